Context: an optimization exercise on an open-source flow, tuned for small area and few clock cycles. The choices shown serve that exercise and are no tape-out recipe.
Where RTL was checked, it was by simulation tests only, not by an equivalence proof against the original.
Order is by start time. A run may have started before the one above it ended, and the first run may already hold edits.
Not every run is shown, and edits may drop behaviour that the tests do not exercise.
The RTL of runs 1 to 6 was laid out without a check of its function.
No activity file was given, so power comes from the tool's default toggle rates.

==> design.v <==
package bst_pkg;
  localparam int unsigned OFFSET_BITS_DEF = 24;
  localparam int unsigned LINE_BITS_DEF   = 20;
  localparam int unsigned COLUMN_BITS_DEF = 16;
  localparam int unsigned QUEUE_DEPTH     = 2;
  localparam int unsigned KIND_W = 5;
  localparam int unsigned IVAL_W = 31;
  localparam int unsigned NKW    = 10;
  localparam logic [4:0] KIND_INT    = 5'd26;
  localparam logic [4:0] KIND_STRING = 5'd27;
  localparam logic [4:0] KIND_IDENT  = 5'd29;
  localparam logic [4:0] KIND_EOF    = 5'd30;
  localparam logic [4:0] KIND_ERROR  = 5'd31;
  localparam logic [4:0] KIND_LPAREN = 5'd0;
  localparam logic [4:0] KIND_RPAREN = 5'd1;
  localparam logic [4:0] KIND_COLON  = 5'd17;
  localparam logic [1:0] ERR_UNTERM = 2'd1;
  localparam logic [1:0] ERR_BANG   = 2'd2;
  localparam logic [1:0] ERR_SYMBOL = 2'd3;
  function automatic logic [2:0] kw_len(input logic [3:0] k);
    case (k)
      4'd0, 4'd3, 4'd4, 4'd9: kw_len = 3'd4;
      4'd1:                   kw_len = 3'd5;
      4'd2:                   kw_len = 3'd2;
      default:                kw_len = 3'd3;
    endcase
  endfunction
  function automatic logic [4:0] kw_kind(input logic [3:0] k);
    kw_kind = (k <= 4'd1) ? 5'd28 : 5'd16 + 5'(k);
  endfunction
  function automatic logic [7:0] kw_char(input logic [3:0] k, input logic [2:0] i);
    logic [39:0] txt;
    case (k)
      4'd0:    txt = "true ";
      4'd1:    txt = "false";
      4'd2:    txt = "if   ";
      4'd3:    txt = "else ";
      4'd4:    txt = "then ";
      4'd5:    txt = "end  ";
      4'd6:    txt = "not  ";
      4'd7:    txt = "var  ";
      4'd8:    txt = "int  ";
      default: txt = "bool ";
    endcase
    case (i)
      3'd0:    kw_char = txt[39:32];
      3'd1:    kw_char = txt[31:24];
      3'd2:    kw_char = txt[23:16];
      3'd3:    kw_char = txt[15:8];
      default: kw_char = txt[7:0];
    endcase
  endfunction
endpackage
module byte_stream_tokenizer (
  input  logic         clk_i,
  input  logic         rst_ni,
  input  logic         s_axis_tvalid,
  output logic         s_axis_tready,
  input  logic [7:0]   s_axis_tdata,
  output logic         m_axis_tvalid,
  input  logic         m_axis_tready,
  output logic [127:0] m_axis_tdata,
  output logic [4:0]   m_axis_tuser,
  output logic         m_axis_tlast
);
  localparam logic [2:0] M_IDLE = 3'd0, M_WORD = 3'd1, M_NUM = 3'd2, M_STR = 3'd3,
                         M_OP = 3'd4, M_HALT = 3'd5;
  logic [2:0]  mode_q, mode_d;
  logic        rep_q;                    
  logic [7:0]  pb_q;                     
  logic [9:0]  kwm_q;                    
  logic [23:0] so_q;                     
  logic [23:0] wl_q;                     
  logic [6:0]  vh_q;                     
  logic        sat_q, ddone_q;
  logic [19:0] sl_q, cl_q;
  logic [15:0] sc_q, cc_q;
  logic [23:0] co_q;
  logic [7:0]  c;
  logic        ev, fire;
  logic        is_space, is_digit, is_alpha, is_wordch, is_single, is_opch, is_q, is_z, is_nl;
  logic        is_eq, pb_bang, b_class;
  logic        m_idle, m_word, m_num, m_str, m_op, m_halt;
  logic        word_end, num_end, str_z, str_q, str_cont, op_eq, op_bang, op_single;
  logic        tok_a, tok_b, run_idle, split, start, cons, clr, halt_set, num_acc;
  assign ev   = rep_q || s_axis_tvalid;
  assign c    = rep_q ? pb_q : s_axis_tdata;
  assign fire = ev && m_axis_tready;
  assign s_axis_tready = m_axis_tready && !rep_q;
  assign is_space  = (c == " ") || (c >= 8'd9 && c <= 8'd13);
  assign is_nl     = (c == 8'd10);
  assign is_digit  = (c >= "0") && (c <= "9");
  assign is_alpha  = (c >= "a" && c <= "z") || (c >= "A" && c <= "Z");
  assign is_wordch = is_alpha || is_digit || (c == "_");
  assign is_single = (c == "(") || (c == ")") || (c == ":");
  assign is_opch   = (c == "=") || (c == "!") || (c == "<") || (c == ">") ||
                     (c == "+") || (c == "-") || (c == "*") || (c == "/");
  assign is_q      = (c == "\"");
  assign is_z      = (c == 8'd0);
  assign is_eq     = (c == "=");
  assign pb_bang   = !pb_q[4] && !pb_q[3];    
  assign b_class   = !(is_space || is_alpha || is_digit || is_opch || is_q);
  assign m_idle = (mode_q == M_IDLE);
  assign m_word = (mode_q == M_WORD);
  assign m_num  = (mode_q == M_NUM);
  assign m_str  = (mode_q == M_STR);
  assign m_op   = (mode_q == M_OP);
  assign m_halt = (mode_q == M_HALT);
  assign word_end  = m_word && !is_wordch;
  assign num_end   = m_num && !is_wordch;
  assign str_z     = m_str && is_z;
  assign str_q     = m_str && is_q;
  assign str_cont  = m_str && !is_z && !is_q;
  assign op_eq     = m_op && is_eq;
  assign op_bang   = m_op && !is_eq && pb_bang;
  assign op_single = m_op && !is_eq && !pb_bang;
  assign tok_a     = word_end || num_end || str_z || str_q || m_op;
  assign run_idle  = m_idle || word_end || num_end || op_single;
  assign tok_b     = run_idle && b_class;
  assign split     = tok_a && tok_b;
  assign start     = run_idle && !is_space && !b_class;
  assign num_acc   = m_num && is_digit && !ddone_q;
  assign cons      = (m_word && is_wordch) || (m_num && is_wordch) || str_q || str_cont || op_eq ||
                     (run_idle && (is_space || start || (is_single && !tok_a)));
  assign clr       = (m_halt && is_z) || str_z || (op_bang && is_z) || (run_idle && is_z && !tok_a);
  assign halt_set  = (op_bang && !is_z) || (run_idle && b_class && !is_single && !is_z && !tok_a);
  always_comb begin
    if (m_halt && !is_z) mode_d = M_HALT;
    else if (halt_set)   mode_d = M_HALT;
    else if (start) begin
      if (is_q)          mode_d = M_STR;
      else if (is_digit) mode_d = M_NUM;
      else if (is_alpha) mode_d = M_WORD;
      else               mode_d = M_OP;
    end
    else if (m_word && is_wordch) mode_d = M_WORD;
    else if (m_num && is_wordch)  mode_d = M_NUM;
    else if (str_cont)            mode_d = M_STR;
    else                          mode_d = M_IDLE;
  end
  logic cc_sat, cl_sat, co_sat, cc_ci, cl_ci, co_ci, cc_zero, wl_sat;
  logic [15:0] cc_n;
  logic [19:0] cl_n;
  logic [23:0] co_n;
  assign cc_sat  = &cc_q;
  assign cl_sat  = &cl_q;
  assign co_sat  = &co_q;
  assign wl_sat  = &wl_q;
  assign cc_ci   = fire && cons && !is_nl && !cc_sat;
  assign cl_ci   = fire && cons && is_nl && !cl_sat;
  assign co_ci   = fire && cons && !co_sat;
  assign cc_zero = fire && (clr || (cons && is_nl));
  logic [16:0] cc_cy;
  logic [20:0] cl_cy;
  logic [24:0] co_cy, wl_cy;
  logic [23:0] wl_inc;
  always_comb begin
    cc_cy[0] = cc_ci; cl_cy[0] = cl_ci; co_cy[0] = co_ci; wl_cy[0] = 1'b1;
    for (int i = 0; i < 16; i++) begin
      cc_cy[i+1] = cc_cy[i] & cc_q[i];
      cc_n[i] = (cc_q[i] ^ cc_cy[i]) & !cc_zero;
    end
    for (int i = 0; i < 20; i++) begin
      cl_cy[i+1] = cl_cy[i] & cl_q[i];
      cl_n[i] = (cl_q[i] ^ cl_cy[i]) & !(fire && clr);
    end
    for (int i = 0; i < 24; i++) begin
      co_cy[i+1] = co_cy[i] & co_q[i];
      co_n[i] = (co_q[i] ^ co_cy[i]) & !(fire && clr);
      wl_cy[i+1] = wl_cy[i] & wl_q[i];
      wl_inc[i] = wl_q[i] ^ wl_cy[i];
    end
  end
  logic [30:0] val, mx, my, msum;
  logic [31:0] mcy;
  logic        nsat, big, eqk;
  assign val = {vh_q, wl_q};
  logic [30:0] pg_g, pg_p;
  always_comb begin
    mx = {val[27:0], (c[3] ? 3'd7 : c[2:0])};
    my = {val[29:0], c[3]};
    mcy = '0;
  end
  always_comb begin
    logic [30:0] g, p, gg, pp;
    g = mx & my; p = mx ^ my;
    g[0] = g[0] | (p[0] & c[3] & c[0]);
    gg = g; pp = p;
    for (int l = 1; l < 32; l = l * 2) begin
      for (int i = 2 * l - 1; i < 31; i += 2 * l) begin
        gg[i] = gg[i] | (pp[i] & gg[i-l]);
        pp[i] = pp[i] & pp[i-l];
      end
    end
    for (int l = 8; l >= 1; l = l / 2) begin
      for (int i = 3 * l - 1; i < 31; i += 2 * l) begin
        gg[i] = gg[i] | (pp[i] & gg[i-l]);
        pp[i] = pp[i] & pp[i-l];
      end
    end
    pg_g = gg; pg_p = pp;
    msum[0] = p[0] ^ (c[3] & c[0]);
    for (int i = 1; i < 31; i++) msum[i] = p[i] ^ gg[i-1];
  end
  localparam logic [30:0] K = 31'd214748364;
  always_comb begin
    big = 1'b0; eqk = 1'b1;
    for (int i = 30; i >= 0; i--) begin
      if (K[i]) begin
        eqk = eqk & val[i];
      end else begin
        big = big | (eqk & val[i]);
        eqk = eqk & !val[i];
      end
    end
    nsat = big || (eqk && c[3]);
  end
  function automatic logic [7:0] kwc(input int k, input int p);
    logic [39:0] txt;
    case (k)
      0: txt = "true ";  1: txt = "false"; 2: txt = "if   "; 3: txt = "else ";
      4: txt = "then ";  5: txt = "end  "; 6: txt = "not  "; 7: txt = "var  ";
      8: txt = "int  ";  default: txt = "bool ";
    endcase
    kwc = txt[39 - 8 * p -: 8];
  endfunction
  logic [9:0] kwm_next, kwm_first, kw_hit;
  always_comb begin
    for (int k = 0; k < 10; k++) begin
      kwm_next[k] = 1'b0;
      for (int p = 1; p < bst_pkg::kw_len(4'(k)); p++) begin
        if (wl_q[2:0] == 3'(p) && c == kwc(k, p)) kwm_next[k] = kwm_q[k];
      end
      kwm_first[k] = (c == kwc(k, 0));
      kw_hit[k] = kwm_q[k] && wl_q[2:0] == bst_pkg::kw_len(4'(k));
    end
  end
  function automatic logic [4:0] op_kind(input logic [7:0] s, input logic eq);
    logic [4:0] k;
    if (s[4]) begin
      case (s[1:0])
        2'b01:   k = 5'd2;      
        2'b00:   k = 5'd5;      
        default: k = 5'd7;      
      endcase
    end else begin
      if (!s[3])     k = 5'd3;        
      else if (!s[2]) k = s[0] ? 5'd9 : 5'd13;     
      else            k = s[1] ? 5'd15 : 5'd11;    
    end
    op_kind = k + 5'(eq);
  endfunction
  logic [4:0]  kind_a, kind_b;
  logic        true_a, offl_a, int_a, err_b;
  logic [1:0]  err_a;
  always_comb begin
    kind_a = bst_pkg::KIND_IDENT; true_a = 1'b0; offl_a = 1'b0; int_a = 1'b0; err_a = 2'd0;
    if (m_word) begin
      offl_a = 1'b1;
      for (int k = 9; k >= 0; k--) begin
        if (kw_hit[k]) begin
          kind_a = bst_pkg::kw_kind(4'(k));
          true_a = (k == 0);
          offl_a = 1'b0;
        end
      end
    end else if (m_num) begin
      kind_a = bst_pkg::KIND_INT;
      int_a = 1'b1;
    end else if (m_str) begin
      if (is_z) begin
        kind_a = bst_pkg::KIND_ERROR;
        err_a = bst_pkg::ERR_UNTERM;
      end else begin
        kind_a = bst_pkg::KIND_STRING;
        offl_a = 1'b1;
      end
    end else if (op_bang) begin
      kind_a = bst_pkg::KIND_ERROR;
      err_a = bst_pkg::ERR_BANG;
    end else begin
      kind_a = op_kind(pb_q, is_eq);
    end
    err_b = 1'b0;
    if (c == "(")      kind_b = bst_pkg::KIND_LPAREN;
    else if (c == ")") kind_b = bst_pkg::KIND_RPAREN;
    else if (c == ":") kind_b = bst_pkg::KIND_COLON;
    else if (is_z)     kind_b = bst_pkg::KIND_EOF;
    else begin
      kind_b = bst_pkg::KIND_ERROR;
      err_b = 1'b1;
    end
  end
  assign m_axis_tvalid = ev && (tok_a || tok_b);
  assign m_axis_tlast  = !split;
  assign m_axis_tuser  = tok_a ? kind_a : kind_b;
  assign m_axis_tdata  = {2'b00,
                          tok_a ? (op_bang ? 8'h21 : 8'h00) : (err_b ? c : 8'h00),
                          tok_a ? err_a : (err_b ? bst_pkg::ERR_SYMBOL : 2'd0),
                          sc_q,
                          sl_q,
                          offl_a ? wl_q : 24'd0,
                          offl_a ? so_q : 24'd0,
                          int_a & sat_q,
                          int_a ? val : {30'd0, true_a}};
  always_ff @(posedge clk_i or negedge rst_ni) begin
    if (!rst_ni) begin
      mode_q <= M_IDLE; rep_q <= 1'b0;
      cl_q <= '0; cc_q <= '0; co_q <= '0; sl_q <= '0; sc_q <= '0;
    end else begin
      cl_q <= cl_n; cc_q <= cc_n; co_q <= co_n;
      if (fire) begin
        mode_q <= mode_d; rep_q <= split;
      end
      if (fire && (start || mode_d == M_IDLE)) begin
        sl_q <= cl_n;
        sc_q <= start ? cc_q : cc_n;
      end
    end
  end
  always_ff @(posedge clk_i) begin
    if (fire) begin
      kwm_q <= m_word ? kwm_next : kwm_first;
    end
    if (fire && run_idle) begin
      pb_q <= c;
    end
    if (fire && start) begin
      so_q <= is_q ? co_n : co_q;
    end
    if (fire && (start || (((m_word && is_wordch) || str_cont) && !wl_sat) || num_acc)) begin
      wl_q <= start ? {20'd0, is_digit ? c[3:0] : {3'd0, is_alpha}} :
              m_num ? (msum[23:0] | {24{nsat}}) : wl_inc;
    end
    if (fire && (start || num_acc)) begin
      vh_q  <= start ? 7'd0 : (msum[30:24] | {7{nsat}});
      sat_q <= start ? 1'b0 : nsat;
    end
    if (fire && (start || (m_num && is_wordch && !is_digit))) begin
      ddone_q <= !start;
    end
  end
endmodule
==> flow/run.sh <==
#!/bin/bash
# Layout flow: the standard flow, with the port buffers made from the
# smallest buffer cell.
set -e
export BUFFER_PORTS_ARGS="-buffer_cell sky130_fd_sc_hd__buf_1"
bash standard.sh > standard.log 2>&1
==> standard.sh <==
#!/bin/bash
# synth_recipe.tcl (not shown) runs the flow's synth.tcl, then flattens the netlist and writes it again
# the make line also repeats each setting of config.mk as NAME=value (left out here)
make -C /OpenROAD-flow-scripts/flow DESIGN_CONFIG=/design/flow/config.mk WORK_HOME=/design/flow/orfs CLKGATE_MAP_FILE= SYNTH_SCRIPT=/design/flow/synth_recipe.tcl "${@:-finish}"
==> config.mk <==
export PLATFORM = sky130hd
export DESIGN_NAME = byte_stream_tokenizer
export DESIGN_NICKNAME = byte_stream_tokenizer
export VERILOG_FILES = /design/flow/design.v
export SDC_FILE = /design/flow/constraint.sdc
export NUM_CORES = 4
export LEC_CHECK = 0
export CAP_MARGIN = 20
export CORE_MARGIN = 2
export CORE_UTILIZATION = 40
export SLEW_MARGIN = 20
==> constraint.sdc <==
create_clock -name core_clock -period 6.0 [get_ports {clk_i}]
set_input_delay 1.2000 -clock core_clock [delete_from_list [all_inputs] [get_ports {clk_i}]]
set_output_delay 1.2000 -clock core_clock [all_outputs]
set_load 0.01 [all_outputs]
==> results of run 1 <==
[worst max-delay path: cells and delay by family]
family,cells,cell delay [ns]
buf+inv,30,3.75
compound gates,2,0.28
simple gates,2,0.34
[power by group]
group          internal (mW)  switching [mW]
Clock                  0.589           0.563
Sequential              1.40           0.114
Combinational          0.837            1.13
[cell families (layout without fill, tap and decap cells)]
family,after synthesis,in the layout
simple gates,409,409
mux,81,81
other cells,1,2
buf+inv,71,345
compound gates,186,186
xor+xnor,21,21
fa+ha+maj,128,128
flops,175,175
[registers in the layout, indices dropped and copies added (netlist names), 10 cells and up]
name and cells:
cc_q 16, sc_q 16, so_q 24, co_q 24, kwm_q 10, sl_q 20
cl_q 20, wl_q 24
[worst paths after layout]
check	cells past startpoint	endpoint
worst max-delay path	34	m_axis_tuser[0]
worst min-delay path	1	sc_q[8]
worst max register to register	36	so_q[23]
worst min register to register	1	sc_q[8]
max in group asynchronous	2	co_q[17]
min in group asynchronous	1	sl_q[7]
[metal layers]
layer	part of all wire (%)	track usage (%)	vias up
met5	0	0	-
met4	2.5	5.92	0
met3	5.9	4.32	63
met2	46	33.5	280
met1	45	28.3	4518
li1	-	-	4452
[cells in the mapped netlist (all sizes together), types with 9 or more instances]
cell type | number | area, um^2
inv | 17 | 63.8
dfrtp | 100 | 2500
xnor2 | 16 | 140
o211ai | 9 | 72.6
mux2 | 76 | 965
o22ai | 11 | 82.6
a21oi | 47 | 235
nor2 | 69 | 259
a31oi | 9 | 56.3
a21o | 17 | 128
nand4 | 25 | 156
fa | 15 | 300
nor2b | 9 | 56.3
ha | 113 | 1410
buf | 20 | 185
edfxtp | 75 | 2250
clkbuf | 34 | 128
a311oi | 12 | 105
o21ai | 37 | 185
and2 | 139 | 870
nand3 | 22 | 115
nor3 | 44 | 220
nand2 | 54 | 208
[metrics by stage]
stage          setup slack (ns)  instance area [um^2]  std cells  util [%]  hold slack (ns)
2_1_floorplan            -0.884                 12100       1073         -            0.547
3_3_place_gp              -1.21                 13600       1648      47.8            0.493
3_5_place_dp              -1.30                 13600       1648      47.8            0.492
4_1_cts                  -0.636                 14800       1720      51.7            0.514
5_1_grt                  -0.852                 15100       1731      52.7            0.527
6_report                 -0.774                 15100       1731      52.7            0.509
[what timing repair did]
action	CTS	global route
cloned	0	0
pin swaps	16	21
endpoints found under the setup margin	17	17
resized for setup	47	42
setup buffers	40	12
endpoints found under the hold margin	0	0
[layout make-up]
cell class              count  area [um^2]  share of cell area [%]
clock buffers              18          450                    2.99
clock inverters            14          161                    1.07
inverters                  17         71.3                   0.474
multi-input cells         827         7350                    48.8
flip-flops and latches    175         4750                    31.6
well taps                 384          480                    3.19
repair buffers            296         1790                    11.9
==> flow_metrics.env, run 1 <==
export IMPL_status="failed layout checks"
export IMPL_violations="negative setup slack"
export IMPL_synthDistinctLibCells=75
export IMPL_rows=62
export IMPL_synth_edf_count=75
export IMPL_cts_clk_slew_worst_paths_ns=0.08
export IMPL_arrival_ns=5.57
export IMPL_antenna_found_initial=0
export IMPL_yosysWarnings=1
export IMPL_avgSynthCellArea_um2=10.8
export IMPL_wl_per_cell_um=18.1
export IMPL_p_leak_nw=6.39
export IMPL_fin_skew_ns=0.0145
export IMPL_fin_crit_ns=6.77
export IMPL_r2r_slack_ns=-0.60
export IMPL_cts_tree="built"
export IMPL_grt_use_total_pct=20.8
export IMPL_end_kind="primary output"
export IMPL_hold_path_class="reg2reg"
export IMPL_hold_buffers=0
export IMPL_cp_start_kind="input pin"
export IMPL_slew_viol_final=0
export IMPL_finalNetCount=1474
export IMPL_fp_dieW_um=174
export IMPL_critPathMaxStageDelay_ns=0.26
export IMPL_cts_sinks=175
export IMPL_grt_pass1_wl_um=50400
export IMPL_dpl_hpwl_um=21300
export IMPL_clock_path_buffers=2
export IMPL_setup_tns_final_ns=-3.51
export IMPL_initial_utilization_pct=40.4
export IMPL_core_area_um2=28500
export IMPL_num_vias=9313
export IMPL_worst_slew_pin_slew_ns=0.868
export IMPL_layout_drive_gt1_share_pct=29.5
export IMPL_hold_viol=0
export IMPL_die_area_um2=30200
export IMPL_synth_simple_area_share_pct=19.4
export IMPL_cp_common_cell="buf_4"
export IMPL_cts_root_buf="clkbuf_16"
export IMPL_clk_latency_ns=0.44
export IMPL_place_gp_congestion=0.938
export IMPL_r2r_start="rep_q"
export IMPL_max_freq_mhz=148
export IMPL_drtAntennaViolNets=0
export IMPL_power_per_cell_area_nw_per_um2=307
export IMPL_muxShareOfSynthArea_pct=8.84
export IMPL_overflow=0
export IMPL_layout_setup_ws_ns=-0.774
export IMPL_nFillCells=2578
export IMPL_cap_violations=0
export IMPL_worstPathMaxFanout=6
export IMPL_rsz0062_at_grt="yes"
export IMPL_syn_area_um2=11500
export IMPL_synth_compound_area_share_pct=10.8
export IMPL_first_global_vias=9366
export IMPL_synth_async_reset_ratio_pct=57.1
export IMPL_portBuffers=145
export IMPL_numCtsBuffers=17
export IMPL_via_per_inst=5.38
export IMPL_n_antenna_cell=0
export IMPL_first_iter_violations=746
export IMPL_synthFlopType="dfrtp_1"
export IMPL_synth_cells=1072
export IMPL_drc=0
export IMPL_final_cell_mix="buf_4 (144), buf_1 (137), and2_1 (127)"
export IMPL_synth_comb_area_leader="simple AND/OR/NAND/NOR gates"
export IMPL_grt_max_degree=68
export IMPL_vdd_drop_max_mv=0.189
export IMPL_maxSlewHeadroom_pct=41.8
export IMPL_h_tree_depth=4
export IMPL_final_common_cell="buf_4"
export IMPL_synthAdderAreaFrac_pct=14.9
export IMPL_hold_start="sc_q[8]"
export IMPL_power_total_mw=4.63
export IMPL_first_pass_iters=5
export IMPL_cp_required_ns=4.80
export IMPL_die_h_um=174
export IMPL_worstSetupPathType="in2out"
export IMPL_cp_startpoint="s_axis_tdata[0]"
export IMPL_setup_viol_count_final=10
export IMPL_seq_area_frac_synth_pct=41.2
export IMPL_num_io_pins=148
export IMPL_cpMaxStageDelayCell="nor3_4"
export IMPL_fin_crit_sh_pct=113
export IMPL_area_delta_synth_final_pct=30.6
export IMPL_synth_xor_area_share_pct=1.60
export IMPL_ys_ff_latch=175
export IMPL_totalWireLength_um=31400
==> run 2, diff against run 1 <==
--- a/design.v
+++ b/design.v
@@ -175,32 +175,33 @@
   logic [31:0] mcy;
   logic        nsat, big, eqk;
   assign val = {vh_q, wl_q};
-  logic [30:0] pg_g, pg_p;
   always_comb begin
+    logic [30:0] p, s0;
+    logic [31:0] c0, t;
+    logic        cb, pb;
     mx = {val[27:0], (c[3] ? 3'd7 : c[2:0])};
     my = {val[29:0], c[3]};
+    p = mx ^ my;
     mcy = '0;
-  end
-  always_comb begin
-    logic [30:0] g, p, gg, pp;
-    g = mx & my; p = mx ^ my;
-    g[0] = g[0] | (p[0] & c[3] & c[0]);
-    gg = g; pp = p;
-    for (int l = 1; l < 32; l = l * 2) begin
-      for (int i = 2 * l - 1; i < 31; i += 2 * l) begin
-        gg[i] = gg[i] | (pp[i] & gg[i-l]);
-        pp[i] = pp[i] & pp[i-l];
-      end
+    c0[0] = c[3] & c[0];
+    for (int i = 0; i < 9; i++) begin
+      msum[i] = p[i] ^ c0[i];
+      c0[i+1] = (mx[i] & my[i]) | (c0[i] & p[i]);
     end
-    for (int l = 8; l >= 1; l = l / 2) begin
-      for (int i = 3 * l - 1; i < 31; i += 2 * l) begin
-        gg[i] = gg[i] | (pp[i] & gg[i-l]);
-        pp[i] = pp[i] & pp[i-l];
+    cb = c0[9];
+    t = '0;
+    pb = 1'b1;
+    for (int i = 9; i < 31; i++) begin
+      if (i == 16 || i == 23) cb = c0[i] | (pb & cb);
+      if (i == 9 || i == 16 || i == 23) begin
+        c0[i] = 1'b0; t[i] = cb; pb = 1'b1;
       end
+      s0[i] = p[i] ^ c0[i];
+      c0[i+1] = (mx[i] & my[i]) | (c0[i] & p[i]);
+      t[i+1] = t[i] & p[i];
+      msum[i] = s0[i] ^ t[i];
+      pb = pb & p[i];
     end
-    pg_g = gg; pg_p = pp;
-    msum[0] = p[0] ^ (c[3] & c[0]);
-    for (int i = 1; i < 31; i++) msum[i] = p[i] ^ gg[i-1];
   end
   localparam logic [30:0] K = 31'd214748364;
   always_comb begin
==> run 2 against run 1 <==
Compared with the run above: still fails the layout checks on negative setup slack; synthesized cell count is 1.9% higher; via count hardly changed; flip-flop and latch count stayed put; highest routed layer unchanged; largest power group unchanged; maximum frequency hardly changed.
==> flow_metrics.env, run 2 <==
export IMPL_rsz0062_at_grt="yes"
export IMPL_synth_cells=1092
export IMPL_placed_area_um2=13500
export IMPL_grt_use_total_pct=21.1
export IMPL_vdd_drop_max_mv=0.169
export IMPL_hold_viol=0
export IMPL_drtAntennaViolNets=0
export IMPL_yosys_top_cells_area="dfrtp_1 (22%), edfxtp_1 (20%), ha_1 (12%), and2_1 (7.1%), fa_1 (4.6%)"
export IMPL_cts_clk_slew_worst_paths_ns=0.07
export IMPL_overflow=0
export IMPL_numCtsBuffers=17
export IMPL_synth_area_leader_cell="dfrtp_1"
export IMPL_wl_per_cell_um=17.8
export IMPL_synthDistinctLibCells=78
export IMPL_num_vias=9320
export IMPL_portBuffers=145
export IMPL_final_cell_mix="buf_4 (147), buf_1 (140), and2_1 (122)"
export IMPL_clock_path_buffers=2
export IMPL_synth_top_area_share_pct=21.9
export IMPL_first_global_vias=9473
export IMPL_arrival_ns=5.58
export IMPL_met2_usage_pct=34.2
export IMPL_status="failed layout checks"
export IMPL_avgSynthCellArea_um2=10.4
export IMPL_cap_violations=0
export IMPL_finalNetCount=1502
export IMPL_final_common_cell="buf_4"
export IMPL_p_leak_nw=6.17
export IMPL_cpMaxStageDelayCell="a211oi_2"
export IMPL_first_iter_violations=675
export IMPL_antenna_found_initial=0
export IMPL_end_kind="primary output"
export IMPL_layout_setup_ws_ns=-0.776
export IMPL_synth_edf_count=75
export IMPL_drc=0
export IMPL_worstPathMaxFanout=3
export IMPL_cts_root_buf="clkbuf_16"
export IMPL_via_per_inst=5.34
export IMPL_critPathMaxStageDelay_ns=0.36
export IMPL_area_delta_synth_final_pct=28.3
export IMPL_yosysWarnings=1
export IMPL_power_per_cell_area_nw_per_um2=375
export IMPL_maxSlewHeadroom_pct=36.4
export IMPL_grt_pass1_wl_um=50800
export IMPL_grt_max_degree=60
export IMPL_cts_tree="built"
export IMPL_place_gp_congestion=0.918
export IMPL_hold_path_class="reg2reg"
export IMPL_layout_drive_gt1_share_pct=23.5
export IMPL_cts_sinks=175
export IMPL_cp_start_kind="input pin"
export IMPL_rows=61
export IMPL_die_h_um=173
export IMPL_cp_num_buf_inv=28
export IMPL_cp_top_family="buffers and inverters"
export IMPL_use_met1_pct=29.4
export IMPL_final_area_um2=14600
export IMPL_synth_most_common_cell="and2_1"
export IMPL_h_tree_depth=4
export IMPL_seq_area_frac_synth_pct=41.7
export IMPL_die_area_um2=29900
export IMPL_setup_tns_final_ns=-4.35
export IMPL_reg_top3="co_q: 24 flops, so_q: 24 flops, wl_q: 24 flops"
export IMPL_syn_area_um2=11400
export IMPL_synthFlopType="dfrtp_1"
export IMPL_first_pass_iters=6
export IMPL_synthTopCellsByCount="and2_1 (130), ha_1 (109), dfrtp_1 (100)"
export IMPL_fp_dieW_um=173
export IMPL_grt_use_met3_pct=3.54
export IMPL_slew_viol_final=0
export IMPL_n_antenna_cell=0
export IMPL_worstSetupPathType="in2out"
export IMPL_totalWireLength_um=31100
export IMPL_pre_cts_slack_ns=-1.33
export IMPL_fin_crit_sh_pct=113
export IMPL_fin_crit_ns=6.78
export IMPL_dpl_hpwl_um=22400
export IMPL_violations="negative setup slack"
export IMPL_cp_required_ns=4.80
export IMPL_fin_skew_ns=0.0110
export IMPL_initial_utilization_pct=40.8
export IMPL_cp_common_cell="buf_4"
export IMPL_setup_viol_count_final=13
export IMPL_ys_ff_latch=175
export IMPL_worst_slew_pin_slew_ns=0.955
export IMPL_dp_cells=1685
export IMPL_core_area_um2=27900
export IMPL_power_total_mw=5.48
export IMPL_synth_async_reset_ratio_pct=57.1
export IMPL_busiest_layer="met2"
export IMPL_num_io_pins=148
export IMPL_clk_latency_ns=0.43
export IMPL_final_cells=1746
export IMPL_max_freq_mhz=148
run 2: cell count changes after synthesis, sizes merged, moves of 11 or more:
cell | previous run | this run
a21o | 17 | 3
a21oi | 47 | 67
a31oi | 9 | 21
fa | 15 | 26
inv | 17 | 39
mux2 | 76 | 46
nand3 | 22 | 40
nor2b | 9 | 24
nor3 | 44 | 31
run 2: final cells by class:
cell class                 instances  area, um^2
multi-input combinational        827        6980
clock inverter                    14         126
sequential                       175        4750
clock buffer                      18         429
fill                            2540       13300
inverter                          39         146
timing repair buffer             295        1720
tap                              378         473
run 2: layer usage:
layer | wire length [um] | part of all wire (%) | vias up
met5 | 0 | 0 | -
met3 | 1430 | 4.6 | 41
met4 | 618 | 2.0 | 0
li1 | - | - | 4477
met2 | 14600 | 47 | 257
met1 | 14500 | 46 | 4545
run 2: cell families after synthesis:
logic type,count (synthesis),share of synthesized area [%]
flip-flops,175,41.7
AND/OR/NAND/NOR,413,19.6
adder cells (fa/ha/maj),135,16.5
XOR/XNOR,26,2.00
AO/OA/AOI/OAI,198,11.4
other,1,0.0329
multiplexers,53,5.41
buffers and inverters,91,3.40
run 2: through the flow:
step                      util [%]  hold slack [ns]
final                         52.4            0.505
after CTS                     52.0            0.506
after floorplan                  -            0.534
after detailed placement      48.2            0.483
after global placement        48.2            0.484
after global routing          52.4            0.524
run 2: path summary, 6_finish.rpt:
path                                 start         endpoint  slack, ns  cells after the start
max                        s_axis_tdata[4]  m_axis_tuser[4]      -0.78                     33
max reg2reg                          rep_q         so_q[23]      -0.64                     37
min                               sl_q[11]         sl_q[11]       0.51                      1
max in group asynchronous           rst_ni         sc_q[12]       4.03                      2
min in group asynchronous           rst_ni          sc_q[8]       0.79                      1
min reg2reg                       sl_q[11]         sl_q[11]       0.51                      1
run 2: repair_timing:
action,in CTS,in global routing
endpoints found under the setup margin,24,31
gates cloned,0,0
pin swaps,16,10
gates resized for setup,58,21
hold buffers,0,0
setup buffers,27,4
run 2: power by group:
part | internal [mW] | total [mW] | leakage (nW) | switching (mW)
clock network | 0.547 | 1.07 | 0.268 | 0.528
registers | 1.50 | 1.69 | 2.04 | 0.196
logic | 1.12 | 2.71 | 3.86 | 1.60
total | 3.16 | 5.48 | 6.17 | 2.32
run 2: worst register-to-register path, delay by kind of cell (launching register included):
family          cells  cell delay [ns]
buf+inv             3             0.46
compound gates      7             1.00
flops               1             0.37
fa+ha+maj          23             3.52
mux                 2             0.69
xor+xnor            1             0.13
simple gates        1             0.18
==> run 3, diff against run 2 <==
--- a/design.v
+++ b/design.v
@@ -155,19 +155,21 @@
   logic [24:0] co_cy, wl_cy;
   logic [23:0] wl_inc;
   always_comb begin
-    cc_cy[0] = cc_ci; cl_cy[0] = cl_ci; co_cy[0] = co_ci; wl_cy[0] = 1'b1;
     for (int i = 0; i < 16; i++) begin
-      cc_cy[i+1] = cc_cy[i] & cc_q[i];
+      cc_cy[i] = (i % 8 == 0) ? (cc_ci & ((i == 0) ? 1'b1 : &cc_q[7:0])) : cc_cy[i-1] & cc_q[i-1];
       cc_n[i] = (cc_q[i] ^ cc_cy[i]) & !cc_zero;
     end
     for (int i = 0; i < 20; i++) begin
-      cl_cy[i+1] = cl_cy[i] & cl_q[i];
+      cl_cy[i] = (i == 0) ? cl_ci : (i == 8) ? (cl_ci & (&cl_q[7:0])) :
+                 (i == 16) ? (cl_ci & (&cl_q[15:0])) : cl_cy[i-1] & cl_q[i-1];
       cl_n[i] = (cl_q[i] ^ cl_cy[i]) & !(fire && clr);
     end
     for (int i = 0; i < 24; i++) begin
-      co_cy[i+1] = co_cy[i] & co_q[i];
+      co_cy[i] = (i == 0) ? co_ci : (i == 8) ? (co_ci & (&co_q[7:0])) :
+                 (i == 16) ? (co_ci & (&co_q[15:0])) : co_cy[i-1] & co_q[i-1];
       co_n[i] = (co_q[i] ^ co_cy[i]) & !(fire && clr);
-      wl_cy[i+1] = wl_cy[i] & wl_q[i];
+      wl_cy[i] = (i == 0) ? 1'b1 : (i == 8) ? (&wl_q[7:0]) :
+                 (i == 16) ? (&wl_q[15:0]) : wl_cy[i-1] & wl_q[i-1];
       wl_inc[i] = wl_q[i] ^ wl_cy[i];
     end
   end
@@ -175,6 +177,9 @@
   logic [31:0] mcy;
   logic        nsat, big, eqk;
   assign val = {vh_q, wl_q};
+  function automatic logic blk_start(input int i);
+    blk_start = (i == 5 || i == 11 || i == 17 || i == 23 || i == 28);
+  endfunction
   always_comb begin
     logic [30:0] p, s0;
     logic [31:0] c0, t;
@@ -184,16 +189,16 @@
     p = mx ^ my;
     mcy = '0;
     c0[0] = c[3] & c[0];
-    for (int i = 0; i < 9; i++) begin
+    for (int i = 0; i < 5; i++) begin
       msum[i] = p[i] ^ c0[i];
       c0[i+1] = (mx[i] & my[i]) | (c0[i] & p[i]);
     end
-    cb = c0[9];
+    cb = c0[5];
     t = '0;
     pb = 1'b1;
-    for (int i = 9; i < 31; i++) begin
-      if (i == 16 || i == 23) cb = c0[i] | (pb & cb);
-      if (i == 9 || i == 16 || i == 23) begin
+    for (int i = 5; i < 31; i++) begin
+      if (blk_start(i) && i != 5) cb = c0[i] | (pb & cb);
+      if (blk_start(i)) begin
         c0[i] = 1'b0; t[i] = cb; pb = 1'b1;
       end
       s0[i] = p[i] ^ c0[i];
==> run 3 against run 2 <==
Compared with the run above: the run now finishes clean; flip-flop and latch count did not move; global-route usage fell by 1.4 points; via count shrank 7.4%; wire length shrank 7.5%; non-clock buffer count is 125 lower; combinational power shrank 54%; cell count decreased by 8.1%; critical endpoint is now sc_q[14]; largest cell class unchanged.
==> flow_metrics.env, run 3 <==
export IMPL_totalWireLength_um=28800
export IMPL_end_kind="register"
export IMPL_p_sw_mw=1.47
export IMPL_final_area_um2=13000
export IMPL_fin_crit_sh_pct=90.3
export IMPL_place_gp_congestion=0.930
export IMPL_synthFlopType="dfrtp_1"
export IMPL_worstSetupPathType="reg2reg"
export IMPL_p_clk_share_pct=30.1
export IMPL_cts_sinks=175
export IMPL_synth_cells=1075
export IMPL_final_common_cell="buf_1"
export IMPL_ys_ff_latch=175
export IMPL_synth_async_reset_ratio_pct=57.1
export IMPL_initial_utilization_pct=40.8
export IMPL_clk_latency_ns=0.44
export IMPL_critPathMaxStageDelay_ns=0.95
export IMPL_worstPathMaxFanout=25
export IMPL_cp_required_ns=6.32
export IMPL_clock_path_buffers=2
export IMPL_fin_crit_ns=5.42
export IMPL_postCtsSetupBuffers=0
export IMPL_drtAntennaViolNets=0
export IMPL_core_area_um2=27900
export IMPL_finalNetCount=1358
export IMPL_setup_tns_final_ns=0
export IMPL_die_h_um=173
export IMPL_area_delta_synth_final_pct=14.3
export IMPL_cp_start_kind="register"
export IMPL_cp_common_cell="ha_1"
export IMPL_rsz0062_at_grt="no"
export IMPL_fp_dieW_um=173
export IMPL_max_freq_mhz=185
export IMPL_setup_viol_count_final=0
export IMPL_n_antenna_cell=0
export IMPL_cap_violations=0
export IMPL_cts_clk_slew_worst_paths_ns=0.08
export IMPL_drc=0
export IMPL_dpl_hpwl_um=21100
export IMPL_first_iter_violations=647
export IMPL_placed_area_um2=12400
export IMPL_seq_area_frac_synth_pct=41.8
export IMPL_layout_drive_gt1_share_pct=9.62
export IMPL_p_leak_nw=5.72
export IMPL_maxSlewHeadroom_pct=35.2
export IMPL_portBuffers=145
export IMPL_cp_top_family="compound AO/OA/AOI/OAI gates"
export IMPL_num_io_pins=148
export IMPL_first_global_vias=8642
export IMPL_pre_cts_slack_ns=0.396
export IMPL_yosys_top_cells_area="dfrtp_1 (22%), edfxtp_1 (20%), ha_1 (12%), fa_1 (4.2%), nor2b_1 (3.5%)"
export IMPL_h_tree_depth=4
export IMPL_seq_area_um2=4750
export IMPL_synthTopCellsByCount="ha_1 (108), dfrtp_1 (100), nor2_1 (99)"
export IMPL_synthDistinctLibCells=70
export IMPL_nFillCells=2681
export IMPL_wl_per_cell_um=17.9
export IMPL_fin_skew_ns=0.0132
export IMPL_status="complete, no violations"
export IMPL_die_area_um2=29800
export IMPL_overflow=0
export IMPL_power_per_cell_area_nw_per_um2=299
export IMPL_power_total_mw=3.88
export IMPL_p_comb_share_pct=31.9
export IMPL_cts_root_buf="clkbuf_16"
export IMPL_final_cell_mix="buf_1 (144), ha_1 (108), dfrtp_1 (100)"
export IMPL_yosysWarnings=1
export IMPL_multiInputGateArea_um2=6230
export IMPL_cp_num_buf_inv=1
export IMPL_vdd_drop_max_mv=0.168
export IMPL_antenna_found_initial=0
export IMPL_reg_top3="co_q: 24 flops, so_q: 24 flops, wl_q: 24 flops"
export IMPL_synth_most_common_cell="ha_1"
export IMPL_hold_path_class="reg2reg"
export IMPL_via_per_inst=5.38
export IMPL_syn_area_um2=11400
export IMPL_dp_cells=1573
export IMPL_intPower_mw=2.42
export IMPL_grt_pass1_wl_um=47100
export IMPL_cpMaxStageDelayCell="dfrtp_1"
export IMPL_layout_setup_ws_ns=0.581
export IMPL_cts_tree="built"
export IMPL_avgSynthCellArea_um2=10.6
export IMPL_worst_slew_pin_slew_ns=0.971
export IMPL_numCtsBuffers=17
export IMPL_rows=61
export IMPL_crit_chain="inv_1, o21ai_0, and4_1, or2_2, o211ai_1, a31oi_1, or2_2, nand2_1, nor4b_1, ha_1, ha_1, ha_1, ha_1, ha_1, ha_1, ha_1, a22o_1, mux2_1"
export IMPL_num_vias=8634
export IMPL_cts_resized=0
export IMPL_pwr_share_seq_pct=38.0
export IMPL_grt_max_degree=69
export IMPL_grt_use_total_pct=19.7
export IMPL_first_pass_iters=5
export IMPL_switching_share_pct=37.8
export IMPL_arrival_ns=5.74
export IMPL_final_cells=1605
export IMPL_hold_buffers=0
export IMPL_synth_area_leader_cell="dfrtp_1"
export IMPL_hold_viol=0
export IMPL_synth_top_area_share_pct=22.0
export IMPL_synth_edf_count=75
export IMPL_slew_viol_final=0
[run 3: cell count changes after synthesis, moves of 9 or more]
cell | previous run | this run
inv_1 | 37 | 46
nand2_1 | 46 | 62
a21oi_1 | 66 | 33
a31oi_1 | 21 | 8
nor2b_1 | 24 | 64
mux2_1 | 7 | 26
nor3_1 | 31 | 22
and2_1 | 130 | 60
a22o_1 | 2 | 17
nor2_1 | 72 | 99
nand3_1 | 40 | 22
a211oi_1 | 6 | 18
[run 3: worst paths after layout]
check                            to  depth (start not counted)    start  slack, ns
max in group asynchronous  co_q[21]                          2   rst_ni       4.05
min in group asynchronous  sc_q[10]                          1   rst_ni       0.91
hold / removal              sl_q[7]                          1  sl_q[7]       0.49
setup / recovery           sc_q[14]                         18    rep_q       0.58
hold reg to reg             sl_q[7]                          1  sl_q[7]       0.49
setup reg to reg           sc_q[14]                         18    rep_q       0.58
[run 3: cell type report]
type	count	area share (%)
Clock buffer	17	3.27
Sequential cell	175	36.6
Inverter	48	1.39
Clock inverter	15	1.51
Tap cell	378	3.64
Multi-Input combinational cell	802	47.9
Timing Repair Buffer	170	5.66
[run 3: power groups by stage]
stage	combinational, mW	clock [mW]	sequential, mW
floorplan	0.879	0	1.45
global placement	1.24	0	1.50
detailed placement	1.24	0	1.50
CTS	1.25	1.20	1.47
global route	1.37	1.25	1.49
finish	1.24	1.17	1.47
[run 3: routing by layer]
layer  GRT usage (%)  up-vias  wire length (um)
met5               0        -                 0
met4            6.84        0               629
met3            2.92       40              1630
met2            32.1      287             13700
met1            26.9     4179             12800
li1                -     4128                 -
[run 3: cells by family after synthesis]
| family | Yosys count | synth area share [%] |
|---|---|---|
| AO/OA/AOI/OAI | 172 | 10.8 |
| XOR/XNOR | 36 | 2.77 |
| adder cells (fa/ha/maj) | 132 | 16.1 |
| buffers and inverters | 99 | 3.69 |
| flip-flops | 175 | 41.8 |
| multiplexers | 67 | 6.68 |
| other | 1 | 0.0330 |
| AND/OR/NAND/NOR | 393 | 18.1 |
[run 3: through the flow]
step                      hold WS (ns)  utilization (%)
after floorplan                  0.520                -
after global placement           0.470             44.4
after detailed placement         0.473             44.4
after CTS                        0.492             46.7
after global routing             0.508             46.7
final                            0.486             46.7
==> run 4, diff against run 3 <==
--- a/design.v
+++ b/design.v
@@ -68,16 +68,18 @@
   logic [2:0]  mode_q, mode_d;
   logic        rep_q;                    
   logic [7:0]  pb_q;                     
-  logic [9:0]  kwm_q;                    
   logic [23:0] so_q;                     
   logic [23:0] wl_q;                     
-  logic [6:0]  vh_q;                     
+  logic [6:0]  vh_q;
   logic        sat_q, ddone_q;
+  assign vh_q    = so_q[6:0];
+  assign sat_q   = so_q[7];
+  assign ddone_q = so_q[8];
   logic [19:0] sl_q, cl_q;
   logic [15:0] sc_q, cc_q;
   logic [23:0] co_q;
   logic [7:0]  c;
-  logic        ev, fire;
+  logic        ev, fire, init_q, zap;
   logic        is_space, is_digit, is_alpha, is_wordch, is_single, is_opch, is_q, is_z, is_nl;
   logic        is_eq, pb_bang, b_class;
   logic        m_idle, m_word, m_num, m_str, m_op, m_halt;
@@ -85,8 +87,8 @@
   logic        tok_a, tok_b, run_idle, split, start, cons, clr, halt_set, num_acc;
   assign ev   = rep_q || s_axis_tvalid;
   assign c    = rep_q ? pb_q : s_axis_tdata;
-  assign fire = ev && m_axis_tready;
-  assign s_axis_tready = m_axis_tready && !rep_q;
+  assign fire = ev && m_axis_tready && !init_q;
+  assign s_axis_tready = m_axis_tready && !rep_q && !init_q;
   assign is_space  = (c == " ") || (c >= 8'd9 && c <= 8'd13);
   assign is_nl     = (c == 8'd10);
   assign is_digit  = (c >= "0") && (c <= "9");
@@ -149,7 +151,8 @@
   assign cc_ci   = fire && cons && !is_nl && !cc_sat;
   assign cl_ci   = fire && cons && is_nl && !cl_sat;
   assign co_ci   = fire && cons && !co_sat;
-  assign cc_zero = fire && (clr || (cons && is_nl));
+  assign zap     = init_q || (fire && clr);
+  assign cc_zero = zap || (fire && cons && is_nl);
   logic [16:0] cc_cy;
   logic [20:0] cl_cy;
   logic [24:0] co_cy, wl_cy;
@@ -162,12 +165,12 @@
     for (int i = 0; i < 20; i++) begin
       cl_cy[i] = (i == 0) ? cl_ci : (i == 8) ? (cl_ci & (&cl_q[7:0])) :
                  (i == 16) ? (cl_ci & (&cl_q[15:0])) : cl_cy[i-1] & cl_q[i-1];
-      cl_n[i] = (cl_q[i] ^ cl_cy[i]) & !(fire && clr);
+      cl_n[i] = (cl_q[i] ^ cl_cy[i]) & !zap;
     end
     for (int i = 0; i < 24; i++) begin
       co_cy[i] = (i == 0) ? co_ci : (i == 8) ? (co_ci & (&co_q[7:0])) :
                  (i == 16) ? (co_ci & (&co_q[15:0])) : co_cy[i-1] & co_q[i-1];
-      co_n[i] = (co_q[i] ^ co_cy[i]) & !(fire && clr);
+      co_n[i] = (co_q[i] ^ co_cy[i]) & !zap;
       wl_cy[i] = (i == 0) ? 1'b1 : (i == 8) ? (&wl_q[7:0]) :
                  (i == 16) ? (&wl_q[15:0]) : wl_cy[i-1] & wl_q[i-1];
       wl_inc[i] = wl_q[i] ^ wl_cy[i];
@@ -230,15 +233,41 @@
     endcase
     kwc = txt[39 - 8 * p -: 8];
   endfunction
-  logic [9:0] kwm_next, kwm_first, kw_hit;
+  function automatic int kidx(input int g, input int j);
+    case (g)
+      1: kidx = (j == 0) ? 0 : 4;      
+      2: kidx = (j == 0) ? 1 : -1;     
+      3: kidx = (j == 0) ? 2 : 8;      
+      4: kidx = (j == 0) ? 3 : 5;      
+      5: kidx = (j == 0) ? 6 : -1;     
+      6: kidx = (j == 0) ? 7 : -1;     
+      7: kidx = (j == 0) ? 9 : -1;     
+      default: kidx = -1;
+    endcase
+  endfunction
+  logic [4:0] kw_first, kw_next;
+  logic [9:0] kw_hit;
   always_comb begin
-    for (int k = 0; k < 10; k++) begin
-      kwm_next[k] = 1'b0;
-      for (int p = 1; p < bst_pkg::kw_len(4'(k)); p++) begin
-        if (wl_q[2:0] == 3'(p) && c == kwc(k, p)) kwm_next[k] = kwm_q[k];
+    kw_first = '0;
+    kw_next = '0;
+    kw_hit = '0;
+    kw_next[2:0] = pb_q[2:0];
+    for (int g = 1; g < 8; g++) begin
+      if (c == kwc(kidx(g, 0), 0)) begin
+        kw_first[2:0] = 3'(g);
+        kw_first[3] = 1'b1;
+        kw_first[4] = (kidx(g, 1) >= 0);
+      end
+      for (int j = 0; j < 2; j++) begin
+        if (kidx(g, j) >= 0) begin
+          for (int p = 1; p < bst_pkg::kw_len(4'(kidx(g, j))); p++) begin
+            if (pb_q[2:0] == 3'(g) && wl_q[2:0] == 3'(p) && c == kwc(kidx(g, j), p))
+              kw_next[3 + j] = pb_q[3 + j];
+          end
+          if (pb_q[2:0] == 3'(g) && pb_q[3 + j] && wl_q[2:0] == bst_pkg::kw_len(4'(kidx(g, j))))
+            kw_hit[kidx(g, j)] = 1'b1;
+        end
       end
-      kwm_first[k] = (c == kwc(k, 0));
-      kw_hit[k] = kwm_q[k] && wl_q[2:0] == bst_pkg::kw_len(4'(k));
     end
   end
   function automatic logic [4:0] op_kind(input logic [7:0] s, input logic eq);
@@ -297,7 +326,7 @@
       err_b = 1'b1;
     end
   end
-  assign m_axis_tvalid = ev && (tok_a || tok_b);
+  assign m_axis_tvalid = ev && !init_q && (tok_a || tok_b);
   assign m_axis_tlast  = !split;
   assign m_axis_tuser  = tok_a ? kind_a : kind_b;
   assign m_axis_tdata  = {2'b00,
@@ -311,39 +340,37 @@
                           int_a ? val : {30'd0, true_a}};
   always_ff @(posedge clk_i or negedge rst_ni) begin
     if (!rst_ni) begin
-      mode_q <= M_IDLE; rep_q <= 1'b0;
-      cl_q <= '0; cc_q <= '0; co_q <= '0; sl_q <= '0; sc_q <= '0;
+      mode_q <= M_IDLE; rep_q <= 1'b0; init_q <= 1'b1;
     end else begin
-      cl_q <= cl_n; cc_q <= cc_n; co_q <= co_n;
+      init_q <= 1'b0;
       if (fire) begin
         mode_q <= mode_d; rep_q <= split;
       end
-      if (fire && (start || mode_d == M_IDLE)) begin
-        sl_q <= cl_n;
-        sc_q <= start ? cc_q : cc_n;
-      end
     end
   end
   always_ff @(posedge clk_i) begin
-    if (fire) begin
-      kwm_q <= m_word ? kwm_next : kwm_first;
-    end
-    if (fire && run_idle) begin
-      pb_q <= c;
+    cl_q <= cl_n; cc_q <= cc_n; co_q <= co_n;
+    if (init_q || (fire && !(((m_word || m_num) && is_wordch) || str_cont))) begin
+      sl_q <= cl_n;
+      sc_q <= (start && !init_q) ? cc_q : cc_n;
+    end
+    if (fire && (run_idle || m_word)) begin
+      pb_q[7:5] <= c[7:5];
+      pb_q[4:0] <= (m_word && is_wordch) ? kw_next : is_alpha ? kw_first : c[4:0];
     end
     if (fire && start) begin
-      so_q <= is_q ? co_n : co_q;
-    end
-    if (fire && (start || (((m_word && is_wordch) || str_cont) && !wl_sat) || num_acc)) begin
-      wl_q <= start ? {20'd0, is_digit ? c[3:0] : {3'd0, is_alpha}} :
-              m_num ? (msum[23:0] | {24{nsat}}) : wl_inc;
+      so_q[23:9] <= is_q ? co_n[23:9] : co_q[23:9];
     end
     if (fire && (start || num_acc)) begin
-      vh_q  <= start ? 7'd0 : (msum[30:24] | {7{nsat}});
-      sat_q <= start ? 1'b0 : nsat;
+      so_q[7:0] <= start ? (is_digit ? 8'd0 : is_q ? co_n[7:0] : co_q[7:0]) :
+                   {nsat, msum[30:24] | {7{nsat}}};
     end
     if (fire && (start || (m_num && is_wordch && !is_digit))) begin
-      ddone_q <= !start;
+      so_q[8] <= start ? (!is_digit && (is_q ? co_n[8] : co_q[8])) : 1'b1;
+    end
+    if (fire && (start || (((m_word && is_wordch) || str_cont) && !wl_sat) || num_acc)) begin
+      wl_q <= start ? {20'd0, is_digit ? c[3:0] : {3'd0, is_alpha}} :
+              m_num ? (msum[23:0] | {24{nsat}}) : wl_inc;
     end
   end
 endmodule
==> flow/run.sh (replaced) <==
#!/bin/bash
# Layout flow: the standard flow, with the port buffers made from the
# smallest buffer cell and a clock tree of smaller buffers without dummy loads.
set -e
export BUFFER_PORTS_ARGS="-buffer_cell sky130_fd_sc_hd__buf_1"
export CTS_ARGS="-sink_clustering_enable -repair_clock_nets -dont_use_dummy_load -buf_list sky130_fd_sc_hd__clkbuf_8 -sink_clustering_size 30 -sink_clustering_max_diameter 100"
bash standard.sh > standard.log 2>&1
==> run 4 against run 3 <==
Compared with the run above: still clean; hold slack gained 0.055 ns; worst setup slack gained 0.0044 ns; die area shrank 6.9%; via count shrank 1.9%; global-route usage grew 0.22 points; first-iteration DRC count shrank 29%; critical path type is now reg2out.
==> flow_metrics.env, run 4 <==
export IMPL_wl_per_cell_um=18.0
export IMPL_worstPathMaxFanout=27
export IMPL_drtAntennaViolNets=0
export IMPL_synthTopCellsByCount="ha_1 (108), nor2_1 (103), edfxtp_1 (92)"
export IMPL_cts_tree="built"
export IMPL_synth_top_area_share_pct=26.1
export IMPL_synthDistinctLibCells=81
export IMPL_fp_dieW_um=167
export IMPL_hold_start="cl_q[15]"
export IMPL_final_area_um2=11700
export IMPL_die_h_um=167
export IMPL_slew_viol_final=0
export IMPL_avgSynthCellArea_um2=9.89
export IMPL_r2r_start="rep_q"
export IMPL_setup_viol_count_final=0
export IMPL_cts_clk_slew_worst_paths_ns=0.08
export IMPL_die_area_um2=27700
export IMPL_synth_most_common_cell="ha_1"
export IMPL_max_freq_mhz=185
export IMPL_fin_util_pct=45.2
export IMPL_overflow=0
export IMPL_cts_sinks=157
export IMPL_crit_chain="buf_4, nor3b_1, nor2_1, buf_4, nor4_2, buf_4, o211ai_1, nand3b_1, o21bai_1, or2_2, o21ai_0, buf_1"
export IMPL_finalNetCount=1352
export IMPL_synth_cells=1069
export IMPL_num_io_pins=148
export IMPL_clock_path_buffers=2
export IMPL_via_per_inst=5.50
export IMPL_syn_area_um2=10600
export IMPL_vdd_drop_max_mv=0.156
export IMPL_reg_top3="co_q: 24 flops, so_q: 24 flops, wl_q: 24 flops"
export IMPL_rows=59
export IMPL_fin_crit_ns=5.41
export IMPL_fin_skew_ns=0.0393
export IMPL_initial_utilization_pct=40.7
export IMPL_clk_latency_ns=0.47
export IMPL_cts_resized=0
export IMPL_yosysWarnings=1
export IMPL_drc=0
export IMPL_cp_required_ns=4.80
export IMPL_rsz0062_at_grt="no"
export IMPL_final_common_cell="buf_1"
export IMPL_hold_viol=0
export IMPL_cap_violations=0
export IMPL_num_vias=8468
export IMPL_synth_xor_area_share_pct=3.07
export IMPL_r2r_slack_ns=0.60
export IMPL_worst_slew_pin_slew_ns=1.02
export IMPL_synth_async_reset_ratio_pct=3.18
export IMPL_arrival_ns=4.21
export IMPL_final_cell_mix="buf_1 (145), ha_1 (108), nor2_1 (102)"
export IMPL_numCtsBuffers=17
export IMPL_grt_use_total_pct=19.9
export IMPL_hold_buffers=0
export IMPL_nFillCells=2513
export IMPL_grt_max_degree=40
export IMPL_first_pass_iters=5
export IMPL_yosys_top_cells_area="edfxtp_1 (26%), ha_1 (13%), dfxtp_1 (11%), fa_1 (4.5%), and2_1 (3.7%)"
export IMPL_synthAdderAreaFrac_pct=17.3
export IMPL_layout_drive_gt1_share_pct=8.37
export IMPL_n_antenna_cell=0
export IMPL_cp_num_buf_inv=4
export IMPL_p_leak_nw=4.69
export IMPL_cp_top_family="simple AND/OR/NAND/NOR gates"
export IMPL_postCtsSetupBuffers=0
export IMPL_cp_common_cell="buf_4"
export IMPL_antenna_found_initial=0
export IMPL_synth_compound_area_share_pct=11.1
export IMPL_hold_path_class="reg2reg"
export IMPL_maxSlewHeadroom_pct=31.6
export IMPL_power_per_cell_area_nw_per_um2=276
export IMPL_end_kind="primary output"
export IMPL_place_gp_congestion=0.970
export IMPL_fin_crit_sh_pct=90.2
export IMPL_first_global_vias=8325
export IMPL_critPathMaxStageDelay_ns=0.95
export IMPL_grt_pass1_wl_um=44500
export IMPL_portBuffers=145
export IMPL_status="complete, no violations"
export IMPL_setup_tns_final_ns=0
export IMPL_synth_edf_count=92
export IMPL_first_iter_violations=461
export IMPL_synth_comb_area_leader="simple AND/OR/NAND/NOR gates"
export IMPL_worstSetupPathType="reg2out"
export IMPL_core_area_um2=26000
export IMPL_totalWireLength_um=27700
export IMPL_cp_startpoint="rep_q"
export IMPL_seq_area_frac_synth_pct=38.7
export IMPL_muxShareOfSynthArea_pct=4.48
export IMPL_ys_ff_latch=157
export IMPL_cts_root_buf="clkbuf_8"
export IMPL_h_tree_depth=4
export IMPL_synth_area_leader_cell="edfxtp_1"
export IMPL_cpMaxStageDelayCell="dfrtp_1"
export IMPL_synthFlopType="edfxtp_1"
export IMPL_area_delta_synth_final_pct=11.2
export IMPL_synth_simple_area_share_pct=21.7
export IMPL_placed_area_um2=11500
export IMPL_dpl_hpwl_um=20400
export IMPL_cp_start_kind="register"
run 4: cell count changes in the layout (fill, tap and decap cells not counted), moves of 17 or more:
cell       before  now
clkbuf_16      17    0
clkbuf_8        0   17
dfrtp_1       100    4
dfxtp_1         0   60
edfxtp_1       75   92
mux2_1         26    0
nor2b_1        63   39
o21ai_0        28   57
run 4: layer usage:
metal	vias to the layer above	share of wire [%]	track usage (%)
met5	-	0	0
met1	4048	45	26.5
met4	0	1.9	6.07
met3	29	6.3	4.02
li1	4116	-	-
met2	275	47	33.0
run 4: through the flow:
stage               setup slack, ns  hold WS, ns  total power [mW]  cells
floorplan                     0.972        0.499              2.20   1071
global placement              0.338        0.531              2.67   1524
detailed placement            0.298        0.529              2.68   1524
CTS                           0.603        0.545              3.27   1541
global route                  0.269        0.569              3.46   1541
finish                        0.585        0.541              3.25   1541
run 4: tightest hold or removal path, delay by kind of cell (launching register included):
family	cells	cell delay, ns
flops	1	0.33
xor+xnor	1	0.13
simple gates	1	0.04
run 4: layout make-up:
type | instances | area [um^2] | area share (%)
inverters | 40 | 150 | 1.28
clock buffers | 17 | 234 | 1.99
repair buffers | 168 | 717 | 6.10
flip-flops and latches | 157 | 4090 | 34.8
multi-input cells | 824 | 6140 | 52.2
well taps | 335 | 419 | 3.57
run 4: power by group:
group	total (mW)	leakage, nW	internal [mW]	switching [mW]
sequential	1.33	1.40	1.23	0.103
combinational	1.32	3.17	0.440	0.877
clock	0.595	0.122	0.250	0.345
total	3.25	4.69	1.92	1.33
run 4: kinds of logic (layout without fill, tap and decap cells):
kind of cell | count (synthesis) | after routing
compound gates | 180 | 180
xor+xnor | 37 | 37
fa+ha+maj | 132 | 132
buf+inv | 90 | 225
flops | 157 | 157
mux | 43 | 43
other cells | 1 | 3
simple gates | 429 | 429
run 4: worst paths after layout:
path,depth (start not counted),endpoint
setup / recovery,12,m_axis_tdata[118]
max in group asynchronous,1,init_q
hold / removal,2,cl_q[15]
min in group asynchronous,1,rep_q
hold reg to reg,2,cl_q[15]
setup reg to reg,19,so_q[6]
==> run 5, diff against run 4 <==
==> flow/run.sh (replaced) <==
#!/bin/bash
# Layout flow: the standard flow, with the port buffers made from the
# smallest buffer cell and a clock tree of smaller buffers without dummy loads.
set -e
export BUFFER_PORTS_ARGS="-buffer_cell sky130_fd_sc_hd__buf_1"
export CTS_ARGS="-sink_clustering_enable -repair_clock_nets -dont_use_dummy_load -buf_list sky130_fd_sc_hd__clkbuf_16 -sink_clustering_size 50 -sink_clustering_max_diameter 150 -sink_buffer_max_cap_derate 1.0"
bash standard.sh > standard.log 2>&1
--- a/config.mk
+++ b/config.mk
@@ -5,6 +5,7 @@
 export SDC_FILE = /design/flow/constraint.sdc
 export NUM_CORES = 4
 export LEC_CHECK = 0
+export ABC_AREA = 1
 export CAP_MARGIN = 20
 export CORE_MARGIN = 2
 export CORE_UTILIZATION = 40
==> run 5 against run 4 <==
Compared with the run above: synthesized cell count rose by 22%; largest power group unchanged; clock power rose by 47%; combinational power fell by 22%; critical path type is now reg2reg.
==> flow_metrics.env, run 5 <==
export IMPL_status="complete, no violations"
export IMPL_worstSetupPathType="reg2reg"
export IMPL_arrival_ns=5.22
export IMPL_busiest_layer="met2"
export IMPL_area_delta_synth_final_pct=11.8
export IMPL_dpl_hpwl_um=20600
export IMPL_via_per_inst=5.12
export IMPL_hold_viol=0
export IMPL_postCtsSetupBuffers=0
export IMPL_synth_most_common_cell="nand2_1"
export IMPL_cts_clk_slew_worst_paths_ns=0.06
export IMPL_first_pass_iters=6
export IMPL_worst_slew_pin_slew_ns=0.975
export IMPL_syn_area_um2=10700
export IMPL_met2_usage_pct=32.5
export IMPL_antenna_found_initial=0
export IMPL_cts_root_buf="clkbuf_16"
export IMPL_overflow=0
export IMPL_grt_max_degree=46
export IMPL_synth_top_area_share_pct=25.7
export IMPL_multiInputGateArea_um2=5740
export IMPL_grt_use_total_pct=19.9
export IMPL_slew_viol_final=0
export IMPL_reg_top3="co_q: 24 flops, so_q: 24 flops, wl_q: 24 flops"
export IMPL_yosysWarnings=1
export IMPL_cp_start_kind="register"
export IMPL_first_iter_violations=655
export IMPL_totalWireLength_um=27500
export IMPL_portBuffers=145
export IMPL_num_vias=9090
export IMPL_seq_area_frac_synth_pct=38.1
export IMPL_whs_ns=0.520
export IMPL_yosys_top_cells_area="edfxtp_1 (26%), ha_1 (13%), dfxtp_1 (11%), nand2_1 (7.7%), nor2_1 (7.4%)"
export IMPL_first_global_vias=8919
export IMPL_fp_dieW_um=168
export IMPL_cap_violations=0
export IMPL_setup_tns_final_ns=0
export IMPL_end_kind="register"
export IMPL_avgSynthCellArea_um2=8.23
export IMPL_power_total_mw=3.17
export IMPL_numCtsBuffers=17
export IMPL_synth_async_reset_ratio_pct=3.18
export IMPL_final_cell_mix="nand2_1 (219), nor2_1 (211), inv_1 (181)"
export IMPL_drc=0
export IMPL_clk_latency_ns=0.43
export IMPL_synthTopCellsByCount="nand2_1 (219), nor2_1 (211), inv_1 (182)"
export IMPL_ys_ff_latch=157
export IMPL_synth_area_leader_cell="edfxtp_1"
export IMPL_final_common_cell="nand2_1"
export IMPL_maxSlewHeadroom_pct=34.6
export IMPL_cts_tree="built"
export IMPL_wl_per_cell_um=15.5
export IMPL_layout_drive_gt1_share_pct=6.94
export IMPL_nFillCells=2609
export IMPL_rows=59
export IMPL_max_freq_mhz=200
export IMPL_power_per_cell_area_nw_per_um2=264
export IMPL_clock_path_buffers=2
export IMPL_grt_use_met3_pct=3.97
export IMPL_worstPathMaxFanout=15
export IMPL_fin_crit_ns=4.99
export IMPL_synth_cells=1305
export IMPL_drtAntennaViolNets=0
export IMPL_cts_resized=0
export IMPL_synth_edf_count=92
export IMPL_cts_sinks=157
export IMPL_finalNetCount=1586
export IMPL_use_met1_pct=26.6
export IMPL_vdd_drop_max_mv=0.181
export IMPL_h_tree_depth=4
export IMPL_p_leak_nw=5.30
export IMPL_rsz0062_at_grt="no"
export IMPL_core_area_um2=26200
export IMPL_synthDistinctLibCells=63
export IMPL_die_h_um=168
export IMPL_cp_required_ns=6.23
export IMPL_fin_crit_sh_pct=83.2
export IMPL_seq_area_um2=4090
export IMPL_hold_buffers=0
export IMPL_die_area_um2=28200
export IMPL_place_gp_congestion=0.908
export IMPL_n_antenna_cell=0
export IMPL_fin_skew_ns=0.0260
export IMPL_hold_path_class="reg2reg"
export IMPL_setup_viol_count_final=0
export IMPL_grt_pass1_wl_um=45000
export IMPL_synthFlopType="edfxtp_1"
export IMPL_initial_utilization_pct=41.0
export IMPL_num_io_pins=148
## run 5: layout make-up
class                   count  area share, %
multi-input cells         920           47.8
flip-flops and latches    157           34.1
inverters                 192           6.04
well taps                 335           3.49
repair buffers            154           5.10
clock buffers              17           3.54
## run 5: cells by family (layout without fill, tap and decap cells)
group / Yosys count / in the layout / share of synthesized area [%]
compound gates: 145 / 145 / 7.94
xor+xnor: 30 / 30 / 2.45
fa+ha+maj: 132 / 132 / 17.0
buf+inv: 230 / 363 / 8.97
flops: 157 / 157 / 38.1
other cells: 1 / 3 / 0.0349
simple gates: 610 / 610 / 25.5
## run 5: per-stage QoR
stage / util (%) / setup WS, ns / instance area [um^2] / std cells
2_1_floorplan: - / 0.823 / 10800 / 1307
3_3_place_gp: 44.2 / 0.804 / 11600 / 1758
3_5_place_dp: 44.2 / 0.685 / 11600 / 1758
4_1_cts: 45.8 / 1.06 / 12000 / 1775
5_1_grt: 45.8 / 0.503 / 12000 / 1775
6_report: 45.8 / 1.01 / 12000 / 1775
## run 5: worst paths after layout
path,from,endpoint,slack (ns),depth (start not counted)
worst max-delay path,rep_q,so_q[15],1.01,24
worst min-delay path,cc_q[15],cc_q[15],0.52,2
worst max register to register,rep_q,so_q[15],1.01,24
worst min register to register,cc_q[15],cc_q[15],0.52,2
max in group asynchronous,rst_ni,init_q,5.00,1
min in group asynchronous,rst_ni,rep_q,0.67,1
## run 5: metal layers
| layer | up-vias | wire [um] |
|---|---|---|
| li1 | 4544 | - |
| met5 | - | 0 |
| met1 | 4270 | 13000 |
| met2 | 228 | 12700 |
| met4 | 0 | 567 |
| met3 | 48 | 1310 |
## run 5: worst max-delay path, cell delays in order (launching register included)
cell and delay, ns:
dfrtp_1 0.71, inv_2 0.18, nand2_1 0.12, nand2_2 0.13, nor2_4 0.24, inv_1 0.09, nor2_1 0.16, nand2_1 0.37
nand2_1 0.25, nand2_1 0.13, nor2_1 0.13, nand2_2 0.10, nand2_1 0.16, a211oi_1 0.07, ha_1 0.19, ha_1 0.18
ha_1 0.19, ha_1 0.21, ha_1 0.19, ha_1 0.18, ha_1 0.19, or2_2 0.29, a21oi_1 0.17, nand2_1 0.06
o21ai_0 0.10
## run 5: power breakdown
group / switching [mW] / leakage, nW / internal (mW) / total (mW)
Sequential: 0.0528 / 1.43 / 1.21 / 1.26
Combinational: 0.730 / 3.66 / 0.298 / 1.03
Clock: 0.386 / 0.209 / 0.491 / 0.877
==> run 6, diff against run 5 <==
==> flow/run.sh (replaced) <==
#!/bin/bash
# Layout flow: the standard flow, with the port buffers made from the
# smallest buffer cell and a clock tree of smaller buffers without dummy loads.
set -e
export BUFFER_PORTS_ARGS="-buffer_cell sky130_fd_sc_hd__buf_1"
export CTS_ARGS="-sink_clustering_enable -repair_clock_nets -dont_use_dummy_load -buf_list sky130_fd_sc_hd__clkbuf_8 -sink_clustering_size 30 -sink_buffer_max_cap_derate 1.0"
bash standard.sh > standard.log 2>&1
==> run 6 against run 5 <==
Compared with the run above: combinational power barely moved; wire length fell by 0.11%; global-route usage fell by 0.052 points; largest power group unchanged.
==> flow_metrics.env, run 6 <==
export IMPL_yosys_top_cells_area="edfxtp_1 (26%), ha_1 (13%), dfxtp_1 (11%), nand2_1 (7.7%), nor2_1 (7.4%)"
export IMPL_reg_top3="co_q: 24 flops, so_q: 24 flops, wl_q: 24 flops"
export IMPL_num_io_pins=148
export IMPL_hold_viol=0
export IMPL_synthFlopType="edfxtp_1"
export IMPL_drc=0
export IMPL_cp_num_buf_inv=2
export IMPL_first_global_vias=8873
export IMPL_rsz0062_at_grt="no"
export IMPL_synth_cells=1305
export IMPL_drtAntennaViolNets=0
export IMPL_grt_max_degree=46
export IMPL_synth_most_common_cell="nand2_1"
export IMPL_cts_clk_slew_worst_paths_ns=0.08
export IMPL_hold_path_class="reg2reg"
export IMPL_via_per_inst=5.12
export IMPL_seq_area_frac_synth_pct=38.1
export IMPL_hold_depth=2
export IMPL_avgSynthCellArea_um2=8.23
export IMPL_synthDistinctLibCells=63
export IMPL_clock_path_buffers=2
export IMPL_arrival_ns=5.25
export IMPL_synth_async_reset_ratio_pct=3.18
export IMPL_reg2regPathDepth=24
export IMPL_synth_edf_count=92
export IMPL_dp_cells=1758
export IMPL_wl_per_cell_um=15.5
export IMPL_p_comb_share_pct=35.5
export IMPL_setup_viol_count_final=0
export IMPL_area_delta_synth_final_pct=9.98
export IMPL_placed_area_um2=11600
export IMPL_dpl_hpwl_um=20600
export IMPL_p_sw_mw=1.13
export IMPL_initial_utilization_pct=41.0
export IMPL_grt_pass1_wl_um=44900
export IMPL_fp_dieW_um=168
export IMPL_worstSetupPathType="reg2reg"
export IMPL_cp_required_ns=6.26
export IMPL_totalWireLength_um=27500
export IMPL_cts_resized=0
export IMPL_hold_start="cc_q[15]"
export IMPL_intPower_mw=1.76
export IMPL_finalNetCount=1586
export IMPL_cts_root_buf="clkbuf_8"
export IMPL_final_cells=1775
export IMPL_worst_slew_pin_slew_ns=0.983
export IMPL_power_total_mw=2.89
export IMPL_switching_share_pct=39.2
export IMPL_antenna_found_initial=0
export IMPL_end_kind="register"
export IMPL_synthTopCellsByCount="nand2_1 (219), nor2_1 (211), inv_1 (182)"
export IMPL_maxSlewHeadroom_pct=34.1
export IMPL_ys_ff_latch=157
export IMPL_cts_sinks=157
export IMPL_cts_tree="built"
export IMPL_overflow=0
export IMPL_cpMaxStageDelayCell="dfrtp_1"
export IMPL_status="complete, no violations"
export IMPL_r2r_end="so_q[15]"
export IMPL_portBuffers=145
export IMPL_p_clk_share_pct=20.8
export IMPL_worstPathMaxFanout=15
export IMPL_yosysWarnings=1
export IMPL_numCtsBuffers=17
export IMPL_layout_drive_gt1_share_pct=6.94
export IMPL_crit_chain="inv_2, nand2_1, nand2_2, nor2_4, inv_1, nor2_1, nand2_1, nand2_1, nand2_1, nor2_1, nand2_2, nand2_1, a211oi_1, ha_1, ha_1, ha_1, ha_1, ha_1, ha_1, ha_1, or2_2, a21oi_1, nand2_1, o21ai_0"
export IMPL_die_area_um2=28200
export IMPL_grt_use_total_pct=19.8
export IMPL_pwr_share_seq_pct=43.7
export IMPL_rows=59
export IMPL_final_cell_mix="nand2_1 (219), nor2_1 (211), inv_1 (181)"
export IMPL_die_h_um=168
export IMPL_r2r_slack_ns=1.01
export IMPL_fin_crit_ns=4.99
export IMPL_r2r_start="rep_q"
export IMPL_p_leak_nw=5.22
export IMPL_vdd_drop_max_mv=0.139
export IMPL_max_freq_mhz=200
export IMPL_num_vias=9096
export IMPL_place_gp_congestion=0.908
export IMPL_final_common_cell="nand2_1"
export IMPL_hold_end="cc_q[15]"
export IMPL_critPathMaxStageDelay_ns=0.72
export IMPL_cp_start_kind="register"
export IMPL_cap_violations=0
export IMPL_clk_latency_ns=0.47
export IMPL_hold_buffers=0
export IMPL_synth_top_area_share_pct=25.7
export IMPL_n_antenna_cell=0
export IMPL_slew_viol_final=0
export IMPL_syn_area_um2=10700
export IMPL_fin_crit_sh_pct=83.1
export IMPL_cp_top_family="simple AND/OR/NAND/NOR gates"
export IMPL_fin_util_pct=45.1
export IMPL_cp_common_cell="ha_1"
export IMPL_h_tree_depth=4
export IMPL_fin_skew_ns=0.0371
export IMPL_first_iter_violations=598
export IMPL_first_pass_iters=5
export IMPL_final_area_um2=11800
export IMPL_core_area_um2=26200
export IMPL_synth_area_leader_cell="edfxtp_1"
export IMPL_setup_tns_final_ns=0
export IMPL_postCtsSetupBuffers=0
export IMPL_power_per_cell_area_nw_per_um2=244
==> run 6: cell counts after synthesis <==
No cell type changed its count.
==> run 6: worst max-delay path by stage <==
stage	from	endpoint	slack (ns)	cells past startpoint
final	rep_q	so_q[15]	1.01	24
after global routing	rep_q	so_q[15]	0.51	26
after CTS	rep_q	so_q[15]	1.06	24
after detailed placement	s_axis_tdata[3]	so_q[15]	0.68	24
after global placement	s_axis_tdata[3]	sc_q[15]	0.80	27
after floorplan	s_axis_tdata[3]	sc_q[0]	0.82	10
==> run 6: layout make-up <==
class	instances	area [um^2]
Fill cell	2641	14400
Multi-Input combinational cell	920	5740
Sequential cell	157	4090
Inverter	192	726
Timing Repair Buffer	154	612
Tap cell	335	419
Clock buffer	17	234
==> run 6: kinds of logic (layout without fill, tap and decap cells) <==
logic type,after synthesis,in the layout,share of synthesized area (%)
AND/OR/NAND/NOR,610,610,25.5
buffers and inverters,230,363,8.97
flip-flops,157,157,38.1
AO/OA/AOI/OAI,145,145,7.94
adder cells (fa/ha/maj),132,132,17.0
XOR/XNOR,30,30,2.45
other,1,3,0.0349
==> run 6: power by group through the flow <==
stage                     clock, mW  sequential, mW  combinational, mW
after floorplan                   0            1.28              0.717
after global placement            0            1.29               1.02
after detailed placement          0            1.29               1.02
after CTS                     0.619            1.26               1.03
after global routing          0.657            1.27               1.14
final                         0.601            1.26               1.02
==> run 6: metal layers <==
layer,track usage (%),wire length (um),vias to the layer above
li1,-,-,4539
met1,26.6,12900,4303
met2,32.4,12600,209
met3,3.60,1340,45
met4,6.39,609,0
met5,0,0,-
==> run 6: tightest hold or removal path: cells and delay by family (launching register included) <==
kind,cells,cell delay [ns]
flops,1,0.34
compound gates,1,0.06
simple gates,1,0.08
==> run 6: through the flow <==
step	setup slack (ns)	hold WS (ns)
2_1_floorplan	0.823	0.485
3_3_place_gp	0.804	0.505
3_5_place_dp	0.685	0.511
4_1_cts	1.06	0.524
5_1_grt	0.506	0.564
6_report	1.01	0.522
==> run 7, diff against run 6 <==
--- a/design.v
+++ b/design.v
@@ -80,15 +80,17 @@
   logic [23:0] co_q;
   logic [7:0]  c;
   logic        ev, fire, init_q, zap;
+  logic        ibv_q;                    
+  logic [7:0]  ib_q;
   logic        is_space, is_digit, is_alpha, is_wordch, is_single, is_opch, is_q, is_z, is_nl;
   logic        is_eq, pb_bang, b_class;
   logic        m_idle, m_word, m_num, m_str, m_op, m_halt;
   logic        word_end, num_end, str_z, str_q, str_cont, op_eq, op_bang, op_single;
   logic        tok_a, tok_b, run_idle, split, start, cons, clr, halt_set, num_acc;
-  assign ev   = rep_q || s_axis_tvalid;
-  assign c    = rep_q ? pb_q : s_axis_tdata;
+  assign ev   = rep_q || ibv_q;
+  assign c    = rep_q ? pb_q : ib_q;
   assign fire = ev && m_axis_tready && !init_q;
-  assign s_axis_tready = m_axis_tready && !rep_q && !init_q;
+  assign s_axis_tready = !ibv_q || (m_axis_tready && !rep_q && !init_q);
   assign is_space  = (c == " ") || (c >= 8'd9 && c <= 8'd13);
   assign is_nl     = (c == 8'd10);
   assign is_digit  = (c >= "0") && (c <= "9");
@@ -340,15 +342,25 @@
                           int_a ? val : {30'd0, true_a}};
   always_ff @(posedge clk_i or negedge rst_ni) begin
     if (!rst_ni) begin
-      mode_q <= M_IDLE; rep_q <= 1'b0; init_q <= 1'b1;
+      mode_q <= M_IDLE; rep_q <= 1'b0; init_q <= 1'b1; ibv_q <= 1'b0;
     end else begin
       init_q <= 1'b0;
+      if (s_axis_tvalid && s_axis_tready) begin
+        ibv_q <= 1'b1;
+      end else if (fire && !rep_q) begin
+        ibv_q <= 1'b0;
+      end
       if (fire) begin
         mode_q <= mode_d; rep_q <= split;
       end
     end
   end
+  logic so_track;
+  assign so_track = init_q || (fire && !((start && is_alpha) || (m_word && is_wordch) || str_cont));
   always_ff @(posedge clk_i) begin
+    if (s_axis_tvalid && s_axis_tready) begin
+      ib_q <= s_axis_tdata;
+    end
     cl_q <= cl_n; cc_q <= cc_n; co_q <= co_n;
     if (init_q || (fire && !(((m_word || m_num) && is_wordch) || str_cont))) begin
       sl_q <= cl_n;
@@ -358,15 +370,14 @@
       pb_q[7:5] <= c[7:5];
       pb_q[4:0] <= (m_word && is_wordch) ? kw_next : is_alpha ? kw_first : c[4:0];
     end
-    if (fire && start) begin
-      so_q[23:9] <= is_q ? co_n[23:9] : co_q[23:9];
+    if (so_track) begin
+      so_q[23:9] <= co_n[23:9];
     end
-    if (fire && (start || num_acc)) begin
-      so_q[7:0] <= start ? (is_digit ? 8'd0 : is_q ? co_n[7:0] : co_q[7:0]) :
-                   {nsat, msum[30:24] | {7{nsat}}};
+    if ((so_track && !(m_num && is_wordch)) || (fire && ((start && is_digit) || num_acc))) begin
+      so_q[7:0] <= (start && is_digit) ? 8'd0 : (m_num && is_wordch) ? {nsat, msum[30:24] | {7{nsat}}} : co_n[7:0];
     end
-    if (fire && (start || (m_num && is_wordch && !is_digit))) begin
-      so_q[8] <= start ? (!is_digit && (is_q ? co_n[8] : co_q[8])) : 1'b1;
+    if ((so_track && !(m_num && is_wordch)) || (fire && ((start && is_digit) || (m_num && is_wordch && !is_digit)))) begin
+      so_q[8] <= (start && is_digit) ? 1'b0 : (m_num && is_wordch) ? 1'b1 : co_n[8];
     end
     if (fire && (start || (((m_word && is_wordch) || str_cont) && !wl_sat) || num_acc)) begin
       wl_q <= start ? {20'd0, is_digit ? c[3:0] : {3'd0, is_alpha}} :
==> flow/run.sh (replaced) <==
#!/bin/bash
# Layout flow: the standard flow, with the port buffers made from the
# smallest buffer cell and a clock tree of smaller buffers without dummy loads.
set -e
export BUFFER_PORTS_ARGS="-buffer_cell sky130_fd_sc_hd__buf_1"
export CTS_ARGS="-sink_clustering_enable -repair_clock_nets -dont_use_dummy_load -buf_list sky130_fd_sc_hd__clkbuf_8"
bash standard.sh > standard.log 2>&1
==> run 7 against run 6 <==
Compared with the run above: still clean on timing, DRC and antenna; global-route usage is 0.82 points lower; final area is 1.4% higher; hold slack better by 0.0034 ns.
==> flow_metrics.env, run 7 <==
export IMPL_die_area_um2=28500
export IMPL_synthDistinctLibCells=60
export IMPL_worstSetupPathType="reg2reg"
export IMPL_switching_share_pct=42.5
export IMPL_rows=60
export IMPL_die_h_um=169
export IMPL_worstPathMaxFanout=19
export IMPL_final_common_cell="nor2_1"
export IMPL_synth_async_reset_ratio_pct=3.61
export IMPL_synthFlopType="edfxtp_1"
export IMPL_p_clk_share_pct=17.1
export IMPL_seq_area_frac_synth_pct=40.0
export IMPL_clock_path_buffers=2
export IMPL_synth_cells=1278
export IMPL_rsz0062_at_grt="no"
export IMPL_wl_per_cell_um=15.3
export IMPL_p_sw_mw=1.50
export IMPL_maxSlewHeadroom_pct=28.0
export IMPL_setup_viol_count_final=0
export IMPL_initial_utilization_pct=40.6
export IMPL_drc=0
export IMPL_ys_ff_latch=166
export IMPL_avgSynthCellArea_um2=8.51
export IMPL_fin_crit_sh_pct=83.2
export IMPL_totalWireLength_um=26800
export IMPL_synth_most_common_cell="nor2_1"
export IMPL_setup_tns_final_ns=0
export IMPL_fin_skew_ns=0.0409
export IMPL_end_kind="register"
export IMPL_power_per_cell_area_nw_per_um2=295
export IMPL_layout_drive_gt1_share_pct=7.42
export IMPL_via_per_inst=5.05
export IMPL_num_vias=8867
export IMPL_p_leak_nw=5.35
export IMPL_dpl_hpwl_um=20300
export IMPL_fin_crit_ns=4.99
export IMPL_cts_sinks=166
export IMPL_max_freq_mhz=200
export IMPL_vdd_drop_max_mv=0.168
export IMPL_grt_pass1_wl_um=43100
export IMPL_cts_clk_slew_worst_paths_ns=0.08
export IMPL_core_area_um2=26800
export IMPL_power_total_mw=3.54
export IMPL_n_antenna_cell=0
export IMPL_synth_edf_count=100
export IMPL_clk_latency_ns=0.45
export IMPL_yosysWarnings=1
export IMPL_cp_start_kind="register"
export IMPL_nFillCells=2741
export IMPL_pwr_share_seq_pct=40.3
export IMPL_intPower_mw=2.04
export IMPL_drtAntennaViolNets=0
export IMPL_cts_tree="built"
export IMPL_cap_violations=0
export IMPL_p_comb_share_pct=42.5
export IMPL_synth_area_leader_cell="edfxtp_1"
export IMPL_slew_viol_final=0
export IMPL_reg_top3="co_q: 24 flops, so_q: 24 flops, wl_q: 24 flops"
export IMPL_hold_viol=0
export IMPL_grt_max_degree=52
export IMPL_h_tree_depth=4
export IMPL_fp_dieW_um=169
export IMPL_worst_slew_pin_slew_ns=1.07
export IMPL_first_pass_iters=5
export IMPL_status="complete, no violations"
export IMPL_numCtsBuffers=17
export IMPL_grt_use_total_pct=19.0
export IMPL_synth_top_area_share_pct=27.6
export IMPL_num_io_pins=148
export IMPL_first_global_vias=8299
export IMPL_cts_resized=0
export IMPL_area_delta_synth_final_pct=10.1
export IMPL_yosys_top_cells_area="edfxtp_1 (28%), ha_1 (12%), dfxtp_1 (11%), nor2_1 (7.6%), inv_1 (6.5%)"
export IMPL_hold_path_class="reg2reg"
export IMPL_final_cell_mix="nor2_1 (217), inv_1 (188), nand2_1 (181)"
export IMPL_hold_buffers=0
export IMPL_portBuffers=145
export IMPL_postCtsSetupBuffers=0
export IMPL_arrival_ns=5.27
export IMPL_antenna_found_initial=0
export IMPL_first_iter_violations=564
export IMPL_syn_area_um2=10900
export IMPL_place_gp_congestion=0.949
export IMPL_synthTopCellsByCount="nor2_1 (219), inv_1 (188), nand2_1 (181)"
export IMPL_cts_root_buf="clkbuf_8"
export IMPL_finalNetCount=1561
export IMPL_cp_required_ns=6.28
export IMPL_overflow=0
## run 7: cell count changes in the layout (fill, tap and decap cells not counted), moves of 7 or more
cell      before  now
a21oi_1       25   32
edfxtp_1      92  100
inv_1        181  188
nand2_1      219  181
o21ai_0       68   48
## run 7: worst max-delay path, stage by stage (launching register included)
cell and delay, ns:
dfrtp_1 0.72, inv_2 0.24, nand2_1 0.11, nand2_1 0.33
nor2_8 0.29, nand3_1 0.14, nand3_4 0.17, nand3_1 0.13
nand2_1 0.29, nand2_1 0.12, nor2_1 0.14, nand2_2 0.09
nand2_1 0.15, nor3_1 0.07, ha_1 0.23, ha_1 0.18
ha_1 0.18, ha_1 0.18, ha_1 0.19, ha_1 0.18
ha_1 0.18, or2_2 0.30, nand2_1 0.06, nand4_1 0.09
nand2_1 0.08
## run 7: cell families after synthesis
group           count (synthesis)  synth area share, %
compound gates                126                 6.69
xor+xnor                       34                 2.74
fa+ha+maj                     132                 16.8
buf+inv                       242                 9.13
flops                         166                 40.0
other cells                     1               0.0345
simple gates                  577                 24.5
## run 7: final cells by class
class	instances	area (um^2)	area share [%]
timing repair buffer	155	619	5.17
tap	341	427	3.56
multi-input combinational	872	5580	46.5
clock buffer	17	234	1.95
inverter	205	773	6.45
sequential	166	4360	36.3
## run 7: worst paths after layout
path                       cells past startpoint  startpoint  slack, ns       end
setup / recovery                              24       rep_q       1.01   sc_q[7]
hold / removal                                 2    cc_q[15]       0.53  cc_q[15]
setup reg to reg                              24       rep_q       1.01   sc_q[7]
hold reg to reg                                2    cc_q[15]       0.53  cc_q[15]
max in group asynchronous                      1      rst_ni       5.05    init_q
min in group asynchronous                      1      rst_ni       0.64     ibv_q
## run 7: per-stage QoR
step,instances,cell area (um^2),util [%],worst slack [ns],hold WS (ns)
6_report,1756,12000,44.7,1.01,0.526
5_1_grt,1756,12000,44.7,0.488,0.574
4_1_cts,1756,12000,44.7,0.984,0.529
3_5_place_dp,1739,11800,43.8,0.981,0.518
3_3_place_gp,1739,11800,43.8,1.12,0.517
2_1_floorplan,1280,10900,-,1.16,0.485
## run 7: metal layers
| layer | track usage (%) | vias up | part of all wire [%] |
|---|---|---|---|
| met5 | 0 | - | 0 |
| met2 | 31.1 | 228 | 46 |
| met1 | 26.5 | 4175 | 49 |
| met3 | 2.71 | 24 | 4.3 |
| li1 | - | 4440 | - |
| met4 | 4.80 | 0 | 1.3 |
## run 7: power groups by stage
stage	registers, mW	clock network [mW]	logic [mW]
6_report	1.43	0.606	1.51
5_1_grt	1.44	0.671	1.67
4_1_cts	1.43	0.626	1.51
3_5_place_dp	1.45	0	1.50
3_3_place_gp	1.45	0	1.49
2_1_floorplan	1.43	0	1.09
Testbench counts for the RTL of run 7, summed over its fixed seeds: cycles 48,226.
==> run 8, diff against run 7 <==
--- a/design.v
+++ b/design.v
@@ -66,7 +66,6 @@
   localparam logic [2:0] M_IDLE = 3'd0, M_WORD = 3'd1, M_NUM = 3'd2, M_STR = 3'd3,
                          M_OP = 3'd4, M_HALT = 3'd5;
   logic [2:0]  mode_q, mode_d;
-  logic        rep_q;                    
   logic [7:0]  pb_q;                     
   logic [23:0] so_q;                     
   logic [23:0] wl_q;                     
@@ -87,10 +86,10 @@
   logic        m_idle, m_word, m_num, m_str, m_op, m_halt;
   logic        word_end, num_end, str_z, str_q, str_cont, op_eq, op_bang, op_single;
   logic        tok_a, tok_b, run_idle, split, start, cons, clr, halt_set, num_acc;
-  assign ev   = rep_q || ibv_q;
-  assign c    = rep_q ? pb_q : ib_q;
+  assign ev   = ibv_q;
+  assign c    = ib_q;
   assign fire = ev && m_axis_tready && !init_q;
-  assign s_axis_tready = !ibv_q || (m_axis_tready && !rep_q && !init_q);
+  assign s_axis_tready = !ibv_q || (m_axis_tready && !init_q && !split);
   assign is_space  = (c == " ") || (c >= 8'd9 && c <= 8'd13);
   assign is_nl     = (c == 8'd10);
   assign is_digit  = (c >= "0") && (c <= "9");
@@ -342,16 +341,16 @@
                           int_a ? val : {30'd0, true_a}};
   always_ff @(posedge clk_i or negedge rst_ni) begin
     if (!rst_ni) begin
-      mode_q <= M_IDLE; rep_q <= 1'b0; init_q <= 1'b1; ibv_q <= 1'b0;
+      mode_q <= M_IDLE; init_q <= 1'b1; ibv_q <= 1'b0;
     end else begin
       init_q <= 1'b0;
       if (s_axis_tvalid && s_axis_tready) begin
         ibv_q <= 1'b1;
-      end else if (fire && !rep_q) begin
+      end else if (fire && !split) begin
         ibv_q <= 1'b0;
       end
       if (fire) begin
-        mode_q <= mode_d; rep_q <= split;
+        mode_q <= mode_d;
       end
     end
   end
==> run 8 against run 7 <==
Compared with the run above: highest routed layer unchanged; wire length shrank 6.0%; non-clock buffer count shrank 6; cell count shrank 1.2%; via count shrank 2.7%; die area shrank 3.1%; critical path type unchanged; sequential share of layout area grew 0.16 points.
==> flow_metrics.env, run 8 <==
export IMPL_fin_crit_ns=4.68
export IMPL_rows=59
export IMPL_postCtsSetupBuffers=0
export IMPL_drtAntennaViolNets=0
export IMPL_hold_end="cc_q[15]"
export IMPL_hold_depth=2
export IMPL_num_io_pins=148
export IMPL_whs_ns=0.530
export IMPL_cp_num_buf_inv=3
export IMPL_fin_skew_ns=0.0327
export IMPL_synthFlopType="edfxtp_1"
export IMPL_grt_max_degree=49
export IMPL_cap_violations=0
export IMPL_hold_viol=0
export IMPL_status="complete, no violations"
export IMPL_ys_ff_latch=162
export IMPL_end_kind="register"
export IMPL_synthTopCellsByCount="nor2_1 (219), inv_1 (206), nand2_1 (190)"
export IMPL_maxSlewHeadroom_pct=38.7
export IMPL_synth_cells=1267
export IMPL_final_cell_mix="nor2_1 (219), inv_1 (206), nand2_1 (190)"
export IMPL_syn_area_um2=10500
export IMPL_nFillCells=2656
export IMPL_setup_tns_final_ns=0
export IMPL_fin_crit_sh_pct=78.0
export IMPL_yosysWarnings=1
export IMPL_seq_area_frac_synth_pct=40.2
export IMPL_cpMaxStageDelayCell="edfxtp_1"
export IMPL_clock_path_buffers=2
export IMPL_portBuffers=145
export IMPL_switching_share_pct=35.9
export IMPL_p_leak_nw=5.21
export IMPL_rsz0062_at_grt="no"
export IMPL_p_sw_mw=0.968
export IMPL_hold_buffers=0
export IMPL_synthDistinctLibCells=50
export IMPL_synth_most_common_cell="nor2_1"
export IMPL_critPathMaxStageDelay_ns=0.63
export IMPL_worst_slew_pin_slew_ns=0.919
export IMPL_cp_top_family="simple AND/OR/NAND/NOR gates"
export IMPL_cts_sinks=162
export IMPL_vdd_drop_max_mv=0.135
export IMPL_reg2regPathDepth=26
export IMPL_cts_resized=0
export IMPL_totalWireLength_um=25200
export IMPL_r2r_slack_ns=1.32
export IMPL_synth_top_area_share_pct=27.6
export IMPL_place_gp_congestion=0.928
export IMPL_core_area_um2=26000
export IMPL_cts_clk_slew_worst_paths_ns=0.08
export IMPL_max_freq_mhz=214
export IMPL_synth_async_reset_ratio_pct=3.09
export IMPL_yosys_top_cells_area="edfxtp_1 (28%), ha_1 (13%), dfxtp_1 (11%), nor2_1 (7.8%), inv_1 (7.3%)"
export IMPL_intPower_mw=1.73
export IMPL_num_vias=8631
export IMPL_r2r_start="ib_q[3]"
export IMPL_hold_start="cc_q[15]"
export IMPL_cp_start_kind="register"
export IMPL_clk_latency_ns=0.45
export IMPL_arrival_ns=4.83
export IMPL_die_h_um=166
export IMPL_fin_util_pct=44.7
export IMPL_p_comb_share_pct=30.0
export IMPL_placed_area_um2=11400
export IMPL_setup_viol_count_final=0
export IMPL_final_common_cell="nor2_1"
export IMPL_first_global_vias=8330
export IMPL_power_total_mw=2.70
export IMPL_worstPathMaxFanout=15
export IMPL_n_antenna_cell=0
export IMPL_r2r_end="so_q[7]"
export IMPL_via_per_inst=4.97
export IMPL_finalNetCount=1547
export IMPL_antenna_found_initial=0
export IMPL_pwr_share_seq_pct=47.9
export IMPL_reg_top3="co_q: 24 flops, so_q: 24 flops, wl_q: 24 flops"
export IMPL_cp_required_ns=6.15
export IMPL_slew_viol_final=0
export IMPL_synth_edf_count=97
export IMPL_synth_area_leader_cell="edfxtp_1"
export IMPL_avgSynthCellArea_um2=8.32
export IMPL_layout_drive_gt1_share_pct=5.21
export IMPL_drc=0
export IMPL_h_tree_depth=4
export IMPL_initial_utilization_pct=40.6
export IMPL_overflow=0
export IMPL_hold_path_class="reg2reg"
export IMPL_cts_root_buf="clkbuf_8"
export IMPL_p_clk_share_pct=22.1
export IMPL_first_pass_iters=7
export IMPL_power_per_cell_area_nw_per_um2=232
export IMPL_wl_per_cell_um=14.5
export IMPL_area_delta_synth_final_pct=10.2
export IMPL_final_area_um2=11600
export IMPL_grt_use_total_pct=18.7
export IMPL_numCtsBuffers=17
export IMPL_fp_dieW_um=166
export IMPL_dpl_hpwl_um=18900
export IMPL_grt_pass1_wl_um=42200
export IMPL_die_area_um2=27700
export IMPL_cts_tree="built"
export IMPL_worstSetupPathType="reg2reg"
export IMPL_first_iter_violations=496
==> run 8: through the flow <==
stage	setup slack [ns]	std cells
2_1_floorplan	1.52	1269
3_3_place_gp	1.45	1718
3_5_place_dp	1.35	1718
4_1_cts	1.30	1735
5_1_grt	0.880	1735
6_report	1.32	1735
==> run 8: worst register-to-register path: stages (launching register included) <==
cell	delay, ns
edfxtp_1	0.63
nor2_4	0.29
nand2_1	0.14
nand2_1	0.08
nand2_1	0.06
nand2_2	0.19
nand3_1	0.15
nand2_1	0.35
nand3_1	0.22
nor2_1	0.18
nand2_2	0.10
nand2_1	0.12
inv_1	0.09
nand2_1	0.10
inv_1	0.05
ha_1	0.17
ha_1	0.18
ha_1	0.17
ha_1	0.18
ha_1	0.18
ha_1	0.19
ha_1	0.17
inv_1	0.06
or2_2	0.10
a21oi_1	0.08
nand2_1	0.10
a21oi_1	0.07
==> run 8: worst max path at each step <==
stage,from,endpoint,slack [ns],cells after the start
2_1_floorplan,m_axis_tready,sc_q[0],1.52,2
3_3_place_gp,ib_q[3],so_q[7],1.45,26
3_5_place_dp,ib_q[3],so_q[7],1.35,26
4_1_cts,ib_q[3],so_q[7],1.30,26
5_1_grt,ib_q[3],so_q[7],0.88,26
6_report,ib_q[3],so_q[7],1.32,26
==> run 8: routing by layer <==
metal	track usage, %	up-vias	routed length (um)
met4	4.35	0	312
met3	2.93	21	1390
met5	0	-	0
met2	29.7	249	11200
li1	-	4365	-
met1	26.9	3996	12300
==> run 8: layout make-up <==
type                            count  area, um^2  area share (%)
Clock buffer                       17         234            2.01
Inverter                          220         827            7.12
Tap cell                          335         419            3.61
Timing Repair Buffer              149         574            4.94
Sequential cell                   162        4240            36.5
Multi-Input combinational cell    852        5320            45.8
==> run 8: power by group through the flow <==
stage | Sequential (mW) | Combinational (mW) | Clock (mW)
after floorplan | 1.31 | 0.546 | 0
after global placement | 1.32 | 0.811 | 0
final | 1.29 | 0.810 | 0.595
after global routing | 1.30 | 0.905 | 0.659
after detailed placement | 1.32 | 0.807 | 0
after CTS | 1.29 | 0.812 | 0.613
==> run 8: kinds of logic (layout without fill, tap and decap cells) <==
group,after synthesis,after routing,synth area share [%]
buf+inv,255,386,9.77
fa+ha+maj,133,133,17.5
xor+xnor,30,30,2.49
simple gates,590,590,24.6
other cells,1,3,0.0356
compound gates,96,96,5.42
flops,162,162,40.2
Testbench counts for the RTL of run 8, summed over its fixed seeds: cycles 48,226.
==> run 9, diff against run 8 <==
--- a/config.mk
+++ b/config.mk
@@ -8,5 +8,6 @@
 export ABC_AREA = 1
 export CAP_MARGIN = 20
 export CORE_MARGIN = 2
-export CORE_UTILIZATION = 40
+export CORE_UTILIZATION = 65
+export PLACE_DENSITY = 0.75
 export SLEW_MARGIN = 20
==> run 9 against run 8 <==
Compared with the run above: largest power group unchanged; clock skew barely moved; critical path depth did not move; hold slack got worse by 0.0072 ns; flip-flop and latch count did not move; still clean; utilization rose by 28 points; synthesized cell count did not move; total power barely moved; wire length fell by 5.1%; die area fell by 38%.
==> flow_metrics.env, run 9 <==
export IMPL_status="complete, no violations"
export IMPL_yosysWarnings=1
export IMPL_final_common_cell="nor2_1"
export IMPL_n_antenna_cell=0
export IMPL_arrival_ns=4.79
export IMPL_cap_violations=0
export IMPL_finalNetCount=1547
export IMPL_hold_viol=0
export IMPL_antenna_found_initial=0
export IMPL_placed_area_um2=11200
export IMPL_busiest_layer="met2"
export IMPL_yosys_top_cells_area="edfxtp_1 (28%), ha_1 (13%), dfxtp_1 (11%), nor2_1 (7.8%), inv_1 (7.3%)"
export IMPL_setup_tns_final_ns=0
export IMPL_synth_async_reset_ratio_pct=3.09
export IMPL_cts_resized=0
export IMPL_cts_root_buf="clkbuf_8"
export IMPL_dp_cells=1597
export IMPL_drtAntennaViolNets=0
export IMPL_die_h_um=131
export IMPL_portBuffers=145
export IMPL_cp_start_kind="register"
export IMPL_fin_crit_ns=4.64
export IMPL_fp_dieW_um=131
export IMPL_end_kind="register"
export IMPL_overflow=0
export IMPL_worstSetupPathType="reg2reg"
export IMPL_place_gp_congestion=0.973
export IMPL_reg2regPathDepth=26
export IMPL_dpl_hpwl_um=18000
export IMPL_wl_per_cell_um=14.8
export IMPL_vdd_drop_max_mv=0.324
export IMPL_worst_slew_pin_slew_ns=0.969
export IMPL_rows=46
export IMPL_synth_most_common_cell="nor2_1"
export IMPL_num_io_pins=148
export IMPL_synthTopCellsByCount="nor2_1 (219), inv_1 (206), nand2_1 (190)"
export IMPL_first_pass_iters=6
export IMPL_clk_latency_ns=0.46
export IMPL_synthDistinctLibCells=50
export IMPL_grt_use_total_pct=28.2
export IMPL_reg_top3="co_q: 24 flops, so_q: 24 flops, wl_q: 24 flops"
export IMPL_synth_top_area_share_pct=27.6
export IMPL_pre_cts_slack_ns=1.44
export IMPL_drc=0
export IMPL_layout_setup_ws_ns=1.36
export IMPL_slew_viol_final=0
export IMPL_h_tree_depth=4
export IMPL_power_per_cell_area_nw_per_um2=234
export IMPL_use_met1_pct=38.1
export IMPL_synth_area_leader_cell="edfxtp_1"
export IMPL_grt_pass1_wl_um=40100
export IMPL_cts_sinks=162
export IMPL_syn_area_um2=10500
export IMPL_cts_tree="built"
export IMPL_grt_max_degree=49
export IMPL_maxSlewHeadroom_pct=34.9
export IMPL_area_delta_synth_final_pct=9.16
export IMPL_num_vias=8765
export IMPL_final_cells=1616
export IMPL_setup_viol_count_final=0
export IMPL_via_per_inst=5.42
export IMPL_postCtsSetupBuffers=0
export IMPL_final_cell_mix="nor2_1 (219), inv_1 (206), nand2_1 (190)"
export IMPL_numCtsBuffers=17
export IMPL_ys_ff_latch=162
export IMPL_cts_clk_slew_worst_paths_ns=0.07
export IMPL_hold_buffers=0
export IMPL_layout_drive_gt1_share_pct=5.21
export IMPL_first_iter_violations=627
export IMPL_met2_usage_pct=47.3
export IMPL_fin_skew_ns=0.0324
export IMPL_final_area_um2=11500
export IMPL_hold_depth=2
export IMPL_fin_util_pct=72.4
export IMPL_initial_utilization_pct=66.4
export IMPL_grt_use_met3_pct=4.59
export IMPL_p_leak_nw=5.23
export IMPL_cp_required_ns=6.15
export IMPL_rsz0062_at_grt="no"
export IMPL_synth_cells=1267
export IMPL_die_area_um2=17300
export IMPL_hold_path_class="reg2reg"
export IMPL_synthFlopType="edfxtp_1"
export IMPL_avgSynthCellArea_um2=8.32
export IMPL_worstPathMaxFanout=15
export IMPL_clock_path_buffers=2
export IMPL_seq_area_frac_synth_pct=40.2
export IMPL_first_global_vias=8465
export IMPL_synth_edf_count=97
export IMPL_totalWireLength_um=23900
export IMPL_core_area_um2=15900
export IMPL_max_freq_mhz=215
export IMPL_fin_crit_sh_pct=77.4
## run 9: cell counts after synthesis
No cell type changed its count.
## run 9: cell type report
type / count / area, um^2
Fill cell: 1257 / 4380
Inverter: 220 / 827
Tap cell: 216 / 270
Sequential cell: 162 / 4240
Multi-Input combinational cell: 852 / 5320
Clock buffer: 17 / 234
Timing Repair Buffer: 149 / 614
## run 9: cells by family after synthesis
kind of cell | Yosys count | share of synthesized area (%)
AO/OA/AOI/OAI | 96 | 5.42
XOR/XNOR | 30 | 2.49
adder cells (fa/ha/maj) | 133 | 17.5
buffers and inverters | 255 | 9.77
flip-flops | 162 | 40.2
other | 1 | 0.0356
AND/OR/NAND/NOR | 590 | 24.6
## run 9: report_power, final
part / switching (mW) / internal [mW] / leakage (nW)
Sequential: 0.0476 / 1.24 / 1.51
Clock: 0.342 / 0.250 / 0.122
Combinational: 0.561 / 0.250 / 3.59
## run 9: through the flow
step	hold slack, ns	power, mW
6_report	0.523	2.70
5_1_grt	0.557	2.83
4_1_cts	0.517	2.68
3_5_place_dp	0.509	2.10
3_3_place_gp	0.491	2.09
2_1_floorplan	0.471	1.86
## run 9: layer usage
metal,part of all wire [%],wire length [um]
met1,44,10600
met2,48,11500
met3,5.9,1410
met4,1.8,442
met5,0,0
## run 9: worst paths after layout
path / startpoint / to / slack (ns)
setup reg to reg: ib_q[3] / so_q[7] / 1.36
min in group asynchronous: rst_ni / ibv_q / 0.60
hold / removal: co_q[7] / co_q[7] / 0.52
hold reg to reg: co_q[7] / co_q[7] / 0.52
max in group asynchronous: rst_ni / init_q / 5.12
setup / recovery: ib_q[3] / so_q[7] / 1.36
## run 9: worst max-delay path: stages (launching register included)
cell and delay (ns):
edfxtp_1 0.63, nor2_4 0.28, nand2_1 0.14, nand2_1 0.08, nand2_1 0.06, nand2_2 0.19, nand3_1 0.13, nand2_1 0.34
nand3_1 0.22, nor2_1 0.17, nand2_2 0.09, nand2_1 0.11, inv_1 0.10, nand2_1 0.10, inv_1 0.05, ha_1 0.17
ha_1 0.18, ha_1 0.19, ha_1 0.18, ha_1 0.18, ha_1 0.18, ha_1 0.17, inv_1 0.06, or2_2 0.10
a21oi_1 0.06, nand2_1 0.10, a21oi_1 0.07
==> run 10, diff against run 9 <==
--- a/config.mk
+++ b/config.mk
@@ -5,9 +5,7 @@
 export SDC_FILE = /design/flow/constraint.sdc
 export NUM_CORES = 4
 export LEC_CHECK = 0
-export ABC_AREA = 1
 export CAP_MARGIN = 20
 export CORE_MARGIN = 2
-export CORE_UTILIZATION = 65
-export PLACE_DENSITY = 0.75
+export CORE_UTILIZATION = 40
 export SLEW_MARGIN = 20
==> run 10 against run 9 <==
Compared with the run above: non-clock buffer count up 10; wire length up 5.3%; sequential share of layout area down 0.20 points; combinational power up 15%; synthesized area down 0.61%; global-route usage down 9.8 points; clock-buffer cell count unchanged; final area up 0.55%; maximum frequency down 8.1%; first-iteration DRC count down 3.0%; die area up 59%; sequential power up 4%; critical path type unchanged; largest power group unchanged.
==> flow_metrics.env, run 10 <==
export IMPL_portBuffers=145
export IMPL_hold_viol=0
export IMPL_synthFlopType="edfxtp_1"
export IMPL_place_gp_congestion=0.900
export IMPL_n_antenna_cell=0
export IMPL_worstPathMaxFanout=24
export IMPL_yosys_top_cells_area="edfxtp_1 (28%), ha_1 (13%), dfxtp_1 (11%), fa_1 (4.6%), nor2_1 (3.9%)"
export IMPL_cap_violations=0
export IMPL_p_leak_nw=4.79
export IMPL_power_per_cell_area_nw_per_um2=248
export IMPL_die_h_um=166
export IMPL_ys_ff_latch=162
export IMPL_cts_root_buf="clkbuf_8"
export IMPL_final_cell_mix="buf_1 (145), nor2_1 (110), ha_1 (109)"
export IMPL_layout_drive_gt1_share_pct=6.32
export IMPL_synth_cells=1049
export IMPL_seq_area_frac_synth_pct=40.5
export IMPL_slew_viol_final=0
export IMPL_totalWireLength_um=25200
export IMPL_first_iter_violations=608
export IMPL_num_io_pins=148
export IMPL_die_area_um2=27500
export IMPL_fin_crit_ns=5.05
export IMPL_cp_start_kind="register"
export IMPL_maxSlewHeadroom_pct=39.8
export IMPL_avgSynthCellArea_um2=9.99
export IMPL_rsz0062_at_grt="no"
export IMPL_fin_skew_ns=0.0525
export IMPL_finalNetCount=1318
export IMPL_antenna_found_initial=0
export IMPL_syn_area_um2=10500
export IMPL_setup_viol_count_final=0
export IMPL_drc=0
export IMPL_grt_use_total_pct=18.5
export IMPL_first_pass_iters=5
export IMPL_num_vias=8095
export IMPL_status="complete, no violations"
export IMPL_synthTopCellsByCount="nor2_1 (110), ha_1 (109), edfxtp_1 (97)"
export IMPL_p_clk_share_pct=21.0
export IMPL_core_area_um2=25900
export IMPL_cp_required_ns=6.19
export IMPL_numCtsBuffers=17
export IMPL_synth_edf_count=97
export IMPL_clk_latency_ns=0.48
export IMPL_area_delta_synth_final_pct=10.4
export IMPL_grt_pass1_wl_um=41700
export IMPL_synth_most_common_cell="nor2_1"
export IMPL_worstSetupPathType="reg2reg"
export IMPL_vdd_drop_max_mv=0.144
export IMPL_wl_per_cell_um=16.7
export IMPL_rows=59
export IMPL_setup_tns_final_ns=0
export IMPL_p_comb_share_pct=32.4
export IMPL_end_kind="register"
export IMPL_grt_max_degree=62
export IMPL_synth_area_leader_cell="edfxtp_1"
export IMPL_postCtsSetupBuffers=0
export IMPL_synthDistinctLibCells=80
export IMPL_drtAntennaViolNets=0
export IMPL_synth_async_reset_ratio_pct=3.09
export IMPL_cts_resized=0
export IMPL_cts_clk_slew_worst_paths_ns=0.08
export IMPL_p_sw_mw=1.05
export IMPL_initial_utilization_pct=40.4
export IMPL_dpl_hpwl_um=18100
export IMPL_h_tree_depth=4
export IMPL_via_per_inst=5.38
export IMPL_fin_crit_sh_pct=84.2
export IMPL_reg_top3="co_q: 24 flops, so_q: 24 flops, wl_q: 24 flops"
export IMPL_pwr_share_seq_pct=46.6
export IMPL_clock_path_buffers=2
export IMPL_final_common_cell="buf_1"
export IMPL_max_freq_mhz=198
export IMPL_hold_buffers=0
export IMPL_hold_path_class="reg2reg"
export IMPL_layout_setup_ws_ns=0.946
export IMPL_first_global_vias=7928
export IMPL_fp_dieW_um=166
export IMPL_yosysWarnings=1
export IMPL_cts_tree="built"
export IMPL_cts_sinks=162
export IMPL_worst_slew_pin_slew_ns=0.904
export IMPL_pre_cts_slack_ns=0.933
export IMPL_intPower_mw=1.82
export IMPL_arrival_ns=5.25
export IMPL_nFillCells=2544
export IMPL_synth_top_area_share_pct=27.8
export IMPL_switching_share_pct=36.7
export IMPL_overflow=0
## run 10: cell count changes in the layout (fill, tap and decap cells not counted), moves of 12 or more
| cell | change |
|---|---|
| nor2b_1 | +43 |
| nor3_1 | +26 |
| nand3_1 | -47 |
| nor2_1 | -109 |
| nand2_1 | -114 |
| buf_4 | +12 |
| mux2_2 | +14 |
| and2_1 | +55 |
| nand4_1 | -17 |
| and3_1 | +24 |
| inv_1 | -166 |
## run 10: final cells by class
type,instances,area (um^2),share of cell area (%)
repair buffers,159,649,5.61
flip-flops and latches,162,4240,36.6
inverters,40,150,1.30
multi-input cells,793,5880,50.8
well taps,335,419,3.62
clock buffers,17,234,2.02
## run 10: cell families after synthesis
kind of cell               Yosys count  synth area share, %
muxes                               17                 1.79
AOI/OAI and AO/OA                  149                 9.84
buffers and inverters               96                 4.02
adders and majority gates          133                 17.6
DFF                                162                 40.5
other                                1               0.0358
xor gates and xnor gates            35                 2.93
and+or+nand+nor                    456                 23.3
## run 10: stage by stage
stage               utilization [%]  power [mW]  instances  area [um^2]  hold WS (ns)
finish                         44.7        2.87       1506        11600         0.591
global placement               43.7        2.28       1489        11300         0.579
floorplan                         -        1.98       1051        10500         0.540
global route                   44.7        3.05       1506        11600         0.631
CTS                            44.6        2.90       1506        11600         0.592
detailed placement             43.7        2.29       1489        11300         0.581
## run 10: power by group through the flow
stage / combinational (mW) / sequential (mW) / clock, mW
2_1_floorplan: 0.654 / 1.33 / 0
5_1_grt: 1.04 / 1.35 / 0.661
3_3_place_gp: 0.919 / 1.36 / 0
4_1_cts: 0.931 / 1.34 / 0.628
3_5_place_dp: 0.926 / 1.36 / 0
6_report: 0.931 / 1.34 / 0.605
## run 10: worst paths after layout
| check | slack, ns | depth (start not counted) | endpoint | from |
|---|---|---|---|---|
| max | 0.95 | 16 | sl_q[15] | ib_q[1] |
| max in group asynchronous | 5.01 | 1 | init_q | rst_ni |
| min reg2reg | 0.59 | 2 | cc_q[7] | cc_q[7] |
| max reg2reg | 0.95 | 16 | sl_q[15] | ib_q[1] |
| min | 0.59 | 2 | cc_q[7] | cc_q[7] |
| min in group asynchronous | 0.67 | 1 | mode_q[0] | rst_ni |
## run 10: critical path: stages (launching register included)
cell and delay [ns]:
edfxtp_1 0.71, or4_4 0.60, o221ai_2 0.48, nand3_1 0.21, a221oi_1 0.40, a211o_1 0.53, a21oi_1 0.14, nor2b_1 0.17
ha_1 0.17, ha_1 0.18, ha_1 0.18, ha_1 0.18, ha_1 0.18, ha_1 0.17, ha_1 0.18, xor2_1 0.15
and2_1 0.17
## run 10: routing by layer
metal  share of wire [%]  global-route usage (%)  up-vias
met5                   0                       0        -
met4                 1.6                    4.91        0
met3                 5.7                    2.88       25
met2                  45                    29.6      278
met1                  47                    26.2     3814
li1                    -                       -     3978
==> run 11, diff against run 10 <==
==> run.sh (new file) <==
#!/bin/bash
# synth_recipe.tcl (not shown) runs the flow's synth.tcl, then flattens the netlist and writes it again
# the make line also repeats each setting of config.mk as NAME=value (left out here)
make -C /OpenROAD-flow-scripts/flow DESIGN_CONFIG=/design/flow/config.mk WORK_HOME=/design/flow/orfs CLKGATE_MAP_FILE= SYNTH_SCRIPT=/design/flow/synth_recipe.tcl finish
removed: flow/run.sh
removed: standard.sh
==> run 11 against run 10 <==
Compared with the run above: sequential share of layout area down 3.7 points; critical path depth down 9; global-route usage up 0.24 points; clock power up 83%; clock-buffer cell count unchanged; largest power group unchanged.
==> flow_metrics.env, run 11 <==
export IMPL_maxSlewHeadroom_pct=31.7
export IMPL_p_comb_share_pct=31.3
export IMPL_hold_buffers=0
export IMPL_postCtsSetupBuffers=0
export IMPL_synth_most_common_cell="nor2_1"
export IMPL_fin_crit_ns=5.25
export IMPL_worstPathMaxFanout=23
export IMPL_initial_utilization_pct=40.4
export IMPL_ys_ff_latch=162
export IMPL_cts_tree="built"
export IMPL_arrival_ns=4.05
export IMPL_first_iter_violations=470
export IMPL_portBuffers=145
export IMPL_slew_viol_final=0
export IMPL_final_area_um2=12900
export IMPL_vdd_drop_max_mv=0.176
export IMPL_dp_cells=1487
export IMPL_yosys_top_cells_area="edfxtp_1 (28%), ha_1 (13%), dfxtp_1 (11%), fa_1 (4.6%), nor2_1 (3.9%)"
export IMPL_area_delta_synth_final_pct=22.7
export IMPL_wl_per_cell_um=16.8
export IMPL_worstSetupPathType="reg2out"
export IMPL_worst_slew_pin_slew_ns=1.02
export IMPL_place_gp_congestion=0.921
export IMPL_cpMaxStageDelayCell="edfxtp_1"
export IMPL_totalWireLength_um=25500
export IMPL_hold_start="cc_q[7]"
export IMPL_finalNetCount=1316
export IMPL_final_cell_mix="clkdlybuf4s50_1 (145), nor2_1 (110), ha_1 (109)"
export IMPL_grt_pass1_wl_um=42300
export IMPL_cts_sinks=162
export IMPL_synth_edf_count=97
export IMPL_power_per_cell_area_nw_per_um2=278
export IMPL_cts_root_buf="clkbuf_16"
export IMPL_avgSynthCellArea_um2=9.99
export IMPL_synth_async_reset_ratio_pct=3.09
export IMPL_pwr_share_seq_pct=37.7
export IMPL_synth_top_area_share_pct=27.8
export IMPL_dpl_hpwl_um=18700
export IMPL_rsz0062_at_grt="no"
export IMPL_status="complete, no violations"
export IMPL_p_clk_share_pct=31.1
export IMPL_grt_max_degree=49
export IMPL_r2r_start="ib_q[2]"
export IMPL_synthDistinctLibCells=80
export IMPL_overflow=0
export IMPL_final_common_cell="clkdlybuf4s50_1"
export IMPL_h_tree_depth=4
export IMPL_p_leak_nw=5.30
export IMPL_fin_crit_sh_pct=87.5
export IMPL_crit_chain="or4_4, o221ai_2, nand2_1, a211oi_1, o21ai_0, a31o_2, clkdlybuf4s50_1"
export IMPL_placed_area_um2=12200
export IMPL_seq_area_frac_synth_pct=40.5
export IMPL_intPower_mw=2.34
export IMPL_num_io_pins=148
export IMPL_cp_startpoint="ib_q[2]"
export IMPL_via_per_inst=5.36
export IMPL_max_freq_mhz=191
export IMPL_layout_setup_ws_ns=0.753
export IMPL_p_sw_mw=1.24
export IMPL_hold_path_class="reg2reg"
export IMPL_setup_viol_count_final=0
export IMPL_end_kind="primary output"
export IMPL_cap_violations=0
export IMPL_grt_use_total_pct=18.7
export IMPL_fin_skew_ns=0.0240
export IMPL_rows=59
export IMPL_cts_resized=0
export IMPL_drtAntennaViolNets=0
export IMPL_num_vias=8135
export IMPL_first_pass_iters=5
export IMPL_die_area_um2=27500
export IMPL_core_area_um2=25900
export IMPL_switching_share_pct=34.6
export IMPL_critPathMaxStageDelay_ns=0.71
export IMPL_synthFlopType="edfxtp_1"
export IMPL_final_cells=1519
export IMPL_n_antenna_cell=0
export IMPL_fin_util_pct=49.6
export IMPL_die_h_um=166
export IMPL_fp_dieW_um=166
export IMPL_hold_viol=0
export IMPL_cp_required_ns=4.80
export IMPL_reg_top3="co_q: 24 flops, so_q: 24 flops, wl_q: 24 flops"
export IMPL_drc=0
export IMPL_synth_cells=1049
export IMPL_pre_cts_slack_ns=0.940
export IMPL_layout_drive_gt1_share_pct=7.35
export IMPL_syn_area_um2=10500
export IMPL_first_global_vias=8095
export IMPL_synth_area_leader_cell="edfxtp_1"
export IMPL_antenna_found_initial=0
export IMPL_synthTopCellsByCount="nor2_1 (110), ha_1 (109), edfxtp_1 (97)"
export IMPL_cts_clk_slew_worst_paths_ns=0.08
export IMPL_yosysWarnings=1
export IMPL_clk_latency_ns=0.44
export IMPL_cp_start_kind="register"
export IMPL_clock_path_buffers=2
export IMPL_setup_tns_final_ns=0
export IMPL_numCtsBuffers=17
## run 11: cell counts after synthesis
Identical to the previous run, type by type.
## run 11: cell type report
cell class | count | area (um^2)
multi-input combinational | 793 | 5870
clock buffer | 17 | 425
clock inverter | 15 | 206
tap | 335 | 419
timing repair buffer | 157 | 1540
sequential | 162 | 4240
fill | 2415 | 13100
inverter | 40 | 150
## run 11: per-layer routing
layer,vias to the layer above,track usage [%],part of all wire (%)
met2,233,29.2,44
met3,22,3.29,5.3
met4,0,5.10,1.3
met1,3876,26.9,50
li1,4004,-,-
met5,-,0,0
## run 11: logic make-up after synthesis
kind of cell | Yosys count | synth area share, %
adders and majority gates | 133 | 17.6
other | 1 | 0.0358
xor gates and xnor gates | 35 | 2.93
DFF | 162 | 40.5
muxes | 17 | 1.79
AOI/OAI and AO/OA | 149 | 9.84
and+or+nand+nor | 456 | 23.3
buffers and inverters | 96 | 4.02
## run 11: metrics by stage
stage / power, mW / hold slack, ns
after floorplan: 1.98 / 0.540
after global placement: 2.49 / 0.581
after detailed placement: 2.49 / 0.581
after CTS: 3.61 / 0.606
after global routing: 3.76 / 0.628
final: 3.57 / 0.597
## run 11: path summary, 6_finish.rpt
path,slack (ns),to,depth (start not counted)
max reg2reg,0.90,sc_q[14],16
max in group asynchronous,4.70,init_q,1
min,0.60,cc_q[7],2
max,0.75,s_axis_tready,7
min reg2reg,0.60,cc_q[7],2
min in group asynchronous,1.01,ibv_q,1
## run 11: worst max-delay path, delay by kind of cell, from the launching register on
family / cells / cell delay, ns
AO/OA/AOI/OAI: 4 / 1.58
buffers and inverters: 1 / 0.49
AND/OR/NAND/NOR: 2 / 0.82
flip-flops: 1 / 0.71
## run 11: power groups by stage
stage	logic [mW]	registers (mW)	clock network, mW
global route	1.22	1.36	1.17
floorplan	0.654	1.33	0
finish	1.12	1.35	1.11
global placement	1.12	1.37	0
CTS	1.13	1.35	1.14
detailed placement	1.12	1.37	0

==> what the ideal ports hide <==
Ports are ideal in the flow. The routed layouts listed here were re-timed in OpenROAD.
Step 1, drivers: a clkbuf_16 drives clk_i and a buf_2 each remaining input, both assumed.
Step 2 moves the port delays by t, midway between the first and last clock arrival at a register: inputs arrive t later, outputs are due t later. That takes back most of the time a late clock gives input paths.
a / b / c = no drivers / after step 1 / after step 2; a / b = the first two.
| run | shift t [ns] | setup WS [ns] | pins driven straight from the clock port |
|---|---|---|---|
| run 1 | 0.476 | -0.774 / -0.817 / -1.184 | 1 |
| run 2 | 0.470 | -0.776 / -0.797 / -1.247 | 1 |
| run 3 | 0.480 | 0.581 / 0.581 / 0.371 | 1 |
| run 4 | 0.489 | 0.585 / 0.544 / 0.269 | 1 |
| run 5 | 0.466 | 1.008 / 1.008 / 0.622 | 1 |
| run 6 | 0.494 | 1.011 / 1.011 / 0.640 | 1 |
| run 7 | 0.467 | 1.006 / 0.971 / 1.006 | 1 |
| run 8 | 0.473 | 1.319 / 1.319 / 1.319 | 1 |
| run 9 | 0.480 | 1.356 / 1.356 / 1.356 | 1 |
| run 10 | 0.491 | 0.946 / 0.946 / 0.946 | 1 |
| run 11 | 0.477 | 0.753 / 0.707 / 0.904 | 1 |
For run 2, which loses most, drivers alone change the setup slack by -0.021 ns; drivers and shift together by -0.471 ns.
